Source: an optimization exercise on an open RTL-to-GDS flow (aim: small area). Production flows keep margins and buffers that such runs may drop. In this exercise RTL edits were held to simulation tests only and were not proved equivalent to the original. The runs stand in the order in which they began. Some may have run side by side, so a run need not build on the results above it, and the first need not be the original design. Some runs may be left out. An edit can pass the tests and still lose a function that they never use. Power figures rest on the tool's default switching activity, not on a simulated workload.

`flow/design.v`:
```
`default_nettype none
module reg_fetch_mp #(
    parameter int XLEN      = 32,
    parameter int NUM_REGS  = 32,
    parameter int NUM_RD    = 2,
    parameter int NUM_WB    = 2,
    parameter int PAYLOAD_W = 64,
    parameter int IDX_W     = $clog2(NUM_REGS)
) (
    input  logic                      i_clk,
    input  logic                      i_rst,
    input  logic                      i_flush,
    input  logic                      i_stall,
    input  logic                      i_valid,
    input  logic [PAYLOAD_W-1:0]      i_payload,
    input  logic [NUM_RD-1:0]         i_rs_valid,
    input  logic [NUM_RD*IDX_W-1:0]   i_rs_idx,
    input  logic [NUM_WB-1:0]         i_wb_valid,
    input  logic [NUM_WB*IDX_W-1:0]   i_wb_idx,
    input  logic [NUM_WB*XLEN-1:0]    i_wb_data,
    output logic                      o_valid,
    output logic [PAYLOAD_W-1:0]      o_payload,
    output logic [NUM_RD-1:0]         o_rs_valid,
    output logic [NUM_RD*XLEN-1:0]    o_rs_data
);
    localparam logic [IDX_W-1:0] c_ZERO_IDX = '0;
    logic [XLEN-1:0]      r_regs     [NUM_REGS];
    logic                 r_valid;
    logic [PAYLOAD_W-1:0] r_payload;
    logic [NUM_RD-1:0]    r_rs_valid;
    logic [XLEN-1:0]      r_rs_data  [NUM_RD];
    logic [IDX_W-1:0]     r_held_idx [NUM_RD];
    logic [IDX_W-1:0]     w_rd_idx   [NUM_RD];
    logic [IDX_W-1:0]     w_wb_idx   [NUM_WB];
    logic [XLEN-1:0]      w_wb_data  [NUM_WB];
    logic [XLEN-1:0]      w_eff      [NUM_RD];
    logic [NUM_RD-1:0]    w_hold_hit;
    logic [XLEN-1:0]      w_hold_data[NUM_RD];
    generate
        for (genvar p = 0; p < NUM_RD; p++) begin : g_rd_unpack
            assign w_rd_idx[p]                 = i_rs_idx[p*IDX_W +: IDX_W];
            assign o_rs_data[p*XLEN +: XLEN]   = r_rs_data[p];
        end
        for (genvar w = 0; w < NUM_WB; w++) begin : g_wb_unpack
            assign w_wb_idx[w]  = i_wb_idx[w*IDX_W +: IDX_W];
            assign w_wb_data[w] = i_wb_data[w*XLEN +: XLEN];
        end
    endgenerate
    always_comb begin
        for (int p = 0; p < NUM_RD; p++) begin
            w_eff[p]       = r_regs[w_rd_idx[p]];
            w_hold_hit[p]  = 1'b0;
            w_hold_data[p] = '0;
            for (int w = 0; w < NUM_WB; w++) begin
                if (i_wb_valid[w] && (w_wb_idx[w] == w_rd_idx[p])) begin
                    w_eff[p] = w_wb_data[w];
                end
                if (i_wb_valid[w] && r_rs_valid[p] &&
                    (r_held_idx[p] != c_ZERO_IDX) &&
                    (w_wb_idx[w] == r_held_idx[p])) begin
                    w_hold_hit[p]  = 1'b1;
                    w_hold_data[p] = w_wb_data[w];
                end
            end
            if (w_rd_idx[p] == c_ZERO_IDX) begin
                w_eff[p] = '0;
            end
        end
    end
    always_ff @(posedge i_clk) begin
        if (i_rst) begin
            for (int i = 0; i < NUM_REGS; i++) begin
                r_regs[i] <= '0;
            end
            r_valid    <= 1'b0;
            r_payload  <= '0;
            r_rs_valid <= '0;
            for (int p = 0; p < NUM_RD; p++) begin
                r_rs_data[p]  <= '0;
                r_held_idx[p] <= '0;
            end
        end else begin
            for (int w = 0; w < NUM_WB; w++) begin
                if (i_wb_valid[w] && (w_wb_idx[w] != c_ZERO_IDX)) begin
                    r_regs[w_wb_idx[w]] <= w_wb_data[w];
                end
            end
            if (i_flush) begin
                r_valid    <= 1'b0;
                r_payload  <= '0;
                r_rs_valid <= '0;
                for (int p = 0; p < NUM_RD; p++) begin
                    r_rs_data[p] <= '0;
                end
            end else if (!i_stall) begin
                r_valid    <= i_valid;
                r_payload  <= i_payload;
                r_rs_valid <= i_rs_valid;
                for (int p = 0; p < NUM_RD; p++) begin
                    r_rs_data[p]  <= i_rs_valid[p] ? w_eff[p] : '0;
                    r_held_idx[p] <= w_rd_idx[p];
                end
            end else begin
                for (int p = 0; p < NUM_RD; p++) begin
                    if (w_hold_hit[p]) begin
                        r_rs_data[p] <= w_hold_data[p];
                    end
                end
            end
        end
    end
    assign o_valid    = r_valid;
    assign o_payload  = r_payload;
    assign o_rs_valid = r_rs_valid;
endmodule
`default_nettype wire
```
`flow/run.sh`:
```
#!/bin/bash
# synth_recipe.tcl (not shown) runs the flow's synth.tcl, then flattens the netlist and writes it again
# the make line also repeats each setting of config.mk as NAME=value (left out here)
make -C /OpenROAD-flow-scripts/flow DESIGN_CONFIG=/design/flow/config.mk WORK_HOME=/design/flow/orfs CLKGATE_MAP_FILE= SYNTH_SCRIPT=/design/flow/synth_recipe.tcl finish
```
`flow/config.mk`:
```
export PLATFORM = sky130hd
export DESIGN_NAME = reg_fetch_mp
export DESIGN_NICKNAME = reg_fetch_mp
export VERILOG_FILES = /design/flow/design.v
export SDC_FILE = /design/flow/constraint.sdc
export NUM_CORES = 4
export LEC_CHECK = 0
export ABC_AREA = 1
export CAP_MARGIN = 20
export CORE_MARGIN = 2
export CORE_UTILIZATION = 30
export SLEW_MARGIN = 20
```
`flow/constraint.sdc`:
```
create_clock -name core_clock -period 5.0 [get_ports {i_clk}]
set_input_delay 1.0000 -clock core_clock [delete_from_list [all_inputs] [get_ports {i_clk}]]
set_output_delay 1.0000 -clock core_clock [all_outputs]
set_load 0.01 [all_outputs]
```
==> impl_summary.txt, run 1 <==
----------------------------------------------------
[Worst hold path]
  Launch point of the worst hold path ... r_payload[20]
  Path type of the worst min-delay path ... flop to flop

[Outcome]
  Status ... no timing/DRC/antenna violations

[Timing]
  Actual transition at the worst max-transition pin ... 1180 ps
  Worst slew margin ... 21.3%
  Pins over their slew limit ... 0
  Setup violators final ... 0
  Worst hold slack ... 461 ps
  TNS Setup ... 0 ps
  Max Clock Skew ... 32.6 ps
  Fin crit period ... 3500 ps
  Setup repair after global routing missed its margin ... no
  Achievable clock frequency ... 286 MHz
  Final count of hold timing violations ... 0
  Period utilisation layout ... 69.9%

[Pwr]
  Peak supply drop ... 0.398 mV
  Lkg Pwr ... 30.0 nW
  Power Density ... 328 nW/µm²

[Worst setup path]
  Slowest cell delay on critical path ... 690 ps
  Critical Path Slowest Stage Cell ... sky130_fd_sc_hd__clkdlybuf4s50_1
  Type of destination of the critical path ... flop
  Launch point of the worst path ... i_wb_idx[7]
  Startpoint type of the worst setup path ... input pin
  Ordered cell list for the critical path ... clkdlybuf4s50_1, inv_2, nor3_2, inv_2, nor2_1, nand2_1, buf_4, nand2_2, o22ai_1
  Worst-path fanout max ... 32
  Critical path class ... input pin to flop
  Most frequent cell on the critical path ... sky130_fd_sc_hd__inv_2
  Required time worst endpoint ... 5500 ps
  Reg-to-reg startpoint ... r_held_idx[1][2]
  Critical path arrival ... 4000 ps

[GRT]
  Number of global-route vias before repair ... 66700
  First-pass GRT wire length ... 465 mm
  Overall fraction of global-route tracks in use ... 27.1%
  Global-route congestion overflow total ... 0
  Antenna violations before repair ... 7
  Maximum number of pins on one net before global-route repair ... 140

[Place]
  Post-DP HPWL ... 201 mm
  Routability-driven placement congestion ratio ... 0.954
  Count of port buffers added during placement ... 287

[Clocking]
  Setup Buffers After CTS ... 0
  CTS H-tree depth ... 4
  Count of hold buffers inserted by post-cts repair ... 0
  Root cell of the clock tree ... sky130_fd_sc_hd__clkbuf_16
  Clock Path Buffers ... 3
  TritonCTS clock tree ... built
  Number of buffers created by CTS ... 135
  Clock latency at the later pin of the worst-skew pair ... 810 ps
  Clock transition at path regs ... 60 ps
  Clock tree sinks ... 1165
  Total of cells resized after clock tree synthesis ... 0

[Drt]
  Total DRC errors in the routed layout ... 0
  Drt initial violations ... 12000
  Detailed-router iteration count before antenna repair ... 7
  Post-detailed-route wirelength per cell ... 27.6 µm
  Via-per-instance ratio ... 6.02
  Wire length reported by the detailed router ... 328 mm
  Via count ... 71700
  Antenna viol nets, final ... 0

[Die]
  Die outline height ... 482 µm
  Width of the die ... 482 µm
  Core region area ... 227000 µm²
  Starting density of the core ... 30.2%
  Area of the die ... 233000 µm²
  Site row count ... 175
  Io pins ... 288

[Synthesis]
  Post-synthesis area per instance ... 7.66 µm²
  Netlist cell types ... 32
  Yosys synthesis warning count ... 8
  Simple-Gate Fraction of Synth Area ... 29.3%
  Synthesized netlist cell count ... 8966
  Area fraction in compound gates after synthesis ... 14.5%
  Post-synthesis register bit count ... 1165
  Synthesized-area fraction occupied by adder cells ... 0%
  Sequential share of the synthesized area ... 48.9%
  Portion of netlist area occupied by mux cells ... 0%
  Dominant combinational cell family by area after synthesis ... simple AND/OR/NAND/NOR gates
  Xor/xnor cell area share of the yosys netlist ... 0.0893%
  Mapped cell area ... 68600 µm²

[Cells and area]
  Area of the multi-input gates ... 30400 µm²
  Area growth from synthesis to layout ... 15.0%
  Number of filler instances in the final layout ... 23300
  Proportion of layout cells with a drive suffix above 1 ... 6.80%
  Number of nets at the end of the flow ... 8944
  Area used by sequential logic in the layout ... 33600 µm²

[Run]
  MaxCap Viol Count ... 0

----------------------------------------------------
[registers in the layout, summed over array words and instances, names as in the netlist]
| register | flops |
|---|---|
| r_regs | 1024 |
| r_payload | 64 |
| r_rs_data | 64 |
| r_held_idx | 10 |
| r_rs_valid | 2 |
| r_valid | 1 |
[path summary, 6_finish.rpt]
path,end,slack (ps),cells past startpoint
setup reg to reg,r_rs_data[1][1],2440,7
setup / recovery,r_regs[21][10],1500,9
hold / removal,r_payload[20],460,2
hold reg to reg,r_payload[20],460,2
[metal layers]
| metal | track usage (%) | vias up | share of wire, % |
|---|---|---|---|
| li1 | - | 30600 | - |
| met3 | 6.80 | 1148 | 13 |
| met2 | 40.6 | 5870 | 43 |
| met5 | 0 | - | 0.014 |
| met4 | 17.2 | 4 | 7.2 |
| met1 | 34.7 | 34000 | 37 |
[kinds of logic after synthesis]
family	count (synthesis)
simple gates	4850
buf+inv	1164
flops	1165
compound gates	1779
other cells	1
xor+xnor	7
[worst max-delay path, delay by kind of cell]
kind            cells  cell delay (ps)
simple gates        4             1490
buf+inv             4             1280
compound gates      1              190
[cell type report]
type	count	area share (%)
multi-input cells	6668	38.5
diodes	3	0.00951
well taps	3009	4.77
repair buffers	577	7.33
clock buffers	165	4.56
inverters	240	1.17
flip-flops and latches	1165	42.5
clock inverters	76	1.20
[stage by stage]
step | cell area, µm² | setup slack, ps | std cells | power [mW] | utilization [%]
after floorplan | 68800 | 1170 | 8997 | 13.7 | -
after global placement | 74300 | 848 | 11700 | 15.3 | 32.7
after detailed placement | 74400 | 789 | 11700 | 15.4 | 32.7
after CTS | 78900 | 1620 | 11900 | 25.8 | 34.7
after global routing | 79000 | 1310 | 11900 | 26.5 | 34.7
final | 79000 | 1500 | 11900 | 25.9 | 34.7
[report_power, final]
part | internal [mW] | switching, mW | total [mW]
Clock | 6.17 | 4.42 | 10.6
Combinational | 1.04 | 2.84 | 3.88
Sequential | 11.1 | 0.313 | 11.4
Total | 18.3 | 7.57 | 25.9
[cells in the final DEF, fill, tap and decap left out, types with 3 or more instances in the layout]
cell / count
sky130_fd_sc_hd__o22ai_1: 773
sky130_fd_sc_hd__nor2_2: 7
sky130_fd_sc_hd__edfxtp_1: 1024
sky130_fd_sc_hd__clkinv_1: 51
sky130_fd_sc_hd__clkbuf_16: 141
sky130_fd_sc_hd__nand3b_1: 4
sky130_fd_sc_hd__buf_4: 233
sky130_fd_sc_hd__nor3_1: 11
sky130_fd_sc_hd__clkinvlp_4: 6
sky130_fd_sc_hd__nor2_4: 7
sky130_fd_sc_hd__nand2_1: 3137
sky130_fd_sc_hd__buf_2: 3
sky130_fd_sc_hd__o21ai_0: 444
sky130_fd_sc_hd__conb_1: 32
sky130_fd_sc_hd__inv_1: 166
sky130_fd_sc_hd__clkdlybuf4s50_1: 275
sky130_fd_sc_hd__o21ai_1: 45
sky130_fd_sc_hd__diode_2: 3
sky130_fd_sc_hd__xor2_1: 7
sky130_fd_sc_hd__buf_6: 4
sky130_fd_sc_hd__inv_2: 33
sky130_fd_sc_hd__clkinv_8: 3
sky130_fd_sc_hd__buf_8: 4
sky130_fd_sc_hd__inv_6: 6
sky130_fd_sc_hd__a21oi_1: 494
sky130_fd_sc_hd__nand4_1: 8
sky130_fd_sc_hd__o211ai_1: 17
sky130_fd_sc_hd__clkbuf_1: 25
sky130_fd_sc_hd__nand3_1: 1384
sky130_fd_sc_hd__bufinv_16: 20
sky130_fd_sc_hd__nand3_2: 7
sky130_fd_sc_hd__buf_12: 57
sky130_fd_sc_hd__nand2_2: 34
sky130_fd_sc_hd__clkinv_2: 27
sky130_fd_sc_hd__dfxtp_1: 141
sky130_fd_sc_hd__nor2_1: 247
[cells in the mapped netlist]
library cell / number / area (µm²)
sky130_fd_sc_hd__nand2_1: 3156 / 11800
sky130_fd_sc_hd__nand3_1: 1388 / 6950
sky130_fd_sc_hd__edfxtp_1: 1024 / 30700
sky130_fd_sc_hd__o22ai_1: 773 / 4840
sky130_fd_sc_hd__clkbuf_1: 540 / 2030
sky130_fd_sc_hd__a21oi_1: 494 / 2470
sky130_fd_sc_hd__o21ai_0: 444 / 2220
sky130_fd_sc_hd__nor2_1: 255 / 957
sky130_fd_sc_hd__buf_2: 246 / 1230
sky130_fd_sc_hd__inv_1: 192 / 721
sky130_fd_sc_hd__dfxtp_1: 141 / 2820
sky130_fd_sc_hd__buf_1: 70 / 263
sky130_fd_sc_hd__buf_4: 63 / 473
sky130_fd_sc_hd__o21ai_1: 45 / 225
sky130_fd_sc_hd__clkinv_1: 34 / 128
sky130_fd_sc_hd__o211ai_1: 17 / 128
sky130_fd_sc_hd__nand2_2: 15 / 93.8
sky130_fd_sc_hd__inv_2: 14 / 52.6
sky130_fd_sc_hd__nor3_1: 11 / 55.1
sky130_fd_sc_hd__nand4_1: 8 / 50.1
sky130_fd_sc_hd__xor2_1: 7 / 61.3
sky130_fd_sc_hd__buf_6: 5 / 56.3
sky130_fd_sc_hd__a21oi_2: 4 / 35.0
sky130_fd_sc_hd__nand3b_1: 4 / 30.0
sky130_fd_sc_hd__nor2_2: 4 / 25.0
sky130_fd_sc_hd__nand3_2: 3 / 30.0
sky130_fd_sc_hd__nor2_4: 2 / 22.5
sky130_fd_sc_hd__nor3_2: 2 / 20.0
sky130_fd_sc_hd__nor4_4: 2 / 42.5
sky130_fd_sc_hd__a211oi_2: 1 / 12.5
sky130_fd_sc_hd__conb_1: 1 / 3.75
sky130_fd_sc_hd__o31ai_1: 1 / 7.51
==> run 2: changes to the inputs <==
==> flow/design.v (replaced) <==
`default_nettype none
module reg_fetch_mp #(
    parameter int XLEN      = 32,
    parameter int NUM_REGS  = 32,
    parameter int NUM_RD    = 2,
    parameter int NUM_WB    = 2,
    parameter int PAYLOAD_W = 64,
    parameter int IDX_W     = $clog2(NUM_REGS)
) (
    input  logic                      i_clk,
    input  logic                      i_rst,
    input  logic                      i_flush,
    input  logic                      i_stall,
    input  logic                      i_valid,
    input  logic [PAYLOAD_W-1:0]      i_payload,
    input  logic [NUM_RD-1:0]         i_rs_valid,
    input  logic [NUM_RD*IDX_W-1:0]   i_rs_idx,
    input  logic [NUM_WB-1:0]         i_wb_valid,
    input  logic [NUM_WB*IDX_W-1:0]   i_wb_idx,
    input  logic [NUM_WB*XLEN-1:0]    i_wb_data,
    output logic                      o_valid,
    output logic [PAYLOAD_W-1:0]      o_payload,
    output logic [NUM_RD-1:0]         o_rs_valid,
    output logic [NUM_RD*XLEN-1:0]    o_rs_data
);
    logic [XLEN-1:0]      r_regs     [1:NUM_REGS-1];
    logic [XLEN-1:0]      w_regs_nxt [1:NUM_REGS-1];
    logic                 r_valid;
    logic [PAYLOAD_W-1:0] r_payload;
    logic [NUM_RD-1:0]    r_rs_valid;
    logic [XLEN-1:0]      r_rs_data  [NUM_RD];
    logic [IDX_W-1:0]     r_held_idx [NUM_RD];
    logic [IDX_W-1:0]     w_wb_idx   [NUM_WB];
    logic [XLEN-1:0]      w_wb_data  [NUM_WB];
    logic w_clr, w_adv, w_hold;
    assign w_clr  = i_rst | i_flush;
    assign w_adv  = ~w_clr & ~i_stall;
    assign w_hold = ~w_clr &  i_stall;
    generate
        for (genvar w = 0; w < NUM_WB; w++) begin : g_wb_unpack
            assign w_wb_idx[w]  = i_wb_idx[w*IDX_W +: IDX_W];
            assign w_wb_data[w] = i_wb_data[w*XLEN +: XLEN];
        end
    endgenerate
    generate
        for (genvar r = 1; r < NUM_REGS; r++) begin : g_rf
            logic w_hit0, w_hit1, w_s0, w_s1, w_sh;
            assign w_hit0 = i_wb_valid[0] & (w_wb_idx[0] == IDX_W'(r));
            assign w_hit1 = i_wb_valid[1] & (w_wb_idx[1] == IDX_W'(r));
            assign w_s1   = ~i_rst &  w_hit1;
            assign w_s0   = ~i_rst &  w_hit0 & ~w_hit1;
            assign w_sh   = ~i_rst & ~w_hit0 & ~w_hit1;
            assign w_regs_nxt[r] = ({XLEN{w_sh}} & r_regs[r])
                                 | ({XLEN{w_s1}} & w_wb_data[1])
                                 | ({XLEN{w_s0}} & w_wb_data[0]);
            always_ff @(posedge i_clk) begin
                r_regs[r] <= w_regs_nxt[r];
            end
        end
    endgenerate
    generate
        for (genvar p = 0; p < NUM_RD; p++) begin : g_rd
            logic [IDX_W-1:0] w_idx;
            logic             w_v;
            logic [XLEN-1:0]  w_rd;
            assign w_idx = w_adv ? i_rs_idx[p*IDX_W +: IDX_W] : r_held_idx[p];
            assign w_v   = (w_adv & i_rs_valid[p]) | (w_hold & r_rs_valid[p]);
            always_comb begin
                w_rd = '0;
                for (int r = 1; r < NUM_REGS; r++) begin
                    w_rd = w_rd | ({XLEN{w_idx == IDX_W'(r)}} & w_regs_nxt[r]);
                end
            end
            always_ff @(posedge i_clk) begin
                r_rs_data[p]  <= {XLEN{w_v}} & w_rd;
                r_held_idx[p] <= {IDX_W{~i_rst}} & w_idx;
            end
            assign o_rs_data[p*XLEN +: XLEN] = r_rs_data[p];
        end
    endgenerate
    always_ff @(posedge i_clk) begin
        r_valid    <= (w_adv & i_valid) | (w_hold & r_valid);
        r_payload  <= ({PAYLOAD_W{w_adv}} & i_payload) | ({PAYLOAD_W{w_hold}} & r_payload);
        r_rs_valid <= ({NUM_RD{w_adv}} & i_rs_valid) | ({NUM_RD{w_hold}} & r_rs_valid);
    end
    assign o_valid    = r_valid;
    assign o_payload  = r_payload;
    assign o_rs_valid = r_rs_valid;
endmodule
`default_nettype wire
==> run 2 against run 1 <==
Setup slack got worse by 670 ps. Die area decreased by 6.2%. Register-to-register slack worse by 430 ps. Via count grew 7.5%. Fmax is 16% lower. Clock skew up 43 ps. Cell count grew 14%. Critical endpoint is now r_rs_data[0][3].
==> impl_summary.txt, run 2 <==
----------------------------------------------------
[Die]
  Site row count ... 170 (was 175)
  Area of the die ... 218000 µm² (was 233000 µm²)
  Starting density of the core ... 30.1% (was 30.2%)
  Width of the die ... 467 µm (was 482 µm)
  Core region area ... 214000 µm² (was 227000 µm²)
  Io pins ... 288 (unchanged)
  Die outline height ... 467 µm (was 482 µm)

[GRT]
  Number of global-route vias before repair ... 66400 (was 66700)
  Global-route congestion overflow total ... 0 (unchanged)
  Overall fraction of global-route tracks in use ... 29.3% (was 27.1%)
  Antenna violations before repair ... 16 (was 7)
  Maximum number of pins on one net before global-route repair ... 154 (was 140)
  First-pass GRT wire length ... 479 mm (was 465 mm)

[Synthesis]
  Number of synthesized flops with an enable pin ... 0 (was 1024)
  Most frequent cells after synthesis ... 4905 x sky130_fd_sc_hd__nand2_1, 1408 x sky130_fd_sc_hd__nand4_1, 1224 x sky130_fd_sc_hd__nand3_1 (was 3156 x sky130_fd_sc_hd__nand2_1, 1388 x sky130_fd_sc_hd__nand3_1, 1024 x sky130_fd_sc_hd__edfxtp_1)
  Top-count cell post-synth ... sky130_fd_sc_hd__nand2_1 (unchanged)
  Dominant cell type by area after synthesis ... sky130_fd_sc_hd__dfxtp_1 (was sky130_fd_sc_hd__edfxtp_1)
  Mapped cell area ... 64400 µm² (was 68600 µm²)
  Post-synthesis async set-or-reset flop share ... 0% (unchanged)
  Synthesized netlist cell count ... 10700 (was 8966)
  Post-synthesis area per instance ... 6.01 µm² (was 7.66 µm²)
  Post-synthesis register bit count ... 1133 (was 1165)
  Main area contributors after synthesis ... sky130_fd_sc_hd__dfxtp_1 35%, sky130_fd_sc_hd__nand2_1 29%, sky130_fd_sc_hd__nand4_1 14% (was sky130_fd_sc_hd__edfxtp_1 45%, sky130_fd_sc_hd__nand2_1 17%, sky130_fd_sc_hd__nand3_1 10%)
  Sequential share of the synthesized area ... 35.2% (was 48.9%)
  Fraction of post-synthesis cell area in the top cell type by area ... 35.2% (was 44.8%)
  Yosys synthesis warning count ... 7 (was 8)
  Main synth FF type ... sky130_fd_sc_hd__dfxtp_1 (was sky130_fd_sc_hd__edfxtp_1)
  Netlist cell types ... 23 (was 32)

[Timing]
  Final count of hold timing violations ... 0 (unchanged)
  Setup repair after global routing missed its margin ... no (unchanged)
  Max Clock Skew ... 75.8 ps (was 32.6 ps)
  Fin crit period ... 4170 ps (was 3500 ps)
  Actual transition at the worst max-transition pin ... 1330 ps (was 1180 ps)
  Period utilisation layout ... 83.3% (was 69.9%)
  Setup violators final ... 0 (unchanged)
  TNS Setup ... 0 ps (unchanged)
  Achievable clock frequency ... 240 MHz (was 286 MHz)
  Pins over their slew limit ... 0 (unchanged)
  Worst slew margin ... 11.4% (was 21.3%)

[Drt]
  Detailed-router iteration count before antenna repair ... 7 (unchanged)
  Via count ... 77100 (was 71700)
  Total DRC errors in the routed layout ... 0 (unchanged)
  Drt initial violations ... 12700 (was 12000)
  Post-detailed-route wirelength per cell ... 24.8 µm (was 27.6 µm)
  Via-per-instance ratio ... 5.70 (was 6.02)
  Wire length reported by the detailed router ... 336 mm (was 328 mm)
  Antenna viol nets, final ... 0 (unchanged)

[Worst hold path]
  Launch point of the worst hold path ... r_payload[45] (was r_payload[20])
  Worst hold path endpoint ... r_payload[45] (was r_payload[20])
  Number of instances on the worst hold path ... 2 (unchanged)
  Path type of the worst min-delay path ... flop to flop (unchanged)

[Cells and area]
  Area growth from synthesis to layout ... 17.7% (was 15.0%)
  Max FFs per register ... 992 (was 1024)
  Post-route cell area ... 75800 µm² (was 79000 µm²)
  Register bank with the most flops ... r_regs (unchanged)
  Biggest registers after layout ... r_regs (992), r_payload (64), r_rs_data (64) (was r_regs (1024), r_payload (64), r_rs_data (64))
  Leading cell types in the layout, fill and taps excluded ... 4903 x sky130_fd_sc_hd__nand2_1, 1408 x sky130_fd_sc_hd__nand4_1, 1207 x sky130_fd_sc_hd__nand3_1, 1133 x sky130_fd_sc_hd__dfxtp_1, 686 x sky130_fd_sc_hd__nor2_1 (was 3137 x sky130_fd_sc_hd__nand2_1, 1384 x sky130_fd_sc_hd__nand3_1, 1024 x sky130_fd_sc_hd__edfxtp_1, 773 x sky130_fd_sc_hd__o22ai_1, 494 x sky130_fd_sc_hd__a21oi_1)
  Proportion of layout cells with a drive suffix above 1 ... 8.85% (was 6.80%)
  Final standard cell utilization of the core ... 35.4% (was 34.7%)
  Most common cell after layout, fill and taps aside ... sky130_fd_sc_hd__nand2_1 (unchanged)
  Number of nets at the end of the flow ... 10700 (was 8944)

[Worst setup path]
  Cell count of the worst reg-to-reg path ... 13 (was 7)
  Critical path arrival ... 4850 ps (was 4000 ps)
  Crit Reg-Reg Endpoint ... r_rs_data[1][11] (was r_rs_data[1][1])
  Reg-to-reg startpoint ... r_held_idx[1][4] (was r_held_idx[1][2])
  Delay-heaviest family, CP ... simple AND/OR/NAND/NOR gates (unchanged)
  Ordered cell list for the critical path ... clkdlybuf4s50_1, nand2_1, inv_1, nand3_1, buf_4, buf_4, nor2_2, buf_4, nand2_1, nand3_1, nand2_1, nand2_1, nor2_1, nand2_1, nor2_1, buf_4, a21oi_2 (was clkdlybuf4s50_1, inv_2, nor3_2, inv_2, nor2_1, nand2_1, buf_4, nand2_2, o22ai_1)
  Worst-path fanout max ... 29 (was 32)
  Critical path buffers and inverters ... 6 (was 4)
  Startpoint type of the worst setup path ... input pin (unchanged)
  Required time worst endpoint ... 5680 ps (was 5500 ps)
  Critical path class ... input pin to flop (unchanged)
  Most frequent cell on the critical path ... sky130_fd_sc_hd__nand2_1 (was sky130_fd_sc_hd__inv_2)
  Type of destination of the critical path ... flop (unchanged)
  Slowest cell delay on critical path ... 680 ps (was 690 ps)
  Slack of the worst reg-to-reg path ... 2010 ps (was 2440 ps)
  Critical Path Slowest Stage Cell ... sky130_fd_sc_hd__clkdlybuf4s50_1 (unchanged)

[Pwr]
  Sequential power share ... 42.9% (was 44.2%)
  Post-layout power ... 21.5 mW (was 25.9 mW)
  Portion of total power attributed to combinational logic ... 8.6% (was 15.0%)
  Net switching power ... 6.07 mW (was 7.57 mW)
  Peak supply drop ... 0.355 mV (was 0.398 mV)
  Power Density ... 283 nW/µm² (was 328 nW/µm²)
  Lkg Pwr ... 34.7 nW (was 30.0 nW)
  Clock power share ... 48.5% (was 40.9%)
  Internal Dissipation ... 15.4 mW (was 18.3 mW)
  Switching share of power ... 28.3% (was 29.2%)

[Clocking]
  Clock transition at path regs ... 60 ps (about the same)
  Clock Path Buffers ... 3 (unchanged)
  Total of cells resized after clock tree synthesis ... 0 (unchanged)
  Clock latency at the later pin of the worst-skew pair ... 840 ps (was 810 ps)
  Count of hold buffers inserted by post-cts repair ... 0 (unchanged)
  Setup Buffers After CTS ... 0 (unchanged)
  Clock tree sinks ... 1133 (was 1165)
  CTS H-tree depth ... 4 (unchanged)
  Number of buffers created by CTS ... 139 (was 135)
  TritonCTS clock tree ... built (unchanged)
  Root cell of the clock tree ... sky130_fd_sc_hd__clkbuf_16 (unchanged)

[Place]
  Count of port buffers added during placement ... 287 (unchanged)
  Post-DP HPWL ... 233 mm (was 201 mm)
  Routability-driven placement congestion ratio ... 1.04 (was 0.954)
  Area after detailed placement ... 71200 µm² (was 74400 µm²)

[Outcome]
  Status ... no timing/DRC/antenna violations (unchanged)

[Run]
  MaxCap Viol Count ... 0 (unchanged)

----------------------------------------------------
[run 2: how the worst max path moves through the flow]
stage / startpoint / endpoint / cells past startpoint
global route: i_flush / r_rs_data[1][11] / 17
global placement: i_flush / r_rs_data[1][11] / 17
CTS: i_flush / r_rs_data[1][11] / 17
floorplan: i_rst / r_rs_data[0][1] / 17
detailed placement: i_flush / r_rs_data[1][11] / 17
finish: i_wb_idx[7] / r_rs_data[0][3] / 17
[run 2: layout make-up]
cell class / instances / area (µm²)
diodes: 8 / 20.0
clock buffers: 213 / 4080
clock inverters: 31 / 519
fillers: 23200 / 138000
inverters: 120 / 458
multi-input cells: 8436 / 37400
flip-flops and latches: 1133 / 22700
well taps: 2838 / 3550
repair buffers: 750 / 7050
[run 2: layer usage]
metal  wire (µm)  share of wire [%]  track usage (%)  up-vias
li1            -                  -                -    35200
met5         103              0.031                0        -
met2      129000                 39             39.3     5413
met3       46700                 14             8.80      810
met4       25700                7.6             19.8       14
met1      134000                 40             39.9    35600
[run 2: worst register-to-register path: cells and delay by family, from the launching register on]
kind                   cells  cell delay [ps]
flip-flops                 1              310
AND/OR/NAND/NOR            8             1710
AO/OA/AOI/OAI              2              270
buffers and inverters      3              570
[run 2: metrics by stage]
stage	hold WS (ps)	setup WS [ps]	std cells
floorplan	448	2240	10700
global placement	454	269	13300
detailed placement	457	265	13300
CTS	466	1110	13500
global route	483	891	13500
finish	464	834	13500
[run 2: logic make-up (layout without fill, tap and decap cells)]
group                  after synthesis  count (layout)  synth area share [%]
AOI/OAI and AO/OA                   68              68                 0.661
DFF                               1133            1133                  35.2
buffers and inverters             1138            1114                  7.13
other                                0               8                     0
and+or+nand+nor                   8368            8368                  57.0
[run 2: power groups by stage]
stage	Combinational, mW	Sequential, mW	Clock, mW
6_report	1.85	9.21	10.4
2_1_floorplan	0.834	9.40	0
3_3_place_gp	1.75	9.40	0
3_5_place_dp	1.74	9.40	0
5_1_grt	1.87	9.21	10.8
4_1_cts	1.75	9.20	10.4
==> run 3: changes to the inputs <==
==> flow/flow/run.sh (new file) <==
#!/bin/bash
# Own layout flow: the standard synthesis, then an area-only re-map of the
# combinational logic (registers untouched), then the standard layout steps.
set -euo pipefail
W=$(pwd)
R=$W/orfs/results/${FLOW_PLATFORM}/reg_fetch_mp/base
bash standard.sh synth > $W/flow_synth.log 2>&1
cp $R/1_2_yosys.v $W/std_synth.v
REMAP_IN=$W/std_synth.v REMAP_OUT=$W/remap.v REMAP_SCRIPT=$W/flow/area.abc \
REMAP_LIB=$FLOW_HOME/platforms/${FLOW_PLATFORM}/lib/sky130_fd_sc_hd__tt_025C_1v80.lib \
REMAP_DONTUSE=$W/flow/dontuse.txt REMAP_TOP=$FLOW_TOP \
  yosys -c $W/flow/remap.tcl > $W/flow_remap.log 2>&1
cp $W/remap.v $R/1_2_yosys.v
rm -f $R/1_synth.odb $R/1_synth.sdc
bash standard.sh > $W/flow_layout.log 2>&1
==> flow/flow/area.abc (new file) <==
strash
dch
amap
==> flow/flow/dontuse.txt (new file) <==
sky130_fd_sc_hd__probe_p_8 sky130_fd_sc_hd__probec_p_8 sky130_fd_sc_hd__lpflow_bleeder_1 sky130_fd_sc_hd__lpflow_clkbufkapwr_1 sky130_fd_sc_hd__lpflow_clkbufkapwr_16 sky130_fd_sc_hd__lpflow_clkbufkapwr_2 sky130_fd_sc_hd__lpflow_clkbufkapwr_4 sky130_fd_sc_hd__lpflow_clkbufkapwr_8 sky130_fd_sc_hd__lpflow_clkinvkapwr_1 sky130_fd_sc_hd__lpflow_clkinvkapwr_16 sky130_fd_sc_hd__lpflow_clkinvkapwr_2 sky130_fd_sc_hd__lpflow_clkinvkapwr_4 sky130_fd_sc_hd__lpflow_clkinvkapwr_8 sky130_fd_sc_hd__lpflow_decapkapwr_12 sky130_fd_sc_hd__lpflow_decapkapwr_3 sky130_fd_sc_hd__lpflow_decapkapwr_4 sky130_fd_sc_hd__lpflow_decapkapwr_6 sky130_fd_sc_hd__lpflow_decapkapwr_8 sky130_fd_sc_hd__lpflow_inputiso0n_1 sky130_fd_sc_hd__lpflow_inputiso0p_1 sky130_fd_sc_hd__lpflow_inputiso1n_1 sky130_fd_sc_hd__lpflow_inputiso1p_1 sky130_fd_sc_hd__lpflow_inputisolatch_1 sky130_fd_sc_hd__lpflow_isobufsrc_1 sky130_fd_sc_hd__lpflow_isobufsrc_16 sky130_fd_sc_hd__lpflow_isobufsrc_2 sky130_fd_sc_hd__lpflow_isobufsrc_4 sky130_fd_sc_hd__lpflow_isobufsrc_8 sky130_fd_sc_hd__lpflow_isobufsrckapwr_16 sky130_fd_sc_hd__lpflow_lsbuf_lh_hl_isowell_tap_1 sky130_fd_sc_hd__lpflow_lsbuf_lh_hl_isowell_tap_2 sky130_fd_sc_hd__lpflow_lsbuf_lh_hl_isowell_tap_4 sky130_fd_sc_hd__lpflow_lsbuf_lh_isowell_4 sky130_fd_sc_hd__lpflow_lsbuf_lh_isowell_tap_1 sky130_fd_sc_hd__lpflow_lsbuf_lh_isowell_tap_2 sky130_fd_sc_hd__lpflow_lsbuf_lh_isowell_tap_4
==> flow/flow/remap.tcl (new file) <==
# Re-map the combinational logic of the standard synthesis netlist for area.
# Sequential and tie cells are kept exactly as the standard synthesis made
# them (same instances, names and cell types); every other cell is expanded
# to its liberty function and mapped again by ABC with an area-only mapper.
# env: REMAP_IN REMAP_OUT REMAP_SCRIPT REMAP_LIB REMAP_DONTUSE REMAP_TOP
set lib $::env(REMAP_LIB)
set f [open $::env(REMAP_DONTUSE)]; set du [string trim [read $f]]; close $f
set duargs {}
foreach c $du { lappend duargs -dont_use $c }
yosys read_liberty -ignore_miss_func $lib
yosys blackbox sky130_fd_sc_hd__*df* sky130_fd_sc_hd__*dl* sky130_fd_sc_hd__conb*
yosys read_verilog $::env(REMAP_IN)
yosys hierarchy -top $::env(REMAP_TOP)
yosys flatten
yosys rename -hide w:*.*
yosys opt_clean -purge
yosys abc -script $::env(REMAP_SCRIPT) -liberty $lib {*}$duargs
yosys setundef -zero
yosys splitnets
yosys opt_clean -purge
yosys hilomap -singleton -hicell sky130_fd_sc_hd__conb_1 HI -locell sky130_fd_sc_hd__conb_1 LO
yosys insbuf -buf sky130_fd_sc_hd__buf_4 A X
yosys opt_clean -purge
yosys stat -liberty $lib
yosys write_verilog -noattr -noexpr -nohex -nodec $::env(REMAP_OUT)
==> flow/standard.sh (new file) <==
#!/bin/bash
# synth_recipe.tcl (not shown) runs the flow's synth.tcl, then flattens the netlist and writes it again
# the make line also repeats each setting of config.mk as NAME=value (left out here)
make -C /OpenROAD-flow-scripts/flow DESIGN_CONFIG=/design/flow/config.mk WORK_HOME=/design/flow/orfs CLKGATE_MAP_FILE= SYNTH_SCRIPT=/design/flow/synth_recipe.tcl "${@:-finish}"
removed: flow/run.sh
==> run 3 against run 2 <==
Still clean on timing, DRC and antenna. Sequential power about the same. Sequential share of layout area up 5.3 points. Clock skew shrank 46 ps. Cell count shrank 39%. Critical path depth decreased by 5. Combinational power rose by 3%. Register-to-register slack lost 620 ps. Clock power shrank 5%. Routed wire length fell by 12%. Flip-flop and latch count unchanged. Utilization up 5.7 points. Critical path type unchanged. Largest power group unchanged.
==> impl_summary.txt, run 3 <==
----------------------------------------------------
[Die]
  Width of the die ... 402 µm (was 467 µm)
  Site row count ... 145 (was 170)
  Area of the die ... 161000 µm² (was 218000 µm²)
  Core region area ... 157000 µm² (was 214000 µm²)
  Io pins ... 288 (unchanged)
  Starting density of the core ... 30.3% (was 30.1%)
  Die outline height ... 402 µm (was 467 µm)

[Worst hold path]
  Path type of the worst min-delay path ... flop to flop (unchanged)
  Number of instances on the worst hold path ... 2 (unchanged)

[Timing]
  Worst slew margin ... 15.6% (was 11.4%)
  Actual transition at the worst max-transition pin ... 1260 ps (was 1330 ps)
  Period utilisation layout ... 95.3% (was 83.3%)
  Achievable clock frequency ... 210 MHz (was 240 MHz)
  Setup violators final ... 0 (unchanged)
  Final count of hold timing violations ... 0 (unchanged)
  Pins over their slew limit ... 0 (unchanged)
  Fin crit period ... 4770 ps (was 4170 ps)
  Max Clock Skew ... 29.6 ps (was 75.8 ps)
  Final setup margin ... 233 ps (was 834 ps)
  Worst hold slack ... 463 ps (was 464 ps)
  Setup repair after global routing missed its margin ... no (unchanged)

[Drt]
  Total DRC errors in the routed layout ... 0 (unchanged)
  Post-detailed-route wirelength per cell ... 35.9 µm (was 24.8 µm)
  Drt initial violations ... 17600 (was 12700)
  Via count ... 59100 (was 77100)
  Wire length reported by the detailed router ... 296 mm (was 336 mm)
  Detailed-router iteration count before antenna repair ... 13 (was 7)
  Via-per-instance ratio ... 7.17 (was 5.70)
  Antenna viol nets, final ... 0 (unchanged)

[Clocking]
  TritonCTS clock tree ... built (unchanged)
  Clock Path Buffers ... 3 (unchanged)
  CTS H-tree depth ... 4 (unchanged)
  Clock tree sinks ... 1133 (unchanged)
  Count of hold buffers inserted by post-cts repair ... 0 (unchanged)
  Setup Buffers After CTS ... 0 (unchanged)
  Clock latency at the later pin of the worst-skew pair ... 810 ps (was 840 ps)
  Number of buffers created by CTS ... 131 (was 139)
  Root cell of the clock tree ... sky130_fd_sc_hd__clkbuf_16 (unchanged)
  Clock transition at path regs ... 60 ps (about the same)
  Total of cells resized after clock tree synthesis ... 0 (unchanged)

[Worst setup path]
  Worst-path fanout max ... 12 (was 29)
  Worst setup path endpoint ... r_rs_data[1][7] (was r_rs_data[0][3])
  Reg-to-reg startpoint ... r_held_idx[1][0] (was r_held_idx[1][4])
  Critical path depth in cells ... 12 (was 17)
  Crit Reg-Reg Endpoint ... r_rs_data[1][10] (was r_rs_data[1][11])
  Cell count of the worst reg-to-reg path ... 11 (was 13)
  Required time worst endpoint ... 5500 ps (was 5680 ps)
  Most frequent cell on the critical path ... sky130_fd_sc_hd__buf_4 (was sky130_fd_sc_hd__nand2_1)
  Delay-heaviest family, CP ... simple AND/OR/NAND/NOR gates (unchanged)
  Critical path arrival ... 5270 ps (was 4850 ps)
  Ordered cell list for the critical path ... clkdlybuf4s50_1, buf_4, nand2b_1, or3_1, nor2_1, nor2_4, buf_16, buf_4, a222oi_1, o22ai_1, nor4_1, a41oi_1 (was clkdlybuf4s50_1, nand2_1, inv_1, nand3_1, buf_4, buf_4, nor2_2, buf_4, nand2_1, nand3_1, nand2_1, nand2_1, nor2_1, nand2_1, nor2_1, buf_4, a21oi_2)
  Type of destination of the critical path ... flop (unchanged)
  Critical path class ... input pin to flop (unchanged)
  Startpoint type of the worst setup path ... input pin (unchanged)
  Launch point of the worst path ... i_wb_idx[4] (was i_wb_idx[7])
  Slack of the worst reg-to-reg path ... 1390 ps (was 2010 ps)
  Slowest cell delay on critical path ... 640 ps (was 680 ps)
  Critical Path Slowest Stage Cell ... sky130_fd_sc_hd__or3_1 (was sky130_fd_sc_hd__clkdlybuf4s50_1)
  Critical path buffers and inverters ... 4 (was 6)

[Cells and area]
  Post-route cell area ... 64400 µm² (was 75800 µm²)
  Proportion of layout cells with a drive suffix above 1 ... 16.7% (was 8.85%)
  Post-route non-filler standard cell count ... 8240 (was 13500)
  Register bank with the most flops ... r_regs (unchanged)
  Area growth from synthesis to layout ... 35.7% (was 17.7%)
  Number of nets at the end of the flow ... 6230 (was 10700)
  Leading cell types in the layout, fill and taps excluded ... 1133 x sky130_fd_sc_hd__dfxtp_1, 1074 x sky130_fd_sc_hd__clkinv_1, 995 x sky130_fd_sc_hd__o22ai_1, 928 x sky130_fd_sc_hd__a222oi_1, 537 x sky130_fd_sc_hd__buf_4 (was 4903 x sky130_fd_sc_hd__nand2_1, 1408 x sky130_fd_sc_hd__nand4_1, 1207 x sky130_fd_sc_hd__nand3_1, 1133 x sky130_fd_sc_hd__dfxtp_1, 686 x sky130_fd_sc_hd__nor2_1)
  Most common cell after layout, fill and taps aside ... sky130_fd_sc_hd__dfxtp_1 (was sky130_fd_sc_hd__nand2_1)
  Biggest registers after layout ... r_regs (992), r_payload (64), r_rs_data (64) (unchanged)
  Max FFs per register ... 992 (unchanged)
  Final standard cell utilization of the core ... 41.1% (was 35.4%)
  Number of filler instances in the final layout ... 15300 (was 23200)

[Synthesis]
  Mapped cell area ... 47500 µm² (was 64400 µm²)
  Synthesized netlist cell count ... 4990 (was 10700)
  Yosys synthesis warning count ... 7 (unchanged)
  Post-synthesis area per instance ... 9.51 µm² (was 6.01 µm²)

[GRT]
  Overall fraction of global-route tracks in use ... 34.5% (was 29.3%)
  Global-route congestion overflow total ... 0 (unchanged)
  Antenna violations before repair ... 26 (was 16)
  First-pass GRT wire length ... 406 mm (was 479 mm)
  Number of global-route vias before repair ... 54900 (was 66400)
  Maximum number of pins on one net before global-route repair ... 67 (was 154)

[Place]
  Pre-CTS WS ... -270 ps (was 265 ps)
  Count of port buffers added during placement ... 287 (unchanged)
  Post-DP HPWL ... 192 mm (was 233 mm)
  Area after detailed placement ... 59900 µm² (was 71200 µm²)
  Routability-driven placement congestion ratio ... 1.03 (was 1.04)
  Placed Cells ... 7993 (was 13300)

[Pwr]
  Lkg Pwr ... 21.7 nW (was 34.7 nW)
  Power Density ... 326 nW/µm² (was 283 nW/µm²)
  Peak supply drop ... 0.366 mV (was 0.355 mV)

[Run]
  MaxCap Viol Count ... 0 (unchanged)

[Outcome]
  Status ... no timing/DRC/antenna violations (unchanged)

----------------------------------------------------
-- run 3: worst min path at each step --
stage                   startpoint        endpoint  slack, ps
floorplan            r_regs[17][0]   r_regs[17][0]        430
global placement    r_regs[17][20]  r_regs[17][20]        440
detailed placement  r_regs[17][26]  r_regs[17][26]        450
CTS                 r_regs[17][26]  r_regs[17][26]        460
global route        r_regs[17][26]  r_regs[17][26]        490
finish              r_regs[17][11]  r_regs[17][11]        460
-- run 3: per-stage QoR --
| step | power, mW | setup TNS [ps] |
|---|---|---|
| 6_report | 21.0 | 0 |
| 5_1_grt | 21.3 | 0 |
| 4_1_cts | 20.8 | 0 |
| 3_5_place_dp | 11.2 | -1270 |
| 3_3_place_gp | 11.1 | -1110 |
| 2_1_floorplan | 9.91 | 0 |
-- run 3: routing by layer --
| layer | global-route usage, % | vias up | wire length, µm |
|---|---|---|---|
| met5 | 1.19 | - | 491 |
| met4 | 23.4 | 40 | 24100 |
| met3 | 16.7 | 1532 | 52800 |
| met2 | 47.3 | 6108 | 114000 |
| met1 | 42.2 | 28000 | 104000 |
| li1 | - | 23400 | - |
-- run 3: worst register-to-register path, cell delays in order (launching register included) --
cell                       delay, ps
sky130_fd_sc_hd__dfxtp_1         300
sky130_fd_sc_hd__o22ai_1         420
sky130_fd_sc_hd__clkinv_1        240
sky130_fd_sc_hd__nand2_1         170
sky130_fd_sc_hd__or3_1           130
sky130_fd_sc_hd__or2_2           140
sky130_fd_sc_hd__buf_12          250
sky130_fd_sc_hd__buf_4           240
sky130_fd_sc_hd__o22ai_1         110
sky130_fd_sc_hd__nor4_1         1030
sky130_fd_sc_hd__buf_4           240
sky130_fd_sc_hd__a41oi_1         170
-- run 3: area by class of cell --
type                    instances  area, µm²  area share (%)
diodes                         10       25.0          0.0389
clock buffers                 194       3880            6.03
clock inverters                38        437           0.678
inverters                    1074       4030            6.26
multi-input cells            2783      21400            33.2
flip-flops and latches       1133      22700            35.2
well taps                    2058       2570            4.00
repair buffers                950       9390            14.6
-- run 3: power breakdown --
group | switching (mW) | internal, mW | total (mW)
Sequential | 0.0448 | 9.16 | 9.21
Combinational | 1.35 | 0.551 | 1.90
Clock | 4.19 | 5.70 | 9.89
==> run 4: changes to the inputs <==
--- a/flow/flow/run.sh
+++ b/flow/flow/run.sh
@@ -12,4 +12,8 @@
   yosys -c $W/flow/remap.tcl > $W/flow_remap.log 2>&1
 cp $W/remap.v $R/1_2_yosys.v
 rm -f $R/1_synth.odb $R/1_synth.sdc
-bash standard.sh > $W/flow_layout.log 2>&1
+# Clock tree without dummy loads; small port buffers.
+bash standard.sh \
+  "CTS_ARGS=-sink_clustering_enable -repair_clock_nets -dont_use_dummy_load -buf_list {sky130_fd_sc_hd__clkbuf_4 sky130_fd_sc_hd__clkbuf_8}" \
+  "BUFFER_PORTS_ARGS=-buffer_cell sky130_fd_sc_hd__buf_1" \
+  finish > $W/flow_layout.log 2>&1
--- a/flow/config.mk
+++ b/flow/config.mk
@@ -6,7 +6,8 @@
 export NUM_CORES = 4
 export LEC_CHECK = 0
 export ABC_AREA = 1
-export CAP_MARGIN = 20
+export CAP_MARGIN = 0
 export CORE_MARGIN = 2
 export CORE_UTILIZATION = 30
-export SLEW_MARGIN = 20
+export CTS_BUF_LIST = sky130_fd_sc_hd__clkbuf_4 sky130_fd_sc_hd__clkbuf_8
+export SLEW_MARGIN = 0
==> run 4 against run 3 <==
The layout now fails its checks (max-capacitance violations, max-slew violations). Synthesized area unchanged. Die area unchanged. Cell count down 2.5%. Clock skew up 27 ps. Largest cell class unchanged.
==> impl_summary.txt, run 4 <==
----------------------------------------------------
[Cells and area]
  Max FFs per register ... 992 (unchanged)
  Leading cell types in the layout, fill and taps excluded ... 1133 x sky130_fd_sc_hd__dfxtp_1, 1074 x sky130_fd_sc_hd__clkinv_1, 995 x sky130_fd_sc_hd__o22ai_1, 928 x sky130_fd_sc_hd__a222oi_1, 418 x sky130_fd_sc_hd__buf_4 (was 1133 x sky130_fd_sc_hd__dfxtp_1, 1074 x sky130_fd_sc_hd__clkinv_1, 995 x sky130_fd_sc_hd__o22ai_1, 928 x sky130_fd_sc_hd__a222oi_1, 537 x sky130_fd_sc_hd__buf_4)
  Post-route non-filler standard cell count ... 8030 (was 8240)
  Most common cell after layout, fill and taps aside ... sky130_fd_sc_hd__dfxtp_1 (unchanged)
  Area growth from synthesis to layout ... 23.9% (was 35.7%)
  Register bank with the most flops ... r_regs (unchanged)
  Number of nets at the end of the flow ... 6110 (was 6230)
  Biggest registers after layout ... r_regs (992), r_payload (64), r_rs_data (64) (unchanged)
  Proportion of layout cells with a drive suffix above 1 ... 13.7% (was 16.7%)

[Pwr]
  Power Density ... 306 nW/µm² (was 326 nW/µm²)
  Peak supply drop ... 0.299 mV (was 0.366 mV)
  Lkg Pwr ... 19.1 nW (was 21.7 nW)

[Timing]
  Actual transition at the worst max-transition pin ... 1540 ps (was 1260 ps)
  Achievable clock frequency ... 226 MHz (was 210 MHz)
  Period utilisation layout ... 88.5% (was 95.3%)
  Setup violators final ... 0 (unchanged)
  Final count of hold timing violations ... 0 (unchanged)
  TNS Setup ... 0 ps (unchanged)
  Fin crit period ... 4420 ps (was 4770 ps)
  Pins over their slew limit ... 72 (was 0)
  Final setup margin ... 576 ps (was 233 ps)
  Worst hold slack ... 291 ps (was 463 ps)
  Max Clock Skew ... 56.4 ps (was 29.6 ps)
  Setup repair after global routing missed its margin ... no (unchanged)
  Worst slew margin ... -2.95% (was 15.6%)

[Place]
  Routability-driven placement congestion ratio ... 1.02 (was 1.03)
  Pre-CTS WS ... -153 ps (was -270 ps)
  Post-DP HPWL ... 187 mm (was 192 mm)
  Placed Cells ... 7814 (was 7993)
  Count of port buffers added during placement ... 287 (unchanged)

[Worst hold path]
  Launch point of the worst hold path ... i_valid (was r_regs[17][11])
  Number of instances on the worst hold path ... 2 (unchanged)
  Worst hold path endpoint ... r_valid (was r_regs[17][11])
  Path type of the worst min-delay path ... input pin to flop (was flop to flop)

[Outcome]
  Status ... finished with violations (was no timing/DRC/antenna violations)
  Layout Check Fail Reasons ... max-capacitance violations, max-slew violations

[Worst setup path]
  Cell count of the worst reg-to-reg path ... 8 (was 11)
  Type of destination of the critical path ... flop (unchanged)
  Critical path class ... input pin to flop (unchanged)
  Critical path arrival ... 5130 ps (was 5270 ps)
  Required time worst endpoint ... 5710 ps (was 5500 ps)
  Reg-to-reg startpoint ... r_held_idx[1][2] (was r_held_idx[1][0])
  Worst-path fanout max ... 32 (was 12)
  Startpoint type of the worst setup path ... input pin (unchanged)
  Slack of the worst reg-to-reg path ... 1550 ps (was 1390 ps)
  Crit Reg-Reg Endpoint ... r_rs_data[1][7] (was r_rs_data[1][10])

[Drt]
  Via-per-instance ratio ... 7.26 (was 7.17)
  Via count ... 58300 (was 59100)
  Post-detailed-route wirelength per cell ... 36.7 µm (was 35.9 µm)
  Detailed-router iteration count before antenna repair ... 13 (unchanged)
  Total DRC errors in the routed layout ... 0 (unchanged)
  Drt initial violations ... 17000 (was 17600)
  Wire length reported by the detailed router ... 295 mm (was 296 mm)
  Antenna viol nets, final ... 0 (unchanged)

[Clocking]
  CTS H-tree depth ... 4 (unchanged)
  Clock Path Buffers ... 3 (unchanged)
  TritonCTS clock tree ... built (unchanged)
  Clock tree sinks ... 1133 (unchanged)
  Setup Buffers After CTS ... 0 (unchanged)
  Number of buffers created by CTS ... 195 (was 131)
  Count of hold buffers inserted by post-cts repair ... 0 (unchanged)
  Root cell of the clock tree ... sky130_fd_sc_hd__clkbuf_8 (was sky130_fd_sc_hd__clkbuf_16)
  Total of cells resized after clock tree synthesis ... 0 (unchanged)
  Clock transition at path regs ... 60 ps (about the same)
  Clock latency at the later pin of the worst-skew pair ... 940 ps (was 810 ps)

[GRT]
  Number of global-route vias before repair ... 53200 (was 54900)
  Maximum number of pins on one net before global-route repair ... 77 (was 67)
  Antenna violations before repair ... 35 (was 26)
  Global-route congestion overflow total ... 0 (unchanged)
  Overall fraction of global-route tracks in use ... 34.3% (was 34.5%)
  First-pass GRT wire length ... 400 mm (was 406 mm)

[Die]
  Starting density of the core ... 30.3% (unchanged)
  Site row count ... 145 (unchanged)
  Core region area ... 157000 µm² (unchanged)
  Width of the die ... 402 µm (unchanged)
  Io pins ... 288 (unchanged)
  Die outline height ... 402 µm (unchanged)
  Area of the die ... 161000 µm² (unchanged)

[Synthesis]
  Post-synthesis area per instance ... 9.51 µm² (unchanged)
  Yosys synthesis warning count ... 7 (unchanged)
  Mapped cell area ... 47500 µm² (unchanged)
  Synthesized netlist cell count ... 4990 (unchanged)

[Run]
  MaxCap Viol Count ... 3 (was 0)

----------------------------------------------------
run 4: per-stage QoR:
step	power, mW	util (%)	instance area [µm²]
5_1_grt	18.3	37.5	58800
6_report	18.0	37.5	58800
3_3_place_gp	10.9	35.8	56100
4_1_cts	17.9	37.5	58700
2_1_floorplan	9.91	-	47500
3_5_place_dp	11.0	35.8	56100
run 4: how the worst max path moves through the flow:
stage / from / endpoint / slack, ps / cells past startpoint
floorplan: i_flush / r_rs_data[1][9] / 9 / 9
global placement: i_rst / r_rs_data[1][7] / -110 / 12
detailed placement: i_rst / r_rs_data[1][7] / -150 / 12
CTS: i_rst / r_rs_data[1][7] / 830 / 12
global route: i_rst / r_rs_data[1][13] / 510 / 13
finish: i_rst / r_rs_data[1][7] / 580 / 12
run 4: layout make-up:
class | instances | area (µm²)
flip-flops and latches | 1133 | 22700
clock buffers | 195 | 2680
repair buffers | 766 | 5440
well taps | 2058 | 2570
inverters | 1074 | 4030
fillers | 15800 | 97800
multi-input cells | 2783 | 21300
diodes | 21 | 52.6
run 4: power by group:
group          switching [mW]  total, mW  internal (mW)
Sequential             0.0429       9.21           9.17
Clock                    3.70       7.11           3.41
Combinational            1.32       1.69          0.370
run 4: critical path: stages:
cell and delay [ps]:
sky130_fd_sc_hd__clkbuf_4 140, sky130_fd_sc_hd__or2_0 310, sky130_fd_sc_hd__nor2_4 310, sky130_fd_sc_hd__clkinv_1 330
sky130_fd_sc_hd__o22ai_1 570, sky130_fd_sc_hd__clkinv_1 350, sky130_fd_sc_hd__nand4_1 210, sky130_fd_sc_hd__or2_2 160
sky130_fd_sc_hd__buf_12 270, sky130_fd_sc_hd__o22ai_1 150, sky130_fd_sc_hd__nor4_1 940, sky130_fd_sc_hd__a41oi_1 330
run 4: per-layer routing:
| layer | track usage [%] | share of wire (%) | vias up |
|---|---|---|---|
| li1 | - | - | 23000 |
| met5 | 1.16 | 0.23 | - |
| met4 | 23.5 | 8.0 | 44 |
| met2 | 46.9 | 39 | 6208 |
| met1 | 42.0 | 35 | 27500 |
| met3 | 16.3 | 18 | 1435 |
==> run 5: changes to the inputs <==
--- a/flow/flow/run.sh
+++ b/flow/flow/run.sh
@@ -14,6 +14,7 @@
 rm -f $R/1_synth.odb $R/1_synth.sdc
 # Clock tree without dummy loads; small port buffers.
 bash standard.sh \
-  "CTS_ARGS=-sink_clustering_enable -repair_clock_nets -dont_use_dummy_load -buf_list {sky130_fd_sc_hd__clkbuf_4 sky130_fd_sc_hd__clkbuf_8}" \
+  "CTS_ARGS=-sink_clustering_enable -repair_clock_nets -dont_use_dummy_load -sink_clustering_size 14 -sink_clustering_max_diameter 40 -buf_list {sky130_fd_sc_hd__clkbuf_8}" \
   "BUFFER_PORTS_ARGS=-buffer_cell sky130_fd_sc_hd__buf_1" \
+  RECOVER_POWER=100 \
   finish > $W/flow_layout.log 2>&1
==> flow/config.mk (replaced) <==
export PLATFORM = sky130hd
export DESIGN_NAME = reg_fetch_mp
export DESIGN_NICKNAME = reg_fetch_mp
export VERILOG_FILES = /design/flow/design.v
export SDC_FILE = /design/flow/constraint.sdc
export NUM_CORES = 4
export LEC_CHECK = 0
export ABC_AREA = 1
export CAP_MARGIN = 20
export CORE_MARGIN = 2
export CORE_UTILIZATION = 50
export CTS_BUF_LIST = sky130_fd_sc_hd__clkbuf_8
export SLEW_MARGIN = 20
==> run 5 against run 4 <==
The layout fails its checks (max-capacitance violations, max-slew violations, negative setup slack). Sequential power barely moved. Global-route usage grew 22 points. Synthesized cell count stayed put. Register-to-register slack got worse by 250 ps. Fmax shrank 14%. Critical path type unchanged. Clock skew grew 22 ps. Hold slack worse by 4.5 ps. Cell count shrank 11%. Non-clock buffer count fell by 9. Flip-flop and latch count is the same. Setup slack worse by 740 ps. First-iteration DRC count rose by 10%.
==> impl_summary.txt, run 5 <==
----------------------------------------------------
[GRT]
  Overall fraction of global-route tracks in use ... 56.0% (was 34.3%)
  Maximum number of pins on one net before global-route repair ... 66 (was 77)
  Number of global-route vias before repair ... 52700 (was 53200)
  Antenna violations before repair ... 16 (was 35)
  First-pass GRT wire length ... 390 mm (was 400 mm)
  Global-route congestion overflow total ... 0 (unchanged)

[Clocking]
  Clock tree sinks ... 1133 (unchanged)
  TritonCTS clock tree ... built (unchanged)
  Clock transition at path regs ... 80 ps (was 60 ps)
  Clock Path Buffers ... 3 (unchanged)
  Setup Buffers After CTS ... 0 (unchanged)
  Total of cells resized after clock tree synthesis ... 0 (unchanged)
  Number of buffers created by CTS ... 154 (was 195)
  Count of hold buffers inserted by post-cts repair ... 0 (unchanged)
  Root cell of the clock tree ... sky130_fd_sc_hd__clkbuf_8 (unchanged)
  Clock latency at the later pin of the worst-skew pair ... 920 ps (was 940 ps)
  CTS H-tree depth ... 4 (unchanged)

[Die]
  Site row count ... 112 (was 145)
  Starting density of the core ... 50.6% (was 30.3%)
  Io pins ... 288 (unchanged)
  Die outline height ... 312 µm (was 402 µm)
  Core region area ... 93700 µm² (was 157000 µm²)
  Area of the die ... 97400 µm² (was 161000 µm²)
  Width of the die ... 312 µm (was 402 µm)

[Cells and area]
  Number of filler instances in the final layout ... 8527 (was 15800)
  Register bank with the most flops ... r_regs (unchanged)
  Leading cell types in the layout, fill and taps excluded ... 1133 x sky130_fd_sc_hd__dfxtp_1, 1074 x sky130_fd_sc_hd__clkinv_1, 995 x sky130_fd_sc_hd__o22ai_1, 928 x sky130_fd_sc_hd__a222oi_1, 333 x sky130_fd_sc_hd__buf_4 (was 1133 x sky130_fd_sc_hd__dfxtp_1, 1074 x sky130_fd_sc_hd__clkinv_1, 995 x sky130_fd_sc_hd__o22ai_1, 928 x sky130_fd_sc_hd__a222oi_1, 418 x sky130_fd_sc_hd__buf_4)
  Proportion of layout cells with a drive suffix above 1 ... 11.3% (was 13.7%)
  Final standard cell utilization of the core ... 60.3% (was 37.5%)
  Area used by sequential logic in the layout ... 22700 µm² (unchanged)
  Most common cell after layout, fill and taps aside ... sky130_fd_sc_hd__dfxtp_1 (unchanged)
  Area of the multi-input gates ... 21200 µm² (was 21300 µm²)
  Max FFs per register ... 992 (unchanged)
  Number of nets at the end of the flow ... 6060 (was 6110)
  Biggest registers after layout ... r_regs (992), r_payload (64), r_rs_data (64) (unchanged)
  Area growth from synthesis to layout ... 19.2% (was 23.9%)

[Place]
  Post-DP HPWL ... 187 mm (about the same)
  Count of port buffers added during placement ... 287 (unchanged)
  Routability-driven placement congestion ratio ... 1.15 (was 1.02)
  Pre-CTS WS ... 27.5 ps (was -153 ps)

[Drt]
  Drt initial violations ... 18700 (was 17000)
  Total DRC errors in the routed layout ... 0 (unchanged)
  Detailed-router iteration count before antenna repair ... 17 (was 13)
  Antenna viol nets, final ... 0 (unchanged)
  Via-per-instance ratio ... 8.19 (was 7.26)
  Wire length reported by the detailed router ... 288 mm (was 295 mm)
  Post-detailed-route wirelength per cell ... 40.1 µm (was 36.7 µm)
  Via count ... 58700 (was 58300)

[Worst setup path]
  Required time worst endpoint ... 5790 ps (was 5710 ps)
  Critical path class ... input pin to flop (unchanged)
  Type of destination of the critical path ... flop (unchanged)
  Startpoint type of the worst setup path ... input pin (unchanged)
  Most frequent cell on the critical path ... sky130_fd_sc_hd__clkbuf_1
  Worst-path fanout max ... 32 (unchanged)
  Critical Path Slowest Stage Cell ... sky130_fd_sc_hd__clkbuf_1 (was sky130_fd_sc_hd__nor4_1)
  Critical path arrival ... 5960 ps (was 5130 ps)
  Slack of the worst reg-to-reg path ... 1300 ps (was 1550 ps)
  Slowest cell delay on critical path ... 2310 ps (was 940 ps)
  Ordered cell list for the critical path ... buf_1, nand2b_1, buf_4, nor3_2, clkbuf_1, a222oi_1, o22ai_1, nor4_1, clkbuf_1, a41oi_1 (was clkbuf_4, or2_0, nor2_4, clkinv_1, o22ai_1, clkinv_1, nand4_1, or2_2, buf_12, o22ai_1, nor4_1, a41oi_1)

[Timing]
  Setup violators final ... 17 (was 0)
  Pins over their slew limit ... 691 (was 72)
  Worst hold slack ... 287 ps (was 291 ps)
  Achievable clock frequency ... 194 MHz (was 226 MHz)
  Final count of hold timing violations ... 0 (unchanged)
  Actual transition at the worst max-transition pin ... 3240 ps (was 1540 ps)
  Max Clock Skew ... 78.5 ps (was 56.4 ps)
  Period utilisation layout ... 103% (was 88.5%)
  Setup repair after global routing missed its margin ... no (unchanged)
  TNS Setup ... -1130 ps (was 0 ps)
  Worst slew margin ... -116% (was -2.95%)
  Fin crit period ... 5170 ps (was 4420 ps)
  Final setup margin ... -165 ps (was 576 ps)

[Synthesis]
  Synthesized netlist cell count ... 4990 (unchanged)
  Post-synthesis area per instance ... 9.51 µm² (unchanged)
  Yosys synthesis warning count ... 7 (unchanged)
  Mapped cell area ... 47500 µm² (unchanged)

[Pwr]
  Peak supply drop ... 0.285 mV (was 0.299 mV)
  Post-layout power ... 17.1 mW (was 18.0 mW)
  Power Density ... 301 nW/µm² (was 306 nW/µm²)
  Lkg Pwr ... 18.4 nW (was 19.1 nW)

[Run]
  MaxCap Viol Count ... 35 (was 3)

[Outcome]
  Status ... finished with violations (unchanged)
  Layout Check Fail Reasons ... max-capacitance violations, max-slew violations, negative setup slack (was max-capacitance violations, max-slew violations)

[Worst hold path]
  Path type of the worst min-delay path ... input pin to flop (unchanged)

----------------------------------------------------
run 5: metrics by stage:
step	instance area [µm²]	cells
after floorplan	47500	4990
after global placement	54800	6997
after detailed placement	54900	6999
after CTS	57000	7153
after global routing	56500	7157
final	56600	7169
run 5: layer usage:
metal / share of wire, % / global-route usage, %
met3: 21 / 32.7
met5: 0.034 / 1.16
met2: 36 / 71.4
met4: 9.5 / 41.0
met1: 34 / 68.4
run 5: area by class of cell:
cell class                      instances  share of cell area, %
Sequential cell                      1133                   40.1
Inverter                             1074                   7.13
Multi-Input combinational cell       2783                   37.4
Tap cell                             1254                   2.77
Timing Repair Buffer                  757                   8.81
Clock buffer                          154                   3.75
Antenna cell                           14                 0.0619
run 5: worst paths after layout:
check / end / start / depth (start not counted)
max: r_rs_data[0][21] / i_wb_idx[4] / 10
min: r_payload[14] / i_payload[14] / 2
max reg2reg: r_rs_data[1][27] / r_held_idx[1][2] / 10
min reg2reg: r_regs[17][12] / r_regs[17][12] / 2
run 5: power breakdown:
group	switching, mW	internal [mW]	total (mW)
registers	0.0416	9.16	9.20
clock network	3.44	2.72	6.16
logic	1.34	0.356	1.69
run 5: critical path, delay by kind of cell:
kind | cells | cell delay (ps)
simple gates | 3 | 710
buf+inv | 4 | 2950
compound gates | 3 | 1240
==> run 6: changes to the inputs <==
--- a/flow/flow/run.sh
+++ b/flow/flow/run.sh
@@ -16,5 +16,4 @@
 bash standard.sh \
   "CTS_ARGS=-sink_clustering_enable -repair_clock_nets -dont_use_dummy_load -sink_clustering_size 14 -sink_clustering_max_diameter 40 -buf_list {sky130_fd_sc_hd__clkbuf_8}" \
   "BUFFER_PORTS_ARGS=-buffer_cell sky130_fd_sc_hd__buf_1" \
-  RECOVER_POWER=100 \
   finish > $W/flow_layout.log 2>&1
--- a/flow/config.mk
+++ b/flow/config.mk
@@ -8,6 +8,6 @@
 export ABC_AREA = 1
 export CAP_MARGIN = 20
 export CORE_MARGIN = 2
-export CORE_UTILIZATION = 50
+export CORE_UTILIZATION = 40
 export CTS_BUF_LIST = sky130_fd_sc_hd__clkbuf_8
 export SLEW_MARGIN = 20
==> run 6 against run 5 <==
Flip-flop and latch count did not move. Highest routed layer unchanged. Critical path type unchanged. Synthesized cell count unchanged. Setup slack better by 700 ps. Clock power grew 2%. Now clean on timing, DRC and antenna. Sequential power about the same.
==> impl_summary.txt, run 6 <==
----------------------------------------------------
[Cells and area]
  Area growth from synthesis to layout ... 21.9% (was 19.2%)
  Biggest registers after layout ... r_regs (992), r_payload (64), r_rs_data (64) (unchanged)
  Leading cell types in the layout, fill and taps excluded ... 1133 x sky130_fd_sc_hd__dfxtp_1, 1074 x sky130_fd_sc_hd__clkinv_1, 995 x sky130_fd_sc_hd__o22ai_1, 928 x sky130_fd_sc_hd__a222oi_1, 412 x sky130_fd_sc_hd__buf_4 (was 1133 x sky130_fd_sc_hd__dfxtp_1, 1074 x sky130_fd_sc_hd__clkinv_1, 995 x sky130_fd_sc_hd__o22ai_1, 928 x sky130_fd_sc_hd__a222oi_1, 333 x sky130_fd_sc_hd__buf_4)
  Proportion of layout cells with a drive suffix above 1 ... 12.8% (was 11.3%)
  Number of nets at the end of the flow ... 6085 (was 6060)
  Number of filler instances in the final layout ... 11300 (was 8527)
  Register bank with the most flops ... r_regs (unchanged)
  Most common cell after layout, fill and taps aside ... sky130_fd_sc_hd__dfxtp_1 (unchanged)
  Max FFs per register ... 992 (unchanged)

[Synthesis]
  Mapped cell area ... 47500 µm² (unchanged)
  Post-synthesis area per instance ... 9.51 µm² (unchanged)
  Yosys synthesis warning count ... 7 (unchanged)
  Synthesized netlist cell count ... 4990 (unchanged)

[Worst setup path]
  Startpoint type of the worst setup path ... input pin (unchanged)
  Type of destination of the critical path ... flop (unchanged)
  Critical path class ... input pin to flop (unchanged)
  Ordered cell list for the critical path ... clkbuf_4, or2_0, nor2_4, clkinv_1, o22ai_1, clkinv_1, nand4_1, or2_2, buf_4, o22ai_1, nor4_1, buf_4, a41oi_1 (was buf_1, nand2b_1, buf_4, nor3_2, clkbuf_1, a222oi_1, o22ai_1, nor4_1, clkbuf_1, a41oi_1)
  Cell count of the worst reg-to-reg path ... 9 (was 10)
  Slowest cell delay on critical path ... 830 ps (was 2310 ps)
  Critical Path Slowest Stage Cell ... sky130_fd_sc_hd__nor4_1 (was sky130_fd_sc_hd__clkbuf_1)
  Critical path arrival ... 5180 ps (was 5960 ps)
  Required time worst endpoint ... 5710 ps (was 5790 ps)
  Worst-path fanout max ... 13 (was 32)

[Drt]
  Total DRC errors in the routed layout ... 0 (unchanged)
  Drt initial violations ... 17100 (was 18700)
  Detailed-router iteration count before antenna repair ... 15 (was 17)
  Via-per-instance ratio ... 7.73 (was 8.19)
  Post-detailed-route wirelength per cell ... 37.3 µm (was 40.1 µm)
  Wire length reported by the detailed router ... 279 mm (was 288 mm)
  Via count ... 57700 (was 58700)
  Antenna viol nets, final ... 0 (unchanged)

[GRT]
  Met1 capacity usage during global routing ... 54.0% (was 68.4%)
  Overall fraction of global-route tracks in use ... 43.3% (was 56.0%)
  Antenna violations before repair ... 16 (unchanged)
  Global-route congestion overflow total ... 0 (unchanged)
  Grt peak-use layer ... met2 (unchanged)
  First-pass GRT wire length ... 381 mm (was 390 mm)
  Number of global-route vias before repair ... 52300 (was 52700)
  Met2 GRT Util ... 57.0% (was 71.4%)
  Global-route track usage on met3 ... 21.6% (was 32.7%)
  Maximum number of pins on one net before global-route repair ... 63 (was 66)

[Place]
  Routability-driven placement congestion ratio ... 1.08 (was 1.15)
  Count of port buffers added during placement ... 287 (unchanged)
  Post-DP HPWL ... 182 mm (was 187 mm)

[Clocking]
  Count of hold buffers inserted by post-cts repair ... 0 (unchanged)
  Clock transition at path regs ... 70 ps (was 80 ps)
  TritonCTS clock tree ... built (unchanged)
  CTS H-tree depth ... 4 (unchanged)
  Total of cells resized after clock tree synthesis ... 0 (unchanged)
  Root cell of the clock tree ... sky130_fd_sc_hd__clkbuf_8 (unchanged)
  Clock Path Buffers ... 3 (unchanged)
  Number of buffers created by CTS ... 163 (was 154)
  Clock latency at the later pin of the worst-skew pair ... 920 ps (about the same)
  Setup Buffers After CTS ... 0 (unchanged)
  Clock tree sinks ... 1133 (unchanged)

[Pwr]
  Power Density ... 297 nW/µm² (was 301 nW/µm²)
  Post-layout power ... 17.2 mW (was 17.1 mW)
  Peak supply drop ... 0.293 mV (was 0.285 mV)
  Lkg Pwr ... 19.0 nW (was 18.4 nW)

[Timing]
  TNS Setup ... 0 ps (was -1130 ps)
  Setup violators final ... 0 (was 17)
  Worst slew margin ... 13.6% (was -116%)
  Setup repair after global routing missed its margin ... no (unchanged)
  Pins over their slew limit ... 0 (was 691)
  Fin crit period ... 4460 ps (was 5170 ps)
  Final count of hold timing violations ... 0 (unchanged)
  Actual transition at the worst max-transition pin ... 1290 ps (was 3240 ps)
  Period utilisation layout ... 89.3% (was 103%)
  Max Clock Skew ... 106 ps (was 78.5 ps)
  Achievable clock frequency ... 224 MHz (was 194 MHz)

[Run]
  MaxCap Viol Count ... 0 (was 35)

[Outcome]
  Status ... no timing/DRC/antenna violations (was finished with violations)

[Die]
  Starting density of the core ... 40.2% (was 50.6%)
  Die outline height ... 348 µm (was 312 µm)
  Width of the die ... 348 µm (was 312 µm)
  Io pins ... 288 (unchanged)
  Site row count ... 126 (was 112)
  Core region area ... 118000 µm² (was 93700 µm²)
  Area of the die ... 121000 µm² (was 97400 µm²)

[Worst hold path]
  Number of instances on the worst hold path ... 2 (unchanged)
  Path type of the worst min-delay path ... input pin to flop (unchanged)

----------------------------------------------------
run 6: per-stage QoR:
stage	area, µm²	std cells	util, %	setup WS [ps]	hold slack (ps)
after floorplan	47500	4990	-	8.86	431
after global placement	55500	7297	47.1	14.2	445
after detailed placement	55600	7297	47.1	39.3	452
after CTS	57800	7460	49.0	914	301
after global routing	57900	7464	49.1	500	338
final	57900	7470	49.1	536	328
run 6: layer usage:
metal  vias up  share of wire (%)
li1      23000                  -
met1     27000                 35
met2      6238                 37
met3      1469                 19
met4        29                8.6
met5         -               0.16
run 6: cell type report:
type | count | area [µm²] | area share [%]
tap | 1536 | 1920 | 3.32
clock buffer | 163 | 2240 | 3.88
sequential | 1133 | 22700 | 39.2
inverter | 1074 | 4030 | 6.97
timing repair buffer | 773 | 5650 | 9.77
antenna | 8 | 20.0 | 0.0346
multi-input combinational | 2783 | 21300 | 36.8
run 6: final timing paths:
path | startpoint | end | slack [ps]
worst min-delay path | i_payload[39] | r_payload[39] | 330
worst min register to register | r_regs[24][10] | r_regs[24][10] | 470
worst max register to register | r_held_idx[1][2] | r_rs_data[1][13] | 1340
worst max-delay path | i_rst | r_rs_data[1][13] | 540
run 6: worst max-delay path, delay by kind of cell:
kind / cells / cell delay, ps
AOI/OAI and AO/OA: 3 / 710
buffers and inverters: 5 / 1310
and+or+nand+nor: 5 / 2120
run 6: report_power, final:
group | total, mW | leakage, nW | internal, mW | switching, mW
Sequential | 9.21 | 9.15 | 9.16 | 0.0421
Clock | 6.31 | 1.17 | 2.86 | 3.44
Combinational | 1.67 | 8.67 | 0.377 | 1.30
Total | 17.2 | 19.0 | 12.4 | 4.78
==> run 7: changes to the inputs <==
--- a/flow/config.mk
+++ b/flow/config.mk
@@ -10,4 +10,5 @@
 export CORE_MARGIN = 2
 export CORE_UTILIZATION = 40
 export CTS_BUF_LIST = sky130_fd_sc_hd__clkbuf_8
+export PLACE_DENSITY = 0.75
 export SLEW_MARGIN = 20
==> run 7 against run 6 <==
Setup slack improved by 62 ps. Critical endpoint is now r_rs_data[1][0]. Clock-buffer cell count decreased by 18. Global-route usage increased by 0.18 points. First-iteration DRC count increased by 8.1%. Register-to-register slack improved by 260 ps. Clock power decreased by 5.9%. Hold slack got worse by 50 ps. Sequential power about the same. Still clean. Cell count decreased by 1.4%. Critical path depth decreased by 1. Synthesized area unchanged. Design area decreased by 1.5%.
==> impl_summary.txt, run 7 <==
----------------------------------------------------
[Outcome]
  Status ... no timing/DRC/antenna violations (unchanged)

[Timing]
  Max Clock Skew ... 132 ps (was 106 ps)
  Setup violators final ... 0 (unchanged)
  Actual transition at the worst max-transition pin ... 1240 ps (was 1290 ps)
  Worst slew margin ... 17.0% (was 13.6%)
  Fin crit period ... 4400 ps (was 4460 ps)
  Pins over their slew limit ... 0 (unchanged)
  Achievable clock frequency ... 227 MHz (was 224 MHz)
  Setup repair after global routing missed its margin ... no (unchanged)
  Period utilisation layout ... 88.0% (was 89.3%)
  TNS Setup ... 0 ps (unchanged)
  Final count of hold timing violations ... 0 (unchanged)
  Worst hold slack ... 278 ps (was 328 ps)

[Worst hold path]
  Worst hold path endpoint ... r_payload[36] (was r_payload[39])
  Number of instances on the worst hold path ... 2 (unchanged)
  Path type of the worst min-delay path ... input pin to flop (unchanged)
  Launch point of the worst hold path ... i_payload[36] (was i_payload[39])

[Drt]
  Wire length reported by the detailed router ... 280 mm (was 279 mm)
  Post-detailed-route wirelength per cell ... 38.0 µm (was 37.3 µm)
  Via-per-instance ratio ... 8.02 (was 7.73)
  Drt initial violations ... 18500 (was 17100)
  Total DRC errors in the routed layout ... 0 (unchanged)
  Antenna viol nets, final ... 0 (unchanged)
  Detailed-router iteration count before antenna repair ... 23 (was 15)
  Via count ... 59100 (was 57700)

[Worst setup path]
  Critical path class ... input pin to flop (unchanged)
  Required time worst endpoint ... 5630 ps (was 5710 ps)
  Ordered cell list for the critical path ... clkbuf_4, or2_0, nor2_4, clkinv_1, o22ai_1, clkinv_1, nand4_1, or2_1, buf_12, o22ai_1, nor4_1, a41oi_1 (was clkbuf_4, or2_0, nor2_4, clkinv_1, o22ai_1, clkinv_1, nand4_1, or2_2, buf_4, o22ai_1, nor4_1, buf_4, a41oi_1)
  Worst-path fanout max ... 32 (was 13)
  Type of destination of the critical path ... flop (unchanged)
  Critical path arrival ... 5040 ps (was 5180 ps)
  Startpoint type of the worst setup path ... input pin (unchanged)
  Crit Reg-Reg Endpoint ... r_rs_data[1][0] (was r_rs_data[1][13])
  Slowest cell delay on critical path ... 980 ps (was 830 ps)
  Critical path buffers and inverters ... 4 (was 5)
  Delay-heaviest family, CP ... simple AND/OR/NAND/NOR gates (unchanged)
  Reg-to-reg startpoint ... r_held_idx[1][2] (unchanged)
  Slack of the worst reg-to-reg path ... 1600 ps (was 1340 ps)
  Cell count of the worst reg-to-reg path ... 8 (was 9)
  Critical Path Slowest Stage Cell ... sky130_fd_sc_hd__nor4_1 (unchanged)

[Clocking]
  Count of hold buffers inserted by post-cts repair ... 0 (unchanged)
  Number of buffers created by CTS ... 145 (was 163)
  Total of cells resized after clock tree synthesis ... 0 (unchanged)
  Root cell of the clock tree ... sky130_fd_sc_hd__clkbuf_8 (unchanged)
  CTS H-tree depth ... 4 (unchanged)
  Clock Path Buffers ... 3 (unchanged)
  Clock latency at the later pin of the worst-skew pair ... 960 ps (was 920 ps)
  Clock transition at path regs ... 90 ps (was 70 ps)
  TritonCTS clock tree ... built (unchanged)
  Setup Buffers After CTS ... 0 (unchanged)
  Clock tree sinks ... 1133 (unchanged)

[GRT]
  First-pass GRT wire length ... 385 mm (was 381 mm)
  Number of global-route vias before repair ... 53800 (was 52300)
  Overall fraction of global-route tracks in use ... 43.5% (was 43.3%)
  Maximum number of pins on one net before global-route repair ... 66 (was 63)
  Antenna violations before repair ... 21 (was 16)
  Global-route congestion overflow total ... 0 (unchanged)

[Die]
  Site row count ... 126 (unchanged)
  Starting density of the core ... 40.2% (unchanged)
  Area of the die ... 121000 µm² (unchanged)
  Io pins ... 288 (unchanged)
  Core region area ... 118000 µm² (unchanged)
  Die outline height ... 348 µm (unchanged)
  Width of the die ... 348 µm (unchanged)

[Pwr]
  Lkg Pwr ... 18.4 nW (was 19.0 nW)
  Peak supply drop ... 0.217 mV (was 0.293 mV)
  Power Density ... 295 nW/µm² (was 297 nW/µm²)

[Cells and area]
  Area growth from synthesis to layout ... 20.2% (was 21.9%)
  Proportion of layout cells with a drive suffix above 1 ... 10.8% (was 12.8%)
  Post-route non-filler standard cell count ... 7364 (was 7470)
  Number of filler instances in the final layout ... 11100 (was 11300)
  Register bank with the most flops ... r_regs (unchanged)
  Most common cell after layout, fill and taps aside ... sky130_fd_sc_hd__dfxtp_1 (unchanged)
  Biggest registers after layout ... r_regs (992), r_payload (64), r_rs_data (64) (unchanged)
  Max FFs per register ... 992 (unchanged)
  Number of nets at the end of the flow ... 5965 (was 6085)
  Area used by sequential logic in the layout ... 22700 µm² (unchanged)
  Area of the multi-input gates ... 21300 µm² (about the same)
  Leading cell types in the layout, fill and taps excluded ... 1133 x sky130_fd_sc_hd__dfxtp_1, 1074 x sky130_fd_sc_hd__clkinv_1, 995 x sky130_fd_sc_hd__o22ai_1, 928 x sky130_fd_sc_hd__a222oi_1, 301 x sky130_fd_sc_hd__buf_4 (was 1133 x sky130_fd_sc_hd__dfxtp_1, 1074 x sky130_fd_sc_hd__clkinv_1, 995 x sky130_fd_sc_hd__o22ai_1, 928 x sky130_fd_sc_hd__a222oi_1, 412 x sky130_fd_sc_hd__buf_4)

[Synthesis]
  Post-synthesis area per instance ... 9.51 µm² (unchanged)
  Synthesized netlist cell count ... 4990 (unchanged)
  Yosys synthesis warning count ... 7 (unchanged)
  Mapped cell area ... 47500 µm² (unchanged)

[Run]
  MaxCap Viol Count ... 0 (unchanged)

[Place]
  Post-DP HPWL ... 167 mm (was 182 mm)
  Count of port buffers added during placement ... 287 (unchanged)
  Placed Cells ... 7195 (was 7297)
  Routability-driven placement congestion ratio ... 1.05 (was 1.08)

----------------------------------------------------
## run 7: report_power, final
group / switching [mW] / leakage, nW / internal, mW
registers: 0.0438 / 9.15 / 9.16
clock network: 3.38 / 1.04 / 2.56
logic: 1.32 / 8.25 / 0.366
## run 7: per-stage QoR
stage          cell area, µm²  worst slack, ps  util [%]  total power, mW
2_1_floorplan           47500             8.86         -             9.91
3_3_place_gp            54900             52.9      46.5             10.9
3_5_place_dp            54900             36.6      46.6             10.9
4_1_cts                 56900              900      48.2             16.5
5_1_grt                 57000              577      48.3             17.1
6_report                57000              598      48.3             16.8
## run 7: final cells by class
class                      count  area share (%)
timing repair buffer         671            8.77
clock buffer                 145            3.50
sequential                  1133            39.8
multi-input combinational   2783            37.4
antenna                       22          0.0966
tap                         1536            3.37
inverter                    1074            7.07
## run 7: layer usage
| metal | vias up | share of wire (%) | global-route usage (%) |
|---|---|---|---|
| li1 | 22700 | - | - |
| met5 | - | 0.060 | 0.440 |
| met1 | 27100 | 32 | 50.7 |
| met3 | 2161 | 21 | 25.0 |
| met2 | 7026 | 36 | 56.6 |
| met4 | 18 | 11 | 36.4 |
## run 7: worst max path at each step
stage,from,to,slack [ps],cells past startpoint
after floorplan,i_flush,r_rs_data[1][9],9,9
after global placement,i_rst,r_rs_data[1][0],50,12
after detailed placement,i_rst,r_rs_data[1][0],40,12
after CTS,i_rst,r_rs_data[1][0],900,12
after global routing,i_rst,r_rs_data[1][0],580,13
final,i_rst,r_rs_data[1][0],600,12
==> run 8: changes to the inputs <==
--- a/flow/config.mk
+++ b/flow/config.mk
@@ -6,9 +6,8 @@
 export NUM_CORES = 4
 export LEC_CHECK = 0
 export ABC_AREA = 1
-export CAP_MARGIN = 20
+export CAP_MARGIN = 10
 export CORE_MARGIN = 2
 export CORE_UTILIZATION = 40
 export CTS_BUF_LIST = sky130_fd_sc_hd__clkbuf_8
-export PLACE_DENSITY = 0.75
-export SLEW_MARGIN = 20
+export SLEW_MARGIN = 10
==> run 8 against run 7 <==
Critical path type unchanged. Still clean. Clock skew fell by 46 ps. Non-clock buffer count rose by 102. Total power up 1.8%. Clock power up 5.4%.
==> impl_summary.txt, run 8 <==
----------------------------------------------------
[Cells and area]
  Area growth from synthesis to layout ... 21.9% (was 20.2%)
  Number of nets at the end of the flow ... 6082 (was 5965)
  Final standard cell utilization of the core ... 49.0% (was 48.3%)
  Register bank with the most flops ... r_regs (unchanged)
  Most common cell after layout, fill and taps aside ... sky130_fd_sc_hd__dfxtp_1 (unchanged)
  Post-route non-filler standard cell count ... 7477 (was 7364)
  Max FFs per register ... 992 (unchanged)
  Biggest registers after layout ... r_regs (992), r_payload (64), r_rs_data (64) (unchanged)
  Proportion of layout cells with a drive suffix above 1 ... 12.7% (was 10.8%)
  Leading cell types in the layout, fill and taps excluded ... 1133 x sky130_fd_sc_hd__dfxtp_1, 1074 x sky130_fd_sc_hd__clkinv_1, 995 x sky130_fd_sc_hd__o22ai_1, 928 x sky130_fd_sc_hd__a222oi_1, 412 x sky130_fd_sc_hd__buf_4 (was 1133 x sky130_fd_sc_hd__dfxtp_1, 1074 x sky130_fd_sc_hd__clkinv_1, 995 x sky130_fd_sc_hd__o22ai_1, 928 x sky130_fd_sc_hd__a222oi_1, 301 x sky130_fd_sc_hd__buf_4)

[Outcome]
  Status ... no timing/DRC/antenna violations (unchanged)

[Pwr]
  Power Density ... 296 nW/µm² (was 295 nW/µm²)
  Lkg Pwr ... 19.0 nW (was 18.4 nW)
  Post-layout power ... 17.1 mW (was 16.8 mW)
  Peak supply drop ... 0.293 mV (was 0.217 mV)

[GRT]
  Global-route track usage on met3 ... 21.3% (was 25.0%)
  Number of global-route vias before repair ... 52100 (was 53800)
  First-pass GRT wire length ... 381 mm (was 385 mm)
  Met2 GRT Util ... 57.4% (was 56.6%)
  Met1 capacity usage during global routing ... 54.2% (was 50.7%)
  Overall fraction of global-route tracks in use ... 43.3% (was 43.5%)
  Global-route congestion overflow total ... 0 (unchanged)
  Maximum number of pins on one net before global-route repair ... 63 (was 66)
  Antenna violations before repair ... 15 (was 21)
  Grt peak-use layer ... met2 (unchanged)

[Clocking]
  Clock Path Buffers ... 3 (unchanged)
  Root cell of the clock tree ... sky130_fd_sc_hd__clkbuf_8 (unchanged)
  Total of cells resized after clock tree synthesis ... 0 (unchanged)
  Setup Buffers After CTS ... 0 (unchanged)
  Clock tree sinks ... 1133 (unchanged)
  TritonCTS clock tree ... built (unchanged)
  Count of hold buffers inserted by post-cts repair ... 0 (unchanged)
  Number of buffers created by CTS ... 160 (was 145)
  CTS H-tree depth ... 4 (unchanged)
  Clock latency at the later pin of the worst-skew pair ... 920 ps (was 960 ps)
  Clock transition at path regs ... 80 ps (was 90 ps)

[Die]
  Io pins ... 288 (unchanged)
  Starting density of the core ... 40.2% (unchanged)
  Width of the die ... 348 µm (unchanged)
  Site row count ... 126 (unchanged)
  Die outline height ... 348 µm (unchanged)
  Core region area ... 118000 µm² (unchanged)
  Area of the die ... 121000 µm² (unchanged)

[Timing]
  Actual transition at the worst max-transition pin ... 1320 ps (was 1240 ps)
  Pins over their slew limit ... 0 (unchanged)
  Final setup margin ... 454 ps (was 598 ps)
  Max Clock Skew ... 86.1 ps (was 132 ps)
  Period utilisation layout ... 90.9% (was 88.0%)
  Fin crit period ... 4550 ps (was 4400 ps)
  Worst slew margin ... 11.5% (was 17.0%)
  Final count of hold timing violations ... 0 (unchanged)
  Setup violators final ... 0 (unchanged)
  Setup repair after global routing missed its margin ... no (unchanged)
  Achievable clock frequency ... 220 MHz (was 227 MHz)

[Run]
  MaxCap Viol Count ... 0 (unchanged)

[Worst setup path]
  Worst-path fanout max ... 13 (was 32)
  Critical path arrival ... 5290 ps (was 5040 ps)
  Type of destination of the critical path ... flop (unchanged)
  Startpoint type of the worst setup path ... input pin (unchanged)
  Required time worst endpoint ... 5750 ps (was 5630 ps)
  Ordered cell list for the critical path ... clkbuf_4, or2_0, nor2_4, clkinv_1, o22ai_1, clkinv_1, nand4_1, or2_2, buf_4, o22ai_1, nor4_1, buf_4, a41oi_1 (was clkbuf_4, or2_0, nor2_4, clkinv_1, o22ai_1, clkinv_1, nand4_1, or2_1, buf_12, o22ai_1, nor4_1, a41oi_1)
  Slack of the worst reg-to-reg path ... 1280 ps (was 1600 ps)
  Critical Path Slowest Stage Cell ... sky130_fd_sc_hd__nor4_1 (unchanged)
  Critical path class ... input pin to flop (unchanged)
  Slowest cell delay on critical path ... 830 ps (was 980 ps)

[Synthesis]
  Post-synthesis area per instance ... 9.51 µm² (unchanged)
  Yosys synthesis warning count ... 7 (unchanged)
  Mapped cell area ... 47500 µm² (unchanged)
  Synthesized netlist cell count ... 4990 (unchanged)

[Drt]
  Detailed-router iteration count before antenna repair ... 17 (was 23)
  Via-per-instance ratio ... 7.71 (was 8.02)
  Wire length reported by the detailed router ... 279 mm (was 280 mm)
  Antenna viol nets, final ... 0 (unchanged)
  Total DRC errors in the routed layout ... 0 (unchanged)
  Via count ... 57600 (was 59100)
  Drt initial violations ... 17100 (was 18500)
  Post-detailed-route wirelength per cell ... 37.3 µm (was 38.0 µm)

[Place]
  Post-DP HPWL ... 182 mm (was 167 mm)
  Placed Cells ... 7297 (was 7195)
  Count of port buffers added during placement ... 287 (unchanged)
  Pre-CTS WS ... -13.8 ps (was 36.6 ps)
  Routability-driven placement congestion ratio ... 1.08 (was 1.05)

[Worst hold path]
  Path type of the worst min-delay path ... input pin to flop (unchanged)

----------------------------------------------------
==> run 8: cell count changes in the layout (fill, tap and decap cells not counted), moves of 3 or more <==
cell                       change
sky130_fd_sc_hd__or2_2         +5
sky130_fd_sc_hd__or3_2         +3
sky130_fd_sc_hd__diode_2       -4
sky130_fd_sc_hd__nor3_4        -3
sky130_fd_sc_hd__nor3_2        +3
sky130_fd_sc_hd__or2_1         -5
sky130_fd_sc_hd__buf_12        -6
sky130_fd_sc_hd__or3_1         -3
sky130_fd_sc_hd__clkbuf_8     +16
sky130_fd_sc_hd__buf_4       +111
==> run 8: final timing paths <==
check,start,end,cells after the start
worst max-delay path,i_rst,r_rs_data[1][13],13
worst min-delay path,i_payload[39],r_payload[39],2
worst max register to register,r_held_idx[1][2],r_rs_data[1][13],9
worst min register to register,r_regs[15][25],r_regs[15][25],2
==> run 8: metrics by stage <==
| step | hold WS (ps) | instance area [µm²] | TNS [ps] |
|---|---|---|---|
| floorplan | 431 | 47500 | 0 |
| global placement | 445 | 55500 | 0 |
| detailed placement | 452 | 55500 | -13.8 |
| CTS | 275 | 57800 | 0 |
| global route | 316 | 57800 | 0 |
| finish | 299 | 57800 | 0 |
==> run 8: cell type report <==
| class | instances | area (µm²) |
|---|---|---|
| Tap cell | 1536 | 1920 |
| Clock buffer | 160 | 2200 |
| Antenna cell | 18 | 45.0 |
| Sequential cell | 1133 | 22700 |
| Inverter | 1074 | 4030 |
| Multi-Input combinational cell | 2783 | 21300 |
| Fill cell | 11300 | 60100 |
| Timing Repair Buffer | 773 | 5650 |
==> run 8: power by group <==
group	switching [mW]	internal (mW)	leakage, nW
combinational	1.29	0.376	8.65
clock	3.45	2.81	1.15
sequential	0.0422	9.16	9.15
total	4.78	12.4	19.0
==> run 8: critical path, delay by kind of cell <==
family          cells  cell delay (ps)
buf+inv             5             1350
compound gates      3              770
simple gates        5             2140
==> run 8: metal layers <==
layer  part of all wire (%)  vias up  routed length (µm)
met2                     38     6205              105000
met3                     19     1439               52400
met4                    8.4       18               23400
met1                     35    27000               97700
li1                       -    23000                   -
met5                  0.097        -                 269
==> run 9: changes to the inputs <==
--- a/flow/config.mk
+++ b/flow/config.mk
@@ -6,8 +6,9 @@
 export NUM_CORES = 4
 export LEC_CHECK = 0
 export ABC_AREA = 1
-export CAP_MARGIN = 10
+export CAP_MARGIN = 15
 export CORE_MARGIN = 2
 export CORE_UTILIZATION = 40
 export CTS_BUF_LIST = sky130_fd_sc_hd__clkbuf_8
-export SLEW_MARGIN = 10
+export PLACE_DENSITY = 0.75
+export SLEW_MARGIN = 15
==> run 9 against run 8 <==
Utilization fell by 0.76 points. Routed wire length up 0.46%. Fmax up 0.55%. Total power down 2.0%. Highest routed layer unchanged. Critical path type unchanged.
==> impl_summary.txt, run 9 <==
----------------------------------------------------
[Outcome]
  Status ... no timing/DRC/antenna violations (unchanged)

[Die]
  Starting density of the core ... 40.2% (unchanged)
  Site row count ... 126 (unchanged)
  Area of the die ... 121000 µm² (unchanged)
  Io pins ... 288 (unchanged)
  Die outline height ... 348 µm (unchanged)
  Core region area ... 118000 µm² (unchanged)
  Width of the die ... 348 µm (unchanged)

[Cells and area]
  Post-route cell area ... 56900 µm² (was 57800 µm²)
  Most common cell after layout, fill and taps aside ... sky130_fd_sc_hd__dfxtp_1 (unchanged)
  Number of filler instances in the final layout ... 11000 (was 11300)
  Leading cell types in the layout, fill and taps excluded ... 1133 x sky130_fd_sc_hd__dfxtp_1, 1074 x sky130_fd_sc_hd__clkinv_1, 995 x sky130_fd_sc_hd__o22ai_1, 928 x sky130_fd_sc_hd__a222oi_1, 301 x sky130_fd_sc_hd__buf_4 (was 1133 x sky130_fd_sc_hd__dfxtp_1, 1074 x sky130_fd_sc_hd__clkinv_1, 995 x sky130_fd_sc_hd__o22ai_1, 928 x sky130_fd_sc_hd__a222oi_1, 412 x sky130_fd_sc_hd__buf_4)
  Proportion of layout cells with a drive suffix above 1 ... 10.7% (was 12.7%)
  Max FFs per register ... 992 (unchanged)
  Register bank with the most flops ... r_regs (unchanged)
  Area growth from synthesis to layout ... 20.0% (was 21.9%)
  Biggest registers after layout ... r_regs (992), r_payload (64), r_rs_data (64) (unchanged)
  Number of nets at the end of the flow ... 5961 (was 6082)

[Synthesis]
  Yosys synthesis warning count ... 7 (unchanged)
  Post-synthesis area per instance ... 9.51 µm² (unchanged)
  Mapped cell area ... 47500 µm² (unchanged)
  Synthesized netlist cell count ... 4990 (unchanged)

[Run]
  MaxCap Viol Count ... 0 (unchanged)

[Drt]
  Detailed-router iteration count before antenna repair ... 23 (was 17)
  Drt initial violations ... 18600 (was 17100)
  Total DRC errors in the routed layout ... 0 (unchanged)
  Via-per-instance ratio ... 8.00 (was 7.71)
  Antenna viol nets, final ... 0 (unchanged)
  Wire length reported by the detailed router ... 280 mm (was 279 mm)
  Post-detailed-route wirelength per cell ... 38.0 µm (was 37.3 µm)
  Via count ... 58900 (was 57600)

[Timing]
  Setup violators final ... 0 (unchanged)
  Max Clock Skew ... 103 ps (was 86.1 ps)
  Period utilisation layout ... 90.4% (was 90.9%)
  Worst slew margin ... 11.3% (was 11.5%)
  Setup repair after global routing missed its margin ... no (unchanged)
  Final count of hold timing violations ... 0 (unchanged)
  Actual transition at the worst max-transition pin ... 1330 ps (was 1320 ps)
  Achievable clock frequency ... 221 MHz (was 220 MHz)
  TNS Setup ... 0 ps (unchanged)
  Fin crit period ... 4520 ps (was 4550 ps)
  Final setup margin ... 479 ps (was 454 ps)
  Pins over their slew limit ... 0 (unchanged)

[Place]
  Area after detailed placement ... 54900 µm² (was 55500 µm²)
  Pre-CTS WS ... -31.0 ps (was -13.8 ps)
  Post-DP HPWL ... 167 mm (was 182 mm)
  Routability-driven placement congestion ratio ... 1.05 (was 1.08)
  Count of port buffers added during placement ... 287 (unchanged)

[Worst setup path]
  Critical path arrival ... 5100 ps (was 5290 ps)
  Required time worst endpoint ... 5580 ps (was 5750 ps)
  Startpoint type of the worst setup path ... input pin (unchanged)
  Type of destination of the critical path ... flop (unchanged)
  Worst-path fanout max ... 22 (was 13)
  Critical path class ... input pin to flop (unchanged)

[Clocking]
  TritonCTS clock tree ... built (unchanged)
  Number of buffers created by CTS ... 144 (was 160)
  Total of cells resized after clock tree synthesis ... 0 (unchanged)
  Setup Buffers After CTS ... 0 (unchanged)
  Root cell of the clock tree ... sky130_fd_sc_hd__clkbuf_8 (unchanged)
  Clock Path Buffers ... 3 (unchanged)
  Clock tree sinks ... 1133 (unchanged)
  CTS H-tree depth ... 4 (unchanged)
  Clock transition at path regs ... 80 ps (about the same)
  Clock latency at the later pin of the worst-skew pair ... 910 ps (was 920 ps)
  Count of hold buffers inserted by post-cts repair ... 0 (unchanged)

[Pwr]
  Power Density ... 295 nW/µm² (was 296 nW/µm²)
  Peak supply drop ... 0.176 mV (was 0.293 mV)
  Lkg Pwr ... 18.4 nW (was 19.0 nW)

[GRT]
  Global-route congestion overflow total ... 0 (unchanged)
  Antenna violations before repair ... 24 (was 15)
  Number of global-route vias before repair ... 53600 (was 52100)
  Overall fraction of global-route tracks in use ... 43.6% (was 43.3%)
  Maximum number of pins on one net before global-route repair ... 66 (was 63)
  First-pass GRT wire length ... 385 mm (was 381 mm)

[Worst hold path]
  Path type of the worst min-delay path ... input pin to flop (unchanged)

----------------------------------------------------
==> run 9: power by group <==
part	total (mW)	internal, mW	switching, mW
registers	9.20	9.16	0.0441
logic	1.67	0.361	1.31
clock network	5.92	2.54	3.38
==> run 9: worst max-delay path: stages <==
cell                       delay [ps]
sky130_fd_sc_hd__clkbuf_4         240
sky130_fd_sc_hd__or2_0            350
sky130_fd_sc_hd__nor2_4           150
sky130_fd_sc_hd__clkinv_1         310
sky130_fd_sc_hd__o22ai_1          490
sky130_fd_sc_hd__clkinv_1         230
sky130_fd_sc_hd__nand2_1          180
sky130_fd_sc_hd__or3_1            140
sky130_fd_sc_hd__or2_1             90
sky130_fd_sc_hd__buf_4            460
sky130_fd_sc_hd__o22ai_1          190
sky130_fd_sc_hd__nor4_1           900
sky130_fd_sc_hd__a41oi_1          350
==> run 9: worst paths after layout <==
path | startpoint | endpoint | slack (ps) | cells after the start
min reg2reg | r_regs[17][23] | r_regs[17][23] | 470 | 2
max reg2reg | r_held_idx[1][0] | r_rs_data[1][0] | 1470 | 9
max | i_rst | r_rs_data[1][0] | 480 | 13
min | i_payload[58] | r_payload[58] | 320 | 2
==> run 9: layer usage <==
| layer | vias up | wire length [µm] | global-route usage, % |
|---|---|---|---|
| met4 | 22 | 31300 | 37.2 |
| met2 | 7062 | 102000 | 56.4 |
| li1 | 22700 | - | - |
| met3 | 2068 | 56800 | 24.6 |
| met1 | 27000 | 89800 | 50.8 |
| met5 | - | 337 | 2.12 |
==> run 9: area by class of cell <==
type | count | area [µm²] | area share, %
Sequential cell | 1133 | 22700 | 39.8
Inverter | 1074 | 4030 | 7.08
Multi-Input combinational cell | 2783 | 21300 | 37.4
Antenna cell | 24 | 60.1 | 0.105
Clock buffer | 144 | 1980 | 3.48
Timing Repair Buffer | 668 | 4940 | 8.68
Tap cell | 1536 | 1920 | 3.38
==> run 9: stage by stage <==
stage / power, mW / hold slack, ps / instances / util (%)
6_report: 16.8 / 316 / 7362 / 48.3
5_1_grt: 17.0 / 299 / 7343 / 48.2
4_1_cts: 16.5 / 296 / 7337 / 48.2
3_5_place_dp: 10.9 / 448 / 7193 / 46.5
3_3_place_gp: 10.9 / 445 / 7193 / 46.5
2_1_floorplan: 9.91 / 431 / 4990 / -

-- port drivers added, routing unchanged --
In the flow no input, the clock included, has a driving cell. The finished layouts below were timed again as built, in two steps.
Step 1 assumes that a clkbuf_16 drives the clock port and a buf_2 every other input.
Step 2 times the ports against the registers' clock, not the clock port: input delays grow and output delays shrink by t, the midpoint of the rising clock arrivals with the driver on.
Three values: ideal, step 1, step 2; two values: the first two.
run	shift t [ns]	setup slack, ns	worst setup path at the end	worst register clock-pin slew, ns
run 1	0.890	1.503 / 1.549 / 0.659	input to register	0.07 / 0.07
run 2	0.881	0.834 / 0.893 / 0.011	input to register	0.07 / 0.07
run 3	0.867	0.233 / 0.279 / -0.588	input to register	0.07 / 0.07
run 4	0.984	0.576 / 0.616 / -0.368	input to register	0.07 / 0.07
run 5	0.972	-0.165 / -0.107 / -1.078	input to register	0.09 / 0.09
run 6	0.930	0.536 / 0.579 / -0.351	input to register	0.09 / 0.09
run 7	0.957	0.598 / 0.639 / -0.318	input to register	0.09 / 0.09
run 8	0.938	0.454 / 0.498 / -0.440	input to register	0.09 / 0.09
run 9	0.924	0.479 / 0.524 / -0.400	input to register	0.09 / 0.09
For run 4, which loses most, drivers alone change the setup slack by +0.040 ns; drivers and shift together by -0.944 ns.
